This is an optimization exercise on Yosys and OpenROAD, whose aim is small area, a short achievable clock period and few clock cycles, not a production implementation.
Function was checked by simulation only, so behaviour that the tests miss may differ from the original.
The runs stand in the order in which they began. Some may have run side by side, so a run need not build on the results above it, and the first need not be the original design.
Some runs may be left out. An edit can pass the tests and still lose a function that they never use.
Power figures rest on the tool's default switching activity, not on a simulated workload.

==> design.v <==
module square_matrix_rotate_clockwise #(
	parameter int MAX_N     = 8,
	parameter int ELEM_BITS = 32
) (
	input  logic                                clk,
	input  logic                                arst_n,
	input  logic                                start,
	output logic                                busy,
	input  logic [1:0]        op,
	input  logic signed [31:0] elem_in,
	output logic                                done,
	output logic signed [31:0] elem_out,
	output logic                                last_elem,
	output logic                                status,
	input  logic                                cfg_valid,
	output logic                                cfg_ready,
	input  logic                                cfg_index,
	input  logic [4:0]      cfg_data
);
	localparam int DATA_BITS  = 32;
	localparam int OP_BITS    = 2;
	localparam int SIZE_BITS  = 5;
	localparam int SIZE_RESET = 16;
	localparam logic [OP_BITS-1:0] OP_LOAD   = 2'd0;
	localparam logic [OP_BITS-1:0] OP_ROTATE = 2'd1;
	localparam logic [OP_BITS-1:0] OP_READ   = 2'd2;
	localparam logic [OP_BITS-1:0] OP_NONE   = 2'd3;
	localparam logic CFG_COLS = 1'b0;
	localparam logic CFG_ROWS = 1'b1;
	localparam int IDX_BITS = $clog2(MAX_N);
	localparam int CNT_BITS = $clog2(MAX_N + 1);
	localparam int DEPTH    = MAX_N * MAX_N;
	localparam int AW       = $clog2(DEPTH);
	localparam int TW       = AW + 1;
	localparam logic [CNT_BITS-1:0] SIZE_RST =
		CNT_BITS'((SIZE_RESET > MAX_N) ? MAX_N : SIZE_RESET);
	localparam logic [3:0] ST_IDLE   = 4'd0;
	localparam logic [3:0] ST_TOTAL  = 4'd1;
	localparam logic [3:0] ST_CLAMP  = 4'd2;
	localparam logic [3:0] ST_DIV    = 4'd3;
	localparam logic [3:0] ST_EXEC   = 4'd4;
	localparam logic [3:0] ST_READ   = 4'd5;
	localparam logic [3:0] ST_ROT    = 4'd6;
	localparam logic [3:0] ST_DRAIN0 = 4'd7;
	localparam logic [3:0] ST_DRAIN1 = 4'd8;
	function automatic logic [CNT_BITS-1:0] clamp_size(input logic [SIZE_BITS-1:0] v);
		if (v == '0) begin
			clamp_size = CNT_BITS'(1);
		end else if (32'(v) > 32'(MAX_N)) begin
			clamp_size = CNT_BITS'(MAX_N);
		end else begin
			clamp_size = CNT_BITS'(v);
		end
	endfunction
	function automatic logic [AW-1:0] addr_of(input logic [IDX_BITS-1:0] r,
		input logic [IDX_BITS-1:0] c);
		addr_of = AW'(32'(r) * MAX_N + 32'(c));
	endfunction
	logic [ELEM_BITS-1:0] store_mem [DEPTH];
	logic [ELEM_BITS-1:0] rdata_q;
	logic                 we;
	logic [AW-1:0]        waddr;
	logic [AW-1:0]        raddr;
	logic [ELEM_BITS-1:0] wdata;
	logic [3:0]          state_q;
	logic                dirty_q;
	logic [CNT_BITS-1:0] cols_q;
	logic [CNT_BITS-1:0] rows_q;
	logic [TW-1:0]       total_q;
	logic [AW-1:0]       lpos_q;
	logic [AW-1:0]       rpos_q;
	logic [IDX_BITS-1:0] lrow_q;
	logic [IDX_BITS-1:0] lcol_q;
	logic [IDX_BITS-1:0] rrow_q;
	logic [IDX_BITS-1:0] rcol_q;
	logic [AW-1:0]       lrem_q;
	logic [AW-1:0]       rrem_q;
	logic [OP_BITS-1:0]  op_q;
	logic [DATA_BITS-1:0] elem_q;
	logic [IDX_BITS-1:0] ring_q;
	logic [IDX_BITS-1:0] k_q;
	logic [1:0]          phase_q;
	logic                pend_q;
	logic [ELEM_BITS-1:0] tmp_q;
	logic [AW-1:0]       caddr_q;
	logic [AW-1:0]       daddr_q;
	logic                done_q;
	logic signed [DATA_BITS-1:0] elem_out_q;
	logic                last_q;
	logic                status_q;
	logic                 disp_go;
	logic [OP_BITS-1:0]   disp_op;
	logic [DATA_BITS-1:0] disp_elem;
	logic [ELEM_BITS-1:0] load_word;
	logic [DATA_BITS-1:0] read_word;
	logic [IDX_BITS-1:0]  cols_m1;
	logic [AW-1:0]        total_m1;
	logic                 lwrap;
	logic                 rwrap;
	logic                 lmore;
	logic                 rmore;
	logic                 load_last;
	logic                 read_last;
	logic                 square;
	logic [CNT_BITS-1:0]  half;
	logic [IDX_BITS-1:0]  hi;
	logic [IDX_BITS-1:0]  span;
	logic [AW-1:0]        a_addr;
	logic [AW-1:0]        b_addr;
	logic [AW-1:0]        c_addr;
	logic [AW-1:0]        d_addr;
	logic                 k_end;
	logic                 ring_end;
	assign busy      = (state_q != ST_IDLE);
	assign cfg_ready = (state_q == ST_IDLE);
	assign done      = done_q;
	assign elem_out  = elem_out_q;
	assign last_elem = last_q;
	assign status    = status_q;
	assign disp_go   = ((state_q == ST_IDLE) && start && !dirty_q) || (state_q == ST_EXEC);
	assign disp_op   = (state_q == ST_EXEC) ? op_q : op;
	assign disp_elem = (state_q == ST_EXEC) ? elem_q : elem_in;
	generate
		if (ELEM_BITS >= DATA_BITS) begin : g_wide
			assign load_word = ELEM_BITS'(disp_elem);
			assign read_word = DATA_BITS'(rdata_q);
		end else begin : g_narrow
			assign load_word = disp_elem[ELEM_BITS-1:0];
			assign read_word = DATA_BITS'($signed(rdata_q));
		end
	endgenerate
	assign cols_m1   = IDX_BITS'(cols_q - 1'b1);
	assign total_m1  = AW'(total_q - 1'b1);
	assign lwrap     = (TW'(lpos_q) >= total_q);
	assign rwrap     = (TW'(rpos_q) >= total_q);
	assign lmore     = (lrem_q >= AW'(cols_q));
	assign rmore     = (rrem_q >= AW'(cols_q));
	assign load_last = (lpos_q == total_m1);
	assign read_last = (rpos_q == total_m1);
	assign square    = (cols_q == rows_q);
	assign half      = cols_q >> 1;
	assign hi       = cols_m1 - ring_q;
	assign span     = cols_m1 - IDX_BITS'(ring_q << 1);
	assign a_addr   = addr_of(ring_q, hi - k_q);
	assign b_addr   = addr_of(ring_q + k_q, ring_q);
	assign c_addr   = addr_of(hi, ring_q + k_q);
	assign d_addr   = addr_of(hi - k_q, hi);
	assign k_end    = (IDX_BITS'(k_q + 1'b1) == span);
	assign ring_end = ((CNT_BITS'(ring_q) + 1'b1) == half);
	always_comb begin
		we    = 1'b0;
		waddr = addr_of(lrow_q, lcol_q);
		wdata = load_word;
		raddr = addr_of(rrow_q, rcol_q);
		priority if (state_q == ST_ROT) begin
			unique case (phase_q)
				2'd0: begin
					raddr = a_addr;
					we    = pend_q;
					waddr = caddr_q;
					wdata = rdata_q;
				end
				2'd1: begin
					raddr = b_addr;
					we    = pend_q;
					waddr = daddr_q;
					wdata = tmp_q;
				end
				2'd2: begin
					raddr = c_addr;
					we    = 1'b1;
					waddr = a_addr;
					wdata = rdata_q;
				end
				default: begin
					raddr = d_addr;
					we    = 1'b1;
					waddr = b_addr;
					wdata = rdata_q;
				end
			endcase
		end else if (state_q == ST_DRAIN0) begin
			we    = 1'b1;
			waddr = caddr_q;
			wdata = rdata_q;
		end else if (state_q == ST_DRAIN1) begin
			we    = 1'b1;
			waddr = daddr_q;
			wdata = tmp_q;
		end else if (disp_go && (disp_op == OP_LOAD)) begin
			we = 1'b1;
		end else begin
			we = 1'b0;
		end
	end
	always_ff @(posedge clk) begin
		if (we) begin
			store_mem[waddr] <= wdata;
		end
		rdata_q <= store_mem[raddr];
	end
	always_ff @(posedge clk or negedge arst_n) begin
		if (!arst_n) begin
			state_q <= ST_IDLE;
			dirty_q <= 1'b1;
			cols_q  <= SIZE_RST;
			rows_q  <= SIZE_RST;
			lpos_q  <= '0;
			lrow_q  <= '0;
			lcol_q  <= '0;
			rpos_q  <= '0;
			rrow_q  <= '0;
			rcol_q  <= '0;
			ring_q  <= '0;
			k_q     <= '0;
			phase_q <= '0;
			pend_q  <= 1'b0;
			done_q  <= 1'b0;
		end else begin
			done_q <= 1'b0;
			if (cfg_valid && cfg_ready) begin
				dirty_q <= 1'b1;
				if (cfg_index == CFG_COLS) begin
					cols_q <= clamp_size(cfg_data);
				end else begin
					rows_q <= clamp_size(cfg_data);
				end
			end
			unique case (state_q)
				ST_IDLE: begin
					if (start && dirty_q) begin
						state_q <= ST_TOTAL;
					end
				end
				ST_TOTAL: begin
					state_q <= ST_CLAMP;
				end
				ST_CLAMP: begin
					if (lwrap) begin
						lpos_q <= '0;
					end
					if (rwrap) begin
						rpos_q <= '0;
					end
					lrow_q  <= '0;
					rrow_q  <= '0;
					state_q <= ST_DIV;
				end
				ST_DIV: begin
					if (lmore) begin
						lrow_q <= lrow_q + 1'b1;
					end
					if (rmore) begin
						rrow_q <= rrow_q + 1'b1;
					end
					if (!lmore && !rmore) begin
						lcol_q  <= lrem_q[IDX_BITS-1:0];
						rcol_q  <= rrem_q[IDX_BITS-1:0];
						dirty_q <= 1'b0;
						state_q <= ST_EXEC;
					end
				end
				ST_EXEC: begin
					state_q <= ST_IDLE;
				end
				ST_READ: begin
					done_q  <= 1'b1;
					state_q <= ST_IDLE;
				end
				ST_ROT: begin
					phase_q <= phase_q + 1'b1;
					if (phase_q == 2'd3) begin
						pend_q <= 1'b1;
						if (k_end) begin
							k_q    <= '0;
							ring_q <= ring_q + 1'b1;
							if (ring_end) begin
								state_q <= ST_DRAIN0;
							end
						end else begin
							k_q <= k_q + 1'b1;
						end
					end
				end
				ST_DRAIN0: begin
					state_q <= ST_DRAIN1;
				end
				ST_DRAIN1: begin
					done_q  <= 1'b1;
					state_q <= ST_IDLE;
				end
				default: begin
					state_q <= ST_IDLE;
				end
			endcase
			if (disp_go) begin
				unique case (disp_op)
					OP_LOAD: begin
						if (load_last) begin
							lpos_q <= '0;
							lrow_q <= '0;
							lcol_q <= '0;
						end else begin
							lpos_q <= lpos_q + 1'b1;
							if (lcol_q == cols_m1) begin
								lcol_q <= '0;
								lrow_q <= lrow_q + 1'b1;
							end else begin
								lcol_q <= lcol_q + 1'b1;
							end
						end
					end
					OP_ROTATE: begin
						if (square && (half != '0)) begin
							state_q <= ST_ROT;
							ring_q  <= '0;
							k_q     <= '0;
							phase_q <= '0;
							pend_q  <= 1'b0;
						end else begin
							done_q <= 1'b1;
						end
					end
					OP_READ: begin
						state_q <= ST_READ;
						if (read_last) begin
							rpos_q <= '0;
							rrow_q <= '0;
							rcol_q <= '0;
						end else begin
							rpos_q <= rpos_q + 1'b1;
							if (rcol_q == cols_m1) begin
								rcol_q <= '0;
								rrow_q <= rrow_q + 1'b1;
							end else begin
								rcol_q <= rcol_q + 1'b1;
							end
						end
					end
					default: begin
					end
				endcase
			end
		end
	end
	always_ff @(posedge clk) begin
		if (start && !busy) begin
			op_q   <= op;
			elem_q <= elem_in;
		end
		if (state_q == ST_TOTAL) begin
			total_q <= TW'(cols_q * rows_q);
		end
		if (state_q == ST_CLAMP) begin
			lrem_q <= lwrap ? '0 : lpos_q;
			rrem_q <= rwrap ? '0 : rpos_q;
		end
		if (state_q == ST_DIV) begin
			if (lmore) begin
				lrem_q <= lrem_q - AW'(cols_q);
			end
			if (rmore) begin
				rrem_q <= rrem_q - AW'(cols_q);
			end
		end
		if ((state_q == ST_ROT) && (phase_q == 2'd1)) begin
			tmp_q <= rdata_q;
		end
		if ((state_q == ST_ROT) && (phase_q == 2'd3)) begin
			caddr_q <= c_addr;
			daddr_q <= d_addr;
		end
		if (state_q == ST_READ) begin
			elem_out_q <= read_word;
		end
		if (disp_go && (disp_op == OP_READ)) begin
			last_q   <= read_last;
			status_q <= 1'b0;
		end
		if (disp_go && (disp_op == OP_ROTATE)) begin
			elem_out_q <= '0;
			last_q     <= 1'b0;
			status_q   <= !square;
		end
	end
endmodule
==> run.sh <==
#!/bin/bash
# synth_recipe.tcl (not shown) runs the flow's synth.tcl, then flattens the netlist and writes it again
# the make line also repeats each setting of config.mk as NAME=value (left out here)
make -C /OpenROAD-flow-scripts/flow DESIGN_CONFIG=/design/flow/config.mk WORK_HOME=/design/flow/orfs CLKGATE_MAP_FILE= SYNTH_SCRIPT=/design/flow/synth_recipe.tcl finish
==> config.mk <==
export PLATFORM = sky130hd
export DESIGN_NAME = square_matrix_rotate_clockwise
export DESIGN_NICKNAME = square_matrix_rotate_clockwise
export VERILOG_FILES = /design/flow/design.v
export SDC_FILE = /design/flow/constraint.sdc
export NUM_CORES = 4
export LEC_CHECK = 0
export CAP_MARGIN = 20
export CORE_MARGIN = 2
export CORE_UTILIZATION = 40
export SLEW_MARGIN = 20
==> constraint.sdc <==
create_clock -name core_clock -period 8.0 [get_ports {clk}]
set_input_delay 1.6000 -clock core_clock [delete_from_list [all_inputs] [get_ports {clk}]]
set_output_delay 1.6000 -clock core_clock [all_outputs]
set_load 0.01 [all_outputs]
==> results of run 1 <==
## worst paths after layout
kind,endpoint,startpoint,slack (ns)
min in group asynchronous,rows_q[1],arst_n,0.82
max reg2reg,store_mem[11][10],cols_q[0],1.80
max in group asynchronous,lpos_q[1],arst_n,6.73
min,elem_out_q[30],elem_out_q[30],0.46
min reg2reg,elem_out_q[30],elem_out_q[30],0.46
max,store_mem[11][10],cols_q[0],1.80
## kinds of logic (layout without fill, tap and decap cells)
group / after synthesis / after routing / synth area share, %
compound gates: 862 / 862 / 7.33
xor+xnor: 52 / 52 / 0.566
fa+ha+maj: 64 / 64 / 0.969
buf+inv: 416 / 698 / 1.96
flops: 2255 / 2255 / 74.5
mux: 552 / 552 / 6.42
other cells: 0 / 5 / 0
simple gates: 1744 / 1744 / 8.27
## power groups by stage
stage,Combinational [mW],Sequential [mW],Clock (mW)
after floorplan,6.64,14.3,0
after global placement,11.1,14.5,0
after detailed placement,11.3,14.5,0
after CTS,11.3,14.3,10.3
after global routing,12.0,14.3,10.7
final,11.5,14.3,10.2
## registers in the layout, summed over array words and instances, names as in the netlist, 7 cells and up
register,count
tmp_q,32
store_mem,2048
total_q,7
rdata_q,32
elem_out_q,32
elem_q,32
## worst min-delay path, cell delays in order (launching register included)
cell,delay (ns)
dfxtp_1,0.31
nand2_1,0.05
a21oi_1,0.05
## metrics by stage
step	cells	worst slack (ns)	area [µm²]
2_1_floorplan	5945	2.59	89600
5_1_grt	9205	1.61	102000
3_5_place_dp	8766	1.73	94900
4_1_cts	9179	1.78	102000
6_report	9207	1.80	102000
3_3_place_gp	8757	1.74	94700
## synth_stat cells, types with 40 or more instances
cell,instances
ha_1,55
dfxtp_1,77
a32oi_1,318
inv_1,47
edfxtp_1,2131
mux2i_1,396
nand3_1,232
nand2_1,1157
o22ai_1,66
nor2_1,114
o21ai_0,81
a22oi_1,64
dfrtp_1,44
a32o_1,64
nand4_1,40
mux2_2,153
nor3_1,77
a31oi_1,101
clkbuf_1,219
buf_2,122
a21oi_1,62
## per-layer routing
| layer | track usage [%] | vias to the layer above |
|---|---|---|
| met4 | 8.42 | 4 |
| li1 | - | 23100 |
| met1 | 31.4 | 27200 |
| met5 | 0 | - |
| met3 | 4.19 | 400 |
| met2 | 34.1 | 2486 |
## final cells by class
type	count	area, µm²
antenna	5	12.5
clock inverter	110	998
inverter	47	176
fill	19300	120000
clock buffer	303	6060
timing repair buffer	238	2770
sequential	2255	66700
multi-input combinational	3274	22000
tap	2975	3720
==> flow_summary.yaml, run 1 <==
cts:
  clock_sinks: 2255
  holdBufCountCts: 0
  post_cts_buffers: 0
  clockRootBuffer: "clkbuf_16"
  clk-insertion-delay-late_ns: 0.90
  path_clk_slew_ns: 0.06
  cts_buffers: 222
  clockBufferDepth: 3
  cts_tree: "done"
  cts_resized: 0
  cts_max_level: 4
floorplan:
  die_w_um: 477
  die-height_um: 477
  core_um2: 223000
  ios: 81
  rows: 173
  dieArea_um2: 228000
  initial_utilization_pct: 40.3
logic_synthesis:
  ys_ff_latch: 2255
  seq_area_frac_synth_pct: 74.5
  synthArstFlopShare_pct: 2.08
  synth-edff-count: 2131
  synth_top_area_share_pct: 71.4
  synth_area_leaders: "edfxtp_1, nand2_1, mux2i_1"
  post_synth_inst_count: 5945
  ys_types: 75
  ys.warnings.count: 1
  synth_nets: 6053
  syn-cell-area_um2: 89600
  avgSynthCellArea_um2: 15.1
  yosysTopAreaCell: "edfxtp_1"
  synthFlopType: "edfxtp_1"
pwr:
  ir_worst_vdd_uv: 321
  p_switching_mw: 13.0
  cellLeakagePower_nw: 34.0
  p_int_mw: 22.9
  powerDensity_nw_per_um2: 351
  power_frac_comb_pct: 32.0
  power.total_mw: 35.9
  swShare_pct: 36.2
  p_seq_share_pct: 39.7
  clockPowerShare_pct: 28.3
route:
  dr_wl_met2_um: 119000
  drt_pass1_iterations: 8
  wl_per_cell_um: 28.3
  wl_um: 261000
  wl_met1_um: 108000
  routed.top_layer: "met5"
  vias: 53200
  via_per_inst: 5.78
  antenna_left: 0
  met3_length_um: 23900
  drtIter0Drc: 6693
  drc_errors: 0
critical_path:
  cp.depth: 11
  max_stage_delay_ns: 1.09
  cp.arrival_ns: 6.65
  path_class: "flip-flop to flip-flop"
  slowest_stage: "nor2_4"
  critPathTopFamily: "simple AND/OR/NAND/NOR gates"
  cp_cell_sequence: "inv_1, ha_1, fa_1, fa_1, xnor2_1, xnor3_1, a222oi_1, o21ai_0, a21oi_1, nand2_1, nor2_4"
  cp-start-kind: "flip-flop"
  path_common_cell: "fa_1"
  end_kind: "flip-flop"
  crit_required_ns: 8.45
  path_buf_inv: 1
  critPathMaxFanout: 32
  reg2reg_depth: 11
timing:
  drv_slew: 0
  fmax_ghz: 0.161
  hold_viol_final: 0
  finalSetupViolCount: 0
  finalCritPeriodShare_pct: 77.4
  maxSlewHeadroom_pct: 21.3
  rsz0062_at_grt: "false"
  hold_slack_ns: 0.455
  worst_pin_slew_ns: 1.18
  fin_crit_ns: 6.20
  fin_skew_ns: 0.0703
  setup-tns-final_ns: 0
placement:
  place_congestion: 0.898
  hpwl_um: 155000
  port_buffers: 80
cells_and_area:
  final_common_cell: "edfxtp_1"
  drive_above_1_share_pct: 11.9
  utilization_pct: 46.1
  synthToLayoutAreaGrowth_pct: 14.4
  nNetsFinal: 6146
  final_cell_mix: "edfxtp_1, nand2_1, mux2i_1"
global_routing:
  antenna_found_initial: 10
  grt_max_degree: 154
  grt_pass1_wl_um: 369000
  grt_pass1_vias: 50500
  overflow: 0
  track_usage_pct: 22.2
outcome:
  status: "finished clean"
run:
  maxCapViolCount: 0
worst_hold_path:
  hp-class: "flip-flop to flip-flop"
  hold_depth: 2
Testbench counts, summed over its fixed seeds: cycles 15,108.
==> inputs of run 2 (changes only) <==
==> design.v (replaced) <==
module square_matrix_rotate_clockwise (
	input  logic               clk,
	input  logic               arst_n,
	input  logic               start,
	output logic               busy,
	input  logic [1:0]         op,
	input  logic signed [31:0] elem_in,
	output logic               done,
	output logic signed [31:0] elem_out,
	output logic               last_elem,
	output logic               status,
	input  logic               cfg_valid,
	output logic               cfg_ready,
	input  logic               cfg_index,
	input  logic [4:0]         cfg_data
);
	localparam logic [1:0] OP_LOAD   = 2'd0;
	localparam logic [1:0] OP_ROTATE = 2'd1;
	localparam logic [1:0] OP_READ   = 2'd2;
	localparam logic [2:0] ST_RUN = 3'd0;
	localparam logic [2:0] ST_FIX = 3'd1;
	localparam logic [2:0] ST_MAT = 3'd2;
	localparam logic [2:0] ST_W1  = 3'd3;
	localparam logic [2:0] ST_W2  = 3'd4;
	localparam logic [2:0] ST_W3  = 3'd5;
	function automatic logic [5:0] xform(input logic [1:0] k, input logic [2:0] mm1,
		input logic [2:0] r, input logic [2:0] c);
		logic [2:0] pr, pc;
		pr = r;
		pc = c;
		if ((r <= mm1) && (c <= mm1)) begin
			case (k)
				2'd1: begin pr = mm1 - c; pc = r; end
				2'd2: begin pr = mm1 - r; pc = mm1 - c; end
				2'd3: begin pr = c; pc = mm1 - r; end
				default: begin pr = r; pc = c; end
			endcase
		end
		xform = {pr, pc};
	endfunction
	function automatic logic [2:0] clamp_m1(input logic [4:0] v);
		if (v == 5'd0) begin
			clamp_m1 = 3'd0;
		end else if (v > 5'd8) begin
			clamp_m1 = 3'd7;
		end else begin
			clamp_m1 = 3'(v - 5'd1);
		end
	endfunction
	logic [31:0] store_mem [64];
	logic        busy_q;
	logic        pend_v;
	logic [1:0]  pend_op;
	logic [31:0] pend_elem;
	logic [2:0] cols_m1, rows_m1;
	logic [3:0] lr, rr;
	logic [2:0] lc, rc;
	logic [5:0] llin, rlin;
	logic [1:0] fk;
	logic [2:0] fmm1;
	logic [2:0] state;
	logic [5:0]  raddr_q, waddr_q;
	logic        rv_q, rfirst_q, rlast_q;
	logic [5:0]  h1_addr;
	logic        h1_v, h1_first, h1_last;
	logic        mw_q, wlast_q;
	logic [31:0] tmp_q;
	logic [1:0] mk;
	logic [2:0] mmm1;
	logic [1:0] mi, mt;
	logic [2:0] mj;
	logic [5:0] frem_l, frem_r;
	logic [3:0] frow_l, frow_r;
	logic        done_q, last_q, status_q;
	logic [31:0] elem_out_q;
	assign busy      = busy_q;
	assign cfg_ready = !busy_q;
	assign done      = done_q;
	assign elem_out  = elem_out_q;
	assign last_elem = last_q;
	assign status    = status_q;
	logic acc, cfg_acc;
	assign acc     = start && !busy_q;
	assign cfg_acc = cfg_valid && !busy_q;
	logic cmd, is_load, is_read, is_rot;
	assign cmd     = pend_v;
	assign is_load = cmd && (pend_op == OP_LOAD);
	assign is_read = cmd && (pend_op == OP_READ);
	assign is_rot  = cmd && (pend_op == OP_ROTATE);
	logic       lwrap, rwrap;
	logic [2:0] elr, elc, err, erc;
	logic [5:0] ellin, erlin;
	logic       llast, rlast_pos;
	assign lwrap     = (lr > {1'b0, rows_m1});
	assign rwrap     = (rr > {1'b0, rows_m1});
	assign elr       = lwrap ? 3'd0 : lr[2:0];
	assign elc       = lwrap ? 3'd0 : lc;
	assign err       = rwrap ? 3'd0 : rr[2:0];
	assign erc       = rwrap ? 3'd0 : rc;
	assign ellin     = lwrap ? 6'd0 : llin;
	assign erlin     = rwrap ? 6'd0 : rlin;
	assign llast     = (elr == rows_m1) && (elc == cols_m1);
	assign rlast_pos = (err == rows_m1) && (erc == cols_m1);
	logic square, rot_mat;
	assign square  = (cols_m1 == rows_m1);
	assign rot_mat = square && (cols_m1 != 3'd0) && (fk != 2'd0) && (fmm1 != cols_m1);
	logic [3:0] lr_d, rr_d;
	logic [2:0] lc_d, rc_d;
	logic [5:0] llin_d, rlin_d;
	logic [1:0] fk_d;
	logic [2:0] fmm1_d;
	logic [2:0] state_d;
	always_comb begin
		lr_d   = lr;
		lc_d   = lc;
		llin_d = llin;
		rr_d   = rr;
		rc_d   = rc;
		rlin_d = rlin;
		fk_d   = fk;
		fmm1_d = fmm1;
		if (cmd) begin
			lr_d   = {1'b0, elr};
			lc_d   = elc;
			llin_d = ellin;
			rr_d   = {1'b0, err};
			rc_d   = erc;
			rlin_d = erlin;
			if (is_load) begin
				llin_d = llast ? 6'd0 : ellin + 6'd1;
				if (llast) begin
					lr_d = 4'd0;
					lc_d = 3'd0;
				end else if (elc == cols_m1) begin
					lr_d = {1'b0, elr} + 4'd1;
					lc_d = 3'd0;
				end else begin
					lc_d = elc + 3'd1;
				end
			end
			if (is_read) begin
				rlin_d = rlast_pos ? 6'd0 : erlin + 6'd1;
				if (rlast_pos) begin
					rr_d = 4'd0;
					rc_d = 3'd0;
				end else if (erc == cols_m1) begin
					rr_d = {1'b0, err} + 4'd1;
					rc_d = 3'd0;
				end else begin
					rc_d = erc + 3'd1;
				end
			end
			if (is_rot && square && (cols_m1 != 3'd0)) begin
				if ((fk == 2'd0) || rot_mat) begin
					fk_d   = 2'd1;
					fmm1_d = cols_m1;
				end else begin
					fk_d = fk + 2'd1;
				end
			end
		end
	end
	logic fl_step, fr_step;
	assign fl_step = (frem_l > {3'd0, cols_m1}) && (frow_l != 4'd8);
	assign fr_step = (frem_r > {3'd0, cols_m1}) && (frow_r != 4'd8);
	logic [2:0] ma, mb, map, mbp;
	logic [1:0] ms;
	logic [5:0] maddr;
	logic       mfirst, mlast, orbit_end, ring_end, move_end;
	logic [2:0] span_m1;
	assign ma  = {1'b0, mi};
	assign mb  = {1'b0, mi} + mj;
	assign map = mmm1 - {1'b0, mi};
	assign mbp = mmm1 - {1'b0, mi} - mj;
	always_comb begin
		case (mk)
			2'd1:    ms = mt;
			2'd3:    ms = 2'd0 - mt;
			default: ms = {mt[0], mt[1]};
		endcase
		case (ms)
			2'd0:    maddr = {ma, mb};
			2'd1:    maddr = {mbp, ma};
			2'd2:    maddr = {map, mbp};
			default: maddr = {mb, map};
		endcase
	end
	assign mfirst    = (mt == 2'd0) || ((mk == 2'd2) && (mt == 2'd2));
	assign mlast     = (mt == 2'd3) || ((mk == 2'd2) && (mt == 2'd1));
	assign span_m1   = mmm1 - {mi, 1'b0} - 3'd1;
	assign orbit_end = (mt == 2'd3);
	assign ring_end  = (mj == span_m1);
	assign move_end  = orbit_end && ring_end && ({1'b0, mmm1} <= {1'b0, mi, 1'b0} + 4'd2);
	logic fix_go;
	assign fix_go = cfg_acc && (cfg_index == 1'b0) && ((llin_d != 6'd0) || (rlin_d != 6'd0));
	always_comb begin
		state_d = state;
		unique case (state)
			ST_RUN: begin
				if (fix_go) begin
					state_d = ST_FIX;
				end else if (is_rot && rot_mat) begin
					state_d = ST_MAT;
				end
			end
			ST_FIX: begin
				if (!fl_step && !fr_step) begin
					state_d = ST_RUN;
				end
			end
			ST_MAT: begin
				if (move_end) begin
					state_d = ST_W1;
				end
			end
			ST_W1: state_d = ST_W2;
			ST_W2: state_d = ST_W3;
			ST_W3: state_d = fix_go ? ST_FIX : ST_RUN;
			default: state_d = ST_RUN;
		endcase
	end
	logic rot_mat_next;
	assign rot_mat_next = square && (cols_m1 != 3'd0) && (fk_d != 2'd0) && (fmm1_d != cols_m1);
	logic busy_d;
	assign busy_d = (state_d == ST_FIX) || (state_d == ST_MAT) || (state_d == ST_W1) ||
		(state_d == ST_W2) || (acc && (op == OP_ROTATE) && rot_mat_next);
	logic [5:0] laddr_n, raddr_n;
	logic       lwrap_n, rwrap_n;
	assign lwrap_n = (lr_d > {1'b0, rows_m1});
	assign rwrap_n = (rr_d > {1'b0, rows_m1});
	assign laddr_n = lwrap_n ? xform(fk_d, fmm1_d, 3'd0, 3'd0) : xform(fk_d, fmm1_d, lr_d[2:0], lc_d);
	assign raddr_n = rwrap_n ? xform(fk_d, fmm1_d, 3'd0, 3'd0) : xform(fk_d, fmm1_d, rr_d[2:0], rc_d);
	logic        we;
	logic [31:0] wdata;
	assign we    = is_load || mw_q;
	assign wdata = mw_q ? (wlast_q ? tmp_q : elem_out_q) : pend_elem;
	always_ff @(posedge clk) begin
		if (we) begin
			store_mem[waddr_q] <= wdata;
		end
		elem_out_q <= is_rot ? 32'd0 : store_mem[raddr_q];
	end
	always_ff @(posedge clk) begin
		pend_op   <= op;
		pend_elem <= elem_in;
		last_q    <= is_read && rlast_pos;
		status_q  <= is_rot && !square;
		if (h1_v && h1_first) begin
			tmp_q <= elem_out_q;
		end
		h1_addr  <= raddr_q;
		h1_first <= rfirst_q;
		h1_last  <= rlast_q;
		wlast_q  <= h1_last;
		if (state_d == ST_RUN) begin
			raddr_q <= raddr_n;
			waddr_q <= laddr_n;
		end else begin
			raddr_q <= maddr;
			waddr_q <= h1_addr;
		end
		rfirst_q <= mfirst;
		rlast_q  <= mlast;
		if (state == ST_RUN) begin
			mk   <= fk;
			mmm1 <= fmm1;
		end
		if (state_d != ST_MAT) begin
			mi <= 2'd0;
			mj <= 3'd0;
			mt <= 2'd0;
		end else begin
			mt <= mt + 2'd1;
			if (orbit_end) begin
				if (ring_end) begin
					mj <= 3'd0;
					mi <= mi + 2'd1;
				end else begin
					mj <= mj + 3'd1;
				end
			end
		end
		if (state != ST_FIX) begin
			frem_l <= llin_d;
			frem_r <= rlin_d;
			frow_l <= 4'd0;
			frow_r <= 4'd0;
		end else begin
			if (fl_step) begin
				frem_l <= frem_l - {3'd0, cols_m1} - 6'd1;
				frow_l <= frow_l + 4'd1;
			end
			if (fr_step) begin
				frem_r <= frem_r - {3'd0, cols_m1} - 6'd1;
				frow_r <= frow_r + 4'd1;
			end
		end
	end
	always_ff @(posedge clk or negedge arst_n) begin
		if (!arst_n) begin
			busy_q  <= 1'b0;
			pend_v  <= 1'b0;
			state   <= ST_RUN;
			cols_m1 <= 3'd7;
			rows_m1 <= 3'd7;
			lr      <= 4'd0;
			lc      <= 3'd0;
			llin    <= 6'd0;
			rr      <= 4'd0;
			rc      <= 3'd0;
			rlin    <= 6'd0;
			fk      <= 2'd0;
			fmm1    <= 3'd7;
			rv_q    <= 1'b0;
			h1_v    <= 1'b0;
			mw_q    <= 1'b0;
			done_q  <= 1'b0;
		end else begin
			busy_q <= busy_d;
			pend_v <= acc;
			state  <= state_d;
			done_q <= is_read || is_rot;
			if (cfg_acc) begin
				if (cfg_index == 1'b0) begin
					cols_m1 <= clamp_m1(cfg_data);
				end else begin
					rows_m1 <= clamp_m1(cfg_data);
				end
			end
			lr   <= lr_d;
			lc   <= lc_d;
			llin <= llin_d;
			rr   <= rr_d;
			rc   <= rc_d;
			rlin <= rlin_d;
			if ((state == ST_FIX) && !fl_step && !fr_step) begin
				lr <= frow_l;
				lc <= frem_l[2:0];
				rr <= frow_r;
				rc <= frem_r[2:0];
			end
			fk   <= fk_d;
			fmm1 <= fmm1_d;
			rv_q <= (state_d == ST_MAT) || ((state == ST_MAT) && (state_d == ST_W1));
			h1_v <= rv_q;
			mw_q <= h1_v;
		end
	end
endmodule
==> run 2 against run 1 <==
Compared with the run above:
- still clean
- area after synthesis down 1.6%
- register-to-register slack better by 0.36 ns
- combinational power down 38%
- critical endpoint is now waddr_q[1]
==> flow_summary.yaml, run 2 <==
outcome:
  status: "finished clean"
critical_path:
  crit_required_ns: 8.72
  reg2reg_to: "waddr_q[1]"
  end_kind: "flip-flop"
  critPathLaunch: "rows_m1[2]"
  reg2reg_depth: 18
  path_class: "flip-flop to flip-flop"
  crit_end: "waddr_q[1]"
  cp.arrival_ns: 6.55
  critPathMaxFanout: 11
  cp-start-kind: "flip-flop"
  r2r_slack_ns: 2.16
  r2r-start: "rows_m1[2]"
timing:
  finalSetupViolCount: 0
  hold_viol_final: 0
  setup-tns-final_ns: 0
  fin_crit_ns: 5.84
  worst_pin_slew_ns: 1.16
  rsz0062_at_grt: "false"
  maxSlewHeadroom_pct: 20.4
  finalCritPeriodShare_pct: 73.0
  fin_skew_ns: 0.0305
  setup_slack_ns: 2.16
  fmax_ghz: 0.171
  drv_slew: 0
logic_synthesis:
  syn-cell-area_um2: 88100
  yosysTopAreaCell: "edfxtp_1"
  synthTopCellsByCount: "edfxtp_1, mux4_2, nor2_1"
  synthFlopType: "edfxtp_1"
  ys_types: 76
  synth_area_leaders: "edfxtp_1, mux4_2, dfxtp_1"
  synth_xor_area_share_pct: 0.368
  post_synth_inst_count: 4055
  synth_nets: 4169
  synth-adder-area-share_pct: 1.08
  synth.most_common_cell: "edfxtp_1"
  seq_area_frac_synth_pct: 75.2
  ys_ff_latch: 2249
  ys.warnings.count: 1
  synth-simple-area-share_pct: 2.22
  synthArstFlopShare_pct: 2.05
  avgSynthCellArea_um2: 21.7
  synth-compound-area-share_pct: 2.13
  synth_comb_area_leader: "multiplexers"
  synth-edff-count: 2097
  synth_top_area_share_pct: 71.5
  muxShareOfSynthArea_pct: 17.8
floorplan:
  ios: 81
  initial_utilization_pct: 40.2
  core_um2: 219000
  die_w_um: 473
  rows: 172
  dieArea_um2: 224000
  die-height_um: 473
cts:
  clk-insertion-delay-late_ns: 0.85
  clock_sinks: 2249
  cts_tree: "done"
  path_clk_slew_ns: 0.06
  clockRootBuffer: "clkbuf_16"
  cts_max_level: 4
  clockBufferDepth: 3
  cts_resized: 0
  holdBufCountCts: 0
  post_cts_buffers: 0
  cts_buffers: 218
global_routing:
  grt_pass1_wl_um: 313000
  antenna_found_initial: 12
  track_usage_pct: 19.5
  overflow: 0
  grt_max_degree: 98
  grt_pass1_vias: 43100
placement:
  port_buffers: 80
  place_congestion: 0.830
  place_worst_setup_slack_ns: 1.98
  hpwl_um: 116000
route:
  antenna_left: 0
  wl_per_cell_um: 29.7
  drtIter0Drc: 4864
  vias: 42500
  drt_pass1_iterations: 5
  drc_errors: 0
  via_per_inst: 5.79
  wl_um: 218000
cells_and_area:
  final_common_cell: "edfxtp_1"
  fillers: 17900
  max_flop_register: "store_mem"
  ff_latch_area_um2: 66300
  drive_above_1_share_pct: 28.1
  multiInputGateArea_um2: 21700
  final_cell_mix: "edfxtp_1, mux4_2, clkbuf_16"
  largest_reg_flops: 2048
  synthToLayoutAreaGrowth_pct: 14.6
  nNetsFinal: 4400
pwr:
  ir_worst_vdd_uv: 207
  powerDensity_nw_per_um2: 310
  power.total_mw: 31.3
  cellLeakagePower_nw: 31.0
run:
  maxCapViolCount: 0
worst_hold_path:
  hp-class: "flip-flop to flip-flop"
==> run 2: cell count changes in the layout (fill, tap and decap cells not counted), moves of 63 or more <==
cell     before  now
nand2_1    1157   66
mux4_2        3  660
mux2i_1     396   62
a32oi_1     318    3
nand3_1     231   23
mux2_2      153   17
a31oi_1     101   13
a32o_1       64    1
==> run 2: cell families (layout without fill, tap and decap cells) <==
logic type	after synthesis	in the layout
flops	2249	2249
other cells	0	5
fa+ha+maj	70	70
mux	742	742
compound gates	283	283
simple gates	400	400
buf+inv	274	684
xor+xnor	37	37
==> run 2: worst min path at each step <==
stage	start	endpoint	slack, ns	depth (start not counted)
4_1_cts	rfirst_q	h1_first	0.33	0
6_report	rfirst_q	h1_first	0.32	0
5_1_grt	rfirst_q	h1_first	0.33	0
3_3_place_gp	rfirst_q	h1_first	0.32	0
2_1_floorplan	rfirst_q	h1_first	0.31	0
3_5_place_dp	h1_last	wlast_q	0.32	0
==> run 2: critical path: stages (launching register included) <==
cell and delay, ns:
dfstp_2 0.62, inv_1 0.14, ha_1 0.34, and3b_1 0.20, o21ai_1 0.58, and3_1 0.32
o221a_2 0.26, o21ai_0 0.15, a22oi_1 0.54, inv_1 0.19, ha_1 0.33, a21o_1 0.16
a21oi_1 0.13, a31oi_1 0.06, a211oi_1 0.88, nor2_1 0.18, a22oi_1 0.24, o21ai_0 0.11
mux2_2 0.26
==> run 2: stage by stage <==
| step | area [µm²] | instances | utilization [%] | hold WS, ns |
|---|---|---|---|---|
| after floorplan | 88100 | 4055 | - | 0.310 |
| final | 101000 | 7341 | 46.0 | 0.322 |
| after global placement | 93700 | 6937 | 42.7 | 0.315 |
| after detailed placement | 93700 | 6937 | 42.7 | 0.317 |
| after CTS | 101000 | 7336 | 46.0 | 0.326 |
| after global routing | 101000 | 7337 | 46.0 | 0.326 |
==> run 2: area by class of cell <==
cell class	count	area share [%]
multi-input cells	1532	21.5
repair buffers	215	1.92
flip-flops and latches	2249	65.6
clock inverters	116	1.35
clock buffers	283	5.80
inverters	70	0.260
well taps	2871	3.56
diodes	5	0.0124
==> run 2: routing by layer <==
metal | GRT usage (%) | vias up | part of all wire, % | routed length [µm]
li1 | - | 17500 | - | -
met1 | 27.8 | 23100 | 42 | 92500
met2 | 31.5 | 1610 | 49 | 106000
met3 | 3.12 | 267 | 6.8 | 14800
met4 | 4.81 | 0 | 2.0 | 4360
met5 | 0 | - | 0 | 0
==> run 2: power breakdown <==
group | leakage, nW | internal, mW | switching [mW]
clock network | 3.48 | 5.93 | 4.38
registers | 20.3 | 13.2 | 0.567
logic | 7.18 | 3.30 | 3.84
Testbench counts for the RTL of run 2, summed over its fixed seeds: cycles 7,433.
==> inputs of run 3 (changes only) <==
==> design.v (replaced) <==
module square_matrix_rotate_clockwise (
	input  logic               clk,
	input  logic               arst_n,
	input  logic               start,
	output logic               busy,
	input  logic [1:0]         op,
	input  logic signed [31:0] elem_in,
	output logic               done,
	output logic signed [31:0] elem_out,
	output logic               last_elem,
	output logic               status,
	input  logic               cfg_valid,
	output logic               cfg_ready,
	input  logic               cfg_index,
	input  logic [4:0]         cfg_data
);
	localparam logic [1:0] OP_LOAD   = 2'd0;
	localparam logic [1:0] OP_ROTATE = 2'd1;
	localparam logic [1:0] OP_READ   = 2'd2;
	localparam logic [1:0] MS_IDLE  = 2'd0;
	localparam logic [1:0] MS_MOVE  = 2'd1;
	localparam logic [1:0] MS_LAST1 = 2'd2;
	localparam logic [1:0] MS_LAST2 = 2'd3;
	function automatic logic [5:0] xform(input logic [1:0] k, input logic [2:0] mm1,
		input logic [2:0] r, input logic [2:0] c);
		logic [2:0] pr, pc;
		pr = r;
		pc = c;
		if ((r <= mm1) && (c <= mm1)) begin
			case (k)
				2'd1: begin pr = mm1 - c; pc = r; end
				2'd2: begin pr = mm1 - r; pc = mm1 - c; end
				2'd3: begin pr = c; pc = mm1 - r; end
				default: begin pr = r; pc = c; end
			endcase
		end
		xform = {pr, pc};
	endfunction
	function automatic logic [2:0] clamp_m1(input logic [4:0] v);
		if (v == 5'd0) begin
			clamp_m1 = 3'd0;
		end else if (v > 5'd8) begin
			clamp_m1 = 3'd7;
		end else begin
			clamp_m1 = 3'(v - 5'd1);
		end
	endfunction
	logic [31:0] store_mem [64];
	logic        busy_q;
	logic [2:0] cols_m1, rows_m1;
	logic [3:0] lr, rr;
	logic [2:0] lc, rc;
	logic [5:0] llin, rlin;
	logic [1:0] fk;
	logic [2:0] fmm1;
	logic        s2_load, s2_read, s2_rot;
	logic [2:0]  s2_r, s2_c;
	logic [1:0]  s2_k;
	logic [2:0]  s2_mm1;
	logic        s2_last, s2_status;
	logic [31:0] s2_elem;
	logic        s3_read, s3_rot;
	logic        s3_last, s3_status;
	logic [31:0] s3_elem;
	logic [7:0]  rrow_q, rcol_q, wrow_q, wcol_q;
	logic [1:0]  mstate;
	logic [1:0]  mk;
	logic [2:0]  mmm1;
	logic [1:0]  mi, mt;
	logic [2:0]  mj;
	logic        rv_q, rfirst_q, rlast_q;
	logic        iss_v, mfirst_q, mlast_q;
	logic [5:0]  maddr_q;
	logic [5:0]  h1_addr, raddr_d_q;
	logic        h1_v, h1_first, h1_last;
	logic        mw_q, wlast_q;
	logic [31:0] tmp_q;
	logic       fix_q;
	logic [5:0] frem_l, frem_r;
	logic [3:0] frow_l, frow_r;
	logic        done_q, last_q, status_q;
	logic [31:0] elem_out_q;
	assign busy      = busy_q;
	assign cfg_ready = !busy_q;
	assign done      = done_q;
	assign elem_out  = elem_out_q;
	assign last_elem = last_q;
	assign status    = status_q;
	logic acc, cfg_acc;
	assign acc     = start && !busy_q;
	assign cfg_acc = cfg_valid && !busy_q;
	logic        pend_v;
	logic [1:0]  pend_op;
	logic [31:0] pend_elem;
	logic is_load, is_read, is_rot;
	assign is_load = pend_v && (pend_op == OP_LOAD);
	assign is_read = pend_v && (pend_op == OP_READ);
	assign is_rot  = pend_v && (pend_op == OP_ROTATE);
	logic       lwrap, rwrap;
	logic [2:0] elr, elc, err, erc;
	logic [5:0] ellin, erlin;
	logic       llast, rlast_pos;
	assign lwrap     = (lr > {1'b0, rows_m1});
	assign rwrap     = (rr > {1'b0, rows_m1});
	assign elr       = lwrap ? 3'd0 : lr[2:0];
	assign elc       = lwrap ? 3'd0 : lc;
	assign err       = rwrap ? 3'd0 : rr[2:0];
	assign erc       = rwrap ? 3'd0 : rc;
	assign ellin     = lwrap ? 6'd0 : llin;
	assign erlin     = rwrap ? 6'd0 : rlin;
	assign llast     = (elr == rows_m1) && (elc == cols_m1);
	assign rlast_pos = (err == rows_m1) && (erc == cols_m1);
	logic [3:0] alr, arr;
	logic [2:0] alc, arc;
	logic [5:0] allin, arlin;
	always_comb begin
		if (llast) begin
			alr = 4'd0;
			alc = 3'd0;
		end else if (elc == cols_m1) begin
			alr = {1'b0, elr} + 4'd1;
			alc = 3'd0;
		end else begin
			alr = {1'b0, elr};
			alc = elc + 3'd1;
		end
		allin = llast ? 6'd0 : ellin + 6'd1;
		if (rlast_pos) begin
			arr = 4'd0;
			arc = 3'd0;
		end else if (erc == cols_m1) begin
			arr = {1'b0, err} + 4'd1;
			arc = 3'd0;
		end else begin
			arr = {1'b0, err};
			arc = erc + 3'd1;
		end
		arlin = rlast_pos ? 6'd0 : erlin + 6'd1;
	end
	logic square, rot_turn, rot_move;
	assign square   = (cols_m1 == rows_m1);
	assign rot_turn = square && (cols_m1 != 3'd0);
	assign rot_move = rot_turn && (fk != 2'd0) && (fmm1 != cols_m1);
	logic fl_step, fr_step, fix_end, fix_go;
	logic [5:0] llin_n, rlin_n;
	assign llin_n = pend_v ? (is_load ? allin : ellin) : llin;
	assign rlin_n = pend_v ? (is_read ? arlin : erlin) : rlin;
	logic [1:0] fk_n;
	logic [2:0] fmm1_n;
	always_comb begin
		fk_n   = fk;
		fmm1_n = fmm1;
		if (is_rot && rot_turn) begin
			if ((fk == 2'd0) || rot_move) begin
				fk_n   = 2'd1;
				fmm1_n = cols_m1;
			end else begin
				fk_n = fk + 2'd1;
			end
		end
	end
	logic rot_move_next;
	assign rot_move_next = rot_turn && (fk_n != 2'd0) && (fmm1_n != cols_m1);
	assign fl_step = (frem_l > {3'd0, cols_m1}) && (frow_l != 4'd8);
	assign fr_step = (frem_r > {3'd0, cols_m1}) && (frow_r != 4'd8);
	assign fix_end = fix_q && !fl_step && !fr_step;
	assign fix_go  = cfg_acc && (cfg_index == 1'b0) && ((llin_n != 6'd0) || (rlin_n != 6'd0));
	logic [2:0] ma, mb, map, mbp;
	logic [1:0] ms;
	logic [5:0] maddr;
	logic       mfirst, mlast, orbit_end, ring_end, move_end;
	logic [2:0] span_m1;
	assign ma  = {1'b0, mi};
	assign mb  = {1'b0, mi} + mj;
	assign map = mmm1 - {1'b0, mi};
	assign mbp = mmm1 - {1'b0, mi} - mj;
	always_comb begin
		case (mk)
			2'd1:    ms = mt;
			2'd3:    ms = 2'd0 - mt;
			default: ms = {mt[0], mt[1]};
		endcase
		case (ms)
			2'd0:    maddr = {ma, mb};
			2'd1:    maddr = {mbp, ma};
			2'd2:    maddr = {map, mbp};
			default: maddr = {mb, map};
		endcase
	end
	assign mfirst    = (mt == 2'd0) || ((mk == 2'd2) && (mt == 2'd2));
	assign mlast     = (mt == 2'd3) || ((mk == 2'd2) && (mt == 2'd1));
	assign span_m1   = mmm1 - {mi, 1'b0} - 3'd1;
	assign orbit_end = (mt == 2'd3);
	assign ring_end  = (mj == span_m1);
	assign move_end  = orbit_end && ring_end && ({1'b0, mmm1} <= {1'b0, mi, 1'b0} + 4'd2);
	logic [1:0] mstate_d;
	always_comb begin
		mstate_d = mstate;
		unique case (mstate)
			MS_IDLE:  if (is_rot && rot_move) mstate_d = MS_MOVE;
			MS_MOVE:  if (move_end) mstate_d = MS_LAST1;
			MS_LAST1: mstate_d = MS_LAST2;
			default:  mstate_d = MS_IDLE;
		endcase
	end
	logic busy_d, fix_d;
	assign fix_d  = fix_go || (fix_q && !fix_end);
	assign busy_d = (mstate_d == MS_MOVE) || (mstate_d == MS_LAST1) || fix_d ||
		(acc && (op == OP_ROTATE) && rot_move_next);
	logic [5:0] s2_addr;
	assign s2_addr = xform(s2_k, s2_mm1, s2_r, s2_c);
	logic [31:0] rdata;
	always_comb begin
		rdata = 32'd0;
		for (int i = 0; i < 64; i++) begin
			rdata = rdata | (store_mem[i] & {32{rrow_q[i / 8] && rcol_q[i % 8]}});
		end
	end
	logic [31:0] wdata;
	assign wdata = mw_q ? (wlast_q ? tmp_q : elem_out_q) : s3_elem;
	always_ff @(posedge clk) begin
		for (int i = 0; i < 64; i++) begin
			if (wrow_q[i / 8] && wcol_q[i % 8]) begin
				store_mem[i] <= wdata;
			end
		end
		elem_out_q <= s3_rot ? 32'd0 : rdata;
	end
	logic [5:0] raddr_d, waddr_d;
	logic       we_d;
	assign raddr_d = iss_v ? maddr_q : s2_addr;
	assign waddr_d = h1_v ? h1_addr : s2_addr;
	assign we_d    = h1_v || s2_load;
	always_ff @(posedge clk) begin
		pend_op   <= op;
		pend_elem <= elem_in;
		s2_elem   <= pend_elem;
		s2_r      <= (pend_op == OP_LOAD) ? elr : err;
		s2_c      <= (pend_op == OP_LOAD) ? elc : erc;
		s2_k      <= fk;
		s2_mm1    <= fmm1;
		s2_last   <= rlast_pos;
		s2_status <= !square;
		s3_elem   <= s2_elem;
		s3_last   <= s2_last;
		s3_status <= s2_status;
		rrow_q    <= 8'd1 << raddr_d[5:3];
		rcol_q    <= 8'd1 << raddr_d[2:0];
		wcol_q    <= 8'd1 << waddr_d[2:0];
		raddr_d_q <= raddr_d;
		maddr_q   <= maddr;
		mfirst_q  <= mfirst;
		mlast_q   <= mlast;
		rfirst_q  <= mfirst_q;
		rlast_q   <= mlast_q;
		h1_addr   <= raddr_d_q;
		h1_first  <= rfirst_q;
		h1_last   <= rlast_q;
		wlast_q   <= h1_last;
		if (h1_v && h1_first) begin
			tmp_q <= elem_out_q;
		end
		if (mstate == MS_IDLE) begin
			mk   <= fk;
			mmm1 <= fmm1;
		end
		if (mstate != MS_MOVE) begin
			mi <= 2'd0;
			mj <= 3'd0;
			mt <= 2'd0;
		end else begin
			mt <= mt + 2'd1;
			if (orbit_end) begin
				if (ring_end) begin
					mj <= 3'd0;
					mi <= mi + 2'd1;
				end else begin
					mj <= mj + 3'd1;
				end
			end
		end
		if (!fix_q) begin
			frem_l <= llin_n;
			frem_r <= rlin_n;
			frow_l <= 4'd0;
			frow_r <= 4'd0;
		end else begin
			if (fl_step) begin
				frem_l <= frem_l - {3'd0, cols_m1} - 6'd1;
				frow_l <= frow_l + 4'd1;
			end
			if (fr_step) begin
				frem_r <= frem_r - {3'd0, cols_m1} - 6'd1;
				frow_r <= frow_r + 4'd1;
			end
		end
	end
	always_ff @(posedge clk or negedge arst_n) begin
		if (!arst_n) begin
			busy_q      <= 1'b0;
			pend_v      <= 1'b0;
			cols_m1     <= 3'd7;
			rows_m1     <= 3'd7;
			lr          <= 4'd0;
			lc          <= 3'd0;
			llin        <= 6'd0;
			rr          <= 4'd0;
			rc          <= 3'd0;
			rlin        <= 6'd0;
			fk          <= 2'd0;
			fmm1        <= 3'd7;
			s2_load     <= 1'b0;
			s2_read     <= 1'b0;
			s2_rot      <= 1'b0;
			wrow_q      <= 8'd0;
			s3_read     <= 1'b0;
			s3_rot      <= 1'b0;
			mstate      <= MS_IDLE;
			rv_q        <= 1'b0;
			iss_v       <= 1'b0;
			h1_v        <= 1'b0;
			mw_q        <= 1'b0;
			fix_q       <= 1'b0;
			done_q      <= 1'b0;
			last_q      <= 1'b0;
			status_q    <= 1'b0;
		end else begin
			busy_q      <= busy_d;
			pend_v      <= acc;
			if (cfg_acc) begin
				if (cfg_index == 1'b0) begin
					cols_m1 <= clamp_m1(cfg_data);
				end else begin
					rows_m1 <= clamp_m1(cfg_data);
				end
			end
			if (pend_v) begin
				lr   <= is_load ? alr : {1'b0, elr};
				lc   <= is_load ? alc : elc;
				llin <= is_load ? allin : ellin;
				rr   <= is_read ? arr : {1'b0, err};
				rc   <= is_read ? arc : erc;
				rlin <= is_read ? arlin : erlin;
			end
			if (fix_end) begin
				lr <= frow_l;
				lc <= frem_l[2:0];
				rr <= frow_r;
				rc <= frem_r[2:0];
			end
			fk   <= fk_n;
			fmm1 <= fmm1_n;
			s2_load  <= is_load;
			s2_read  <= is_read;
			s2_rot   <= is_rot;
			wrow_q   <= we_d ? (8'd1 << waddr_d[5:3]) : 8'd0;
			s3_read  <= s2_read;
			s3_rot   <= s2_rot;
			mstate   <= mstate_d;
			iss_v    <= (mstate == MS_MOVE);
			rv_q     <= iss_v;
			h1_v     <= rv_q;
			mw_q     <= h1_v;
			fix_q    <= fix_d;
			done_q   <= s3_read || s3_rot;
			last_q   <= s3_read && s3_last;
			status_q <= s3_rot && s3_status;
		end
	end
endmodule
--- a/config.mk
+++ b/config.mk
@@ -10,2 +10,3 @@
 export CORE_UTILIZATION = 40
+export SETUP_SLACK_MARGIN = 5.0
 export SLEW_MARGIN = 20
==> run 3 against run 2 <==
Compared with the run above:
- still clean on timing, DRC and antenna
- critical path depth is 16 lower
- clock skew is 0.038 ns higher
- combinational power is 23% lower
- worst setup slack better by 2.7 ns
- critical path type is now flip-flop to primary output
- critical endpoint is now busy
- largest cell class unchanged
- highest routed layer is now met5
==> flow_summary.yaml, run 3 <==
global_routing:
  track_usage_pct: 31.1
  grt_pass1_wl_um: 456000
  grt_pass1_vias: 51000
  antenna_found_initial: 9
  overflow: 0
  grt_max_degree: 65
timing:
  hold_viol_final: 0
  rsz0062_at_grt: "true"
  finalSetupViolCount: 0
  hold_slack_ns: 0.323
  fmax_ghz: 0.320
  maxSlewHeadroom_pct: 10.3
  setup_slack_ns: 4.88
  fin_crit_ns: 3.12
  finalCritPeriodShare_pct: 39.1
  worst_pin_slew_ns: 1.34
  setup-tns-final_ns: 0
  drv_slew: 0
  fin_skew_ns: 0.0684
placement:
  hpwl_um: 175000
  placed_area_um2: 90800
  post-place-cells: 7649
  place_congestion: 0.851
  port_buffers: 80
  place_worst_setup_slack_ns: 4.30
pwr:
  powerDensity_nw_per_um2: 317
  power.total_mw: 31.3
  ir_worst_vdd_uv: 342
  cellLeakagePower_nw: 31.9
outcome:
  status: "finished clean"
critical_path:
  path_buf_inv: 2
  path_common_cell: "buf_6"
  end_kind: "primary output"
  critPathMaxFanout: 3
  path_class: "flip-flop to primary output"
  cp.arrival_ns: 1.52
  max_stage_delay_ns: 0.45
  slowest_stage: "dfrtp_2"
  crit_required_ns: 6.40
  cp-start-kind: "flip-flop"
  cp_cell_sequence: "buf_6, buf_6"
  critPathTopFamily: "flip-flops"
logic_synthesis:
  syn-cell-area_um2: 85700
  synth_top_area_share_pct: 73.5
  muxShareOfSynthArea_pct: 0.621
  synth-edff-count: 2097
  synthTopCellsByCount: "edfxtp_1, a22oi_1, a221oi_1"
  synthArstFlopShare_pct: 2.62
  ys_types: 75
  synth_xor_area_share_pct: 0.389
  ys_ff_latch: 2368
  synth-compound-area-share_pct: 11.8
  ys.warnings.count: 2
  synth-simple-area-share_pct: 4.55
  synthFlopType: "edfxtp_1"
  synth_comb_area_leader: "compound AO/OA/AOI/OAI gates"
  post_synth_inst_count: 4876
  avgSynthCellArea_um2: 17.6
  synth-adder-area-share_pct: 0.830
  yosysTopAreaCell: "edfxtp_1"
  seq_area_frac_synth_pct: 80.2
  synth_nets: 4972
  synth.most_common_cell: "edfxtp_1"
  synth_area_leaders: "edfxtp_1, dfxtp_1, a22oi_1"
route:
  via_per_inst: 6.87
  drt_pass1_iterations: 7
  wl_per_cell_um: 43.0
  wl_um: 349000
  drtIter0Drc: 12500
  vias: 55800
  drc_errors: 0
  antenna_left: 0
cells_and_area:
  drive_above_1_share_pct: 16.0
  utilization_pct: 46.5
  final_cell_mix: "edfxtp_1, a22oi_1, a221oi_1"
  largest_reg_flops: 2048
  synthToLayoutAreaGrowth_pct: 15.3
  fin_cells: 8123
  final_common_cell: "edfxtp_1"
  multiInputGateArea_um2: 16300
  max_flop_register: "store_mem"
  nNetsFinal: 5199
  fin_area_um2: 98700
  fillers: 17800
  ff_latch_area_um2: 68800
floorplan:
  die_w_um: 467
  core_um2: 213000
  initial_utilization_pct: 40.3
  dieArea_um2: 218000
  die-height_um: 467
  ios: 81
  rows: 169
cts:
  cts_max_level: 4
  clockBufferDepth: 3
  path_clk_slew_ns: 0.06
  cts_buffers: 218
  clk-insertion-delay-late_ns: 0.90
  cts_tree: "done"
  clockRootBuffer: "clkbuf_16"
  clock_sinks: 2368
run:
  maxCapViolCount: 0
worst_hold_path:
  hp-class: "flip-flop to flip-flop"
[run 3: changes by cell type after synthesis, moves of 48 or more]
cell / delta
mux4_2: -660
a22oi_1: +407
a221oi_1: +309
a22o_1: +303
nand4_1: +131
clkbuf_1: +115
and2_1: +112
dfxtp_1: +103
nand3_1: +67
nor2_1: -48
[run 3: cell families after synthesis]
group	Yosys count
flip-flops	2368
AO/OA/AOI/OAI	1281
AND/OR/NAND/NOR	730
buffers and inverters	355
multiplexers	52
adder cells (fa/ha/maj)	52
XOR/XNOR	38
[run 3: report_power, final]
group / switching [mW] / total, mW / internal (mW)
Combinational: 3.70 / 5.50 / 1.80
Clock: 4.74 / 10.5 / 5.73
Sequential: 0.576 / 15.3 / 14.7
Total: 9.02 / 31.3 / 22.3
[run 3: timing repair]
item                       in CTS  in global routing
setup endpoints to repair      67                 78
setup buffers                  43                 10
gates cloned                    1                  1
hold buffers                    0                  0
gates resized for setup       264                 47
pin swaps                       6                 14
[run 3: worst paths after layout]
kind                               startpoint             end  slack, ns  depth (start not counted)
worst max register to register      rrow_q[7]  elem_out_q[31]       4.88                          7
worst min-delay path            pend_elem[29]     s2_elem[29]       0.32                          0
worst max-delay path                   busy_q            busy       4.88                          2
max in group asynchronous              arst_n            mw_q       6.39                          2
min in group asynchronous              arst_n         rlin[4]       0.91                          2
worst min register to register  pend_elem[29]     s2_elem[29]       0.32                          0
[run 3: area by class of cell]
cell class	instances	share of cell area, %
sequential	2368	69.7
multi-input combinational	2154	16.5
clock buffer	335	6.44
tap	2821	3.57
timing repair buffer	304	2.72
clock inverter	81	0.774
inverter	56	0.221
timing repair inverter	1	0.00760
antenna	3	0.00760
[run 3: layer usage]
metal,track usage [%],share of wire [%],vias up
li1,-,-,20500
met1,41.6,34,28300
met2,45.3,42,5729
met3,10.7,17,1228
met4,15.2,6.4,12
met5,0,0.026,-
Testbench counts for the RTL of run 3, summed over its fixed seeds: cycles 7,449.
==> inputs of run 4 (changes only) <==
--- a/design.v
+++ b/design.v
@@ -89,4 +89,6 @@
 	logic acc, cfg_acc;
-	assign acc     = start && !busy_q;
-	assign cfg_acc = cfg_valid && !busy_q;
+	logic pred_q, busy_int;
+	assign busy_int = (mstate == MS_MOVE) || (mstate == MS_LAST1) || fix_q || pred_q;
+	assign acc      = start && !busy_int;
+	assign cfg_acc  = cfg_valid && !busy_int;
 	logic        pend_v;
@@ -147,2 +149,5 @@
 	assign rlin_n = pend_v ? (is_read ? arlin : erlin) : rlin;
+	logic lnz_n, rnz_n;
+	assign lnz_n = is_load ? !llast : !((pend_v && lwrap) || (llin == 6'd0));
+	assign rnz_n = is_read ? !rlast_pos : !((pend_v && rwrap) || (rlin == 6'd0));
 	logic [1:0] fk_n;
@@ -162,3 +167,3 @@
 	logic rot_move_next;
-	assign rot_move_next = rot_turn && (fk_n != 2'd0) && (fmm1_n != cols_m1);
+	assign rot_move_next = !is_rot && rot_move;
 	assign fl_step = (frem_l > {3'd0, cols_m1}) && (frow_l != 4'd8);
@@ -166,3 +171,3 @@
 	assign fix_end = fix_q && !fl_step && !fr_step;
-	assign fix_go  = cfg_acc && (cfg_index == 1'b0) && ((llin_n != 6'd0) || (rlin_n != 6'd0));
+	assign fix_go  = cfg_acc && (cfg_index == 1'b0) && (lnz_n || rnz_n);
 	logic [2:0] ma, mb, map, mbp;
@@ -207,4 +212,5 @@
 	assign fix_d  = fix_go || (fix_q && !fix_end);
-	assign busy_d = (mstate_d == MS_MOVE) || (mstate_d == MS_LAST1) || fix_d ||
-		(acc && (op == OP_ROTATE) && rot_move_next);
+	logic pred_d;
+	assign pred_d = acc && (op == OP_ROTATE) && rot_move_next;
+	assign busy_d = (mstate_d == MS_MOVE) || (mstate_d == MS_LAST1) || fix_d || pred_d;
 	logic [5:0] s2_addr;
@@ -300,2 +306,3 @@
 			busy_q      <= 1'b0;
+			pred_q      <= 1'b0;
 			pend_v      <= 1'b0;
@@ -328,2 +335,3 @@
 			busy_q      <= busy_d;
+			pred_q      <= pred_d;
 			pend_v      <= acc;
--- a/config.mk
+++ b/config.mk
@@ -10,2 +10,4 @@
 export CORE_UTILIZATION = 40
+export CTS_CLUSTER_DIAMETER = 100
+export CTS_CLUSTER_SIZE = 24
 export SETUP_SLACK_MARGIN = 5.0
==> run 4 against run 3 <==
Compared with the run above:
- maximum frequency increased by 0.88%
- die area up 1.5%
- register-to-register slack gained 0.03 ns
- flip-flop and latch count rose by 1
- non-clock buffer count shrank 14
- area after synthesis up 1.5%
- hold slack lost 0.035 ns
- combinational power increased by 27%
- highest routed layer unchanged
- synthesized cell count rose by 5.2%
==> flow_summary.yaml, run 4 <==
outcome:
  status: "finished clean"
logic_synthesis:
  seq_area_frac_synth_pct: 79.1
  ys_types: 91
  ys_ff_latch: 2369
  synthTopCellsByCount: "edfxtp_1, a22oi_1, dfxtp_1"
  synthArstFlopShare_pct: 2.66
  ys.warnings.count: 2
  syn-cell-area_um2: 86900
  synth_top_area_share_pct: 72.4
  synth-adder-area-share_pct: 0.887
  synth-edff-count: 2097
  synthFlopType: "edfxtp_1"
  post_synth_inst_count: 5130
  synth-compound-area-share_pct: 13.2
  synth.most_common_cell: "edfxtp_1"
  synth-simple-area-share_pct: 3.94
  yosysTopAreaCell: "edfxtp_1"
  synth_xor_area_share_pct: 0.494
  synth_comb_area_leader: "compound AO/OA/AOI/OAI gates"
  muxShareOfSynthArea_pct: 0.638
  avgSynthCellArea_um2: 16.9
  synth_area_leaders: "edfxtp_1, a22oi_1, dfxtp_1"
  synth_nets: 5230
critical_path:
  slowest_stage: "nor2_2"
  end_kind: "flip-flop"
  max_stage_delay_ns: 0.89
  path_buf_inv: 1
  critPathTopFamily: "simple AND/OR/NAND/NOR gates"
  cp-start-kind: "flip-flop"
  critPathMaxFanout: 22
  cp_cell_sequence: "clkinv_2, nor2_2, a22oi_1, o2111ai_1, nor4_1, a41oi_1"
  cp.depth: 6
  reg2reg_depth: 6
  crit_required_ns: 8.76
  path_class: "flip-flop to flip-flop"
  cp.arrival_ns: 3.86
timing:
  worst_pin_slew_ns: 1.27
  fmax_ghz: 0.323
  rsz0062_at_grt: "true"
  fin_crit_ns: 3.10
  finalSetupViolCount: 0
  maxSlewHeadroom_pct: 15.6
  drv_slew: 0
  setup-tns-final_ns: 0
  setup_slack_ns: 4.90
  finalCritPeriodShare_pct: 38.7
  hold_viol_final: 0
  fin_skew_ns: 0.0908
floorplan:
  die_w_um: 470
  dieArea_um2: 221000
  core_um2: 217000
  initial_utilization_pct: 40.1
  die-height_um: 470
  rows: 171
  ios: 81
placement:
  port_buffers: 80
  place_worst_setup_slack_ns: 4.21
  hpwl_um: 161000
  place_congestion: 0.851
route:
  drtIter0Drc: 11900
  drc_errors: 0
  wl_um: 324000
  drt_pass1_iterations: 7
  wl_per_cell_um: 39.7
  via_per_inst: 6.81
  antenna_left: 0
  vias: 55600
worst_hold_path:
  hold_depth: 0
  hp-class: "flip-flop to flip-flop"
cells_and_area:
  fillers: 18800
  drive_above_1_share_pct: 11.5
  max_flop_register: "store_mem"
  synthToLayoutAreaGrowth_pct: 10.5
  nNetsFinal: 5316
  final_cell_mix: "edfxtp_1, a22oi_1, nor2_1"
  ff_latch_area_um2: 68900
  multiInputGateArea_um2: 17300
  largest_reg_flops: 2048
  final_common_cell: "edfxtp_1"
pwr:
  powerDensity_nw_per_um2: 301
  power.total_mw: 28.9
  ir_worst_vdd_uv: 204
  cellLeakagePower_nw: 29.1
global_routing:
  track_usage_pct: 28.4
  antenna_found_initial: 7
  grt_max_degree: 91
  overflow: 0
  grt_pass1_wl_um: 436000
  grt_pass1_vias: 51900
cts:
  clock_sinks: 2369
  cts_tree: "done"
  cts_buffers: 110
  clockBufferDepth: 3
  clk-insertion-delay-late_ns: 0.85
  path_clk_slew_ns: 0.10
  clockRootBuffer: "clkbuf_16"
  cts_max_level: 3
  holdBufCountCts: 0
run:
  maxCapViolCount: 0
[run 4: cell types whose count changed after synthesis, sizes merged, moves of 102 or more]
cell / before / now
a21oi: 105 / 207
a221oi: 309 / 50
a222oi: 0 / 144
a22o: 307 / 80
a22oi: 420 / 600
o22ai: 6 / 156
[run 4: kinds of logic after synthesis]
kind of cell,count (synthesis)
AO/OA/AOI/OAI,1534
XOR/XNOR,49
adder cells (fa/ha/maj),57
buffers and inverters,392
flip-flops,2369
multiplexers,54
AND/OR/NAND/NOR,675
[run 4: final timing paths]
path | start | end | slack (ns)
worst max register to register | rrow_q[6] | elem_out_q[8] | 4.90
min in group asynchronous | arst_n | rr[1] | 1.02
worst min register to register | s2_elem[4] | s3_elem[4] | 0.29
worst max-delay path | rrow_q[6] | elem_out_q[8] | 4.90
worst min-delay path | s2_elem[4] | s3_elem[4] | 0.29
max in group asynchronous | arst_n | mw_q | 6.34
[run 4: routing by layer]
layer / share of wire, % / global-route usage, % / vias up
li1: - / - / 21200
met1: 35 / 38.6 / 28500
met2: 44 / 43.3 / 5068
met3: 15 / 6.89 / 867
met4: 5.5 / 12.8 / 2
met5: 0.0040 / 0 / -
[run 4: report_power, final]
part / switching [mW] / total, mW / internal, mW
registers: 0.838 / 15.3 / 14.4
logic: 4.80 / 6.99 / 2.19
clock network: 3.94 / 6.63 / 2.69
total: 9.57 / 28.9 / 19.3
[run 4: area by class of cell]
class | count | share of cell area (%)
inverter | 76 | 0.344
antenna | 5 | 0.0130
clock inverter | 9 | 0.232
tap | 2854 | 3.72
timing repair buffer | 290 | 2.72
sequential | 2369 | 71.7
clock buffer | 197 | 3.23
multi-input combinational | 2369 | 18.0
[run 4: repair_timing]
action                                  CTS  global route
endpoints found under the setup margin  104           280
pin swaps                                 1             8
cloned                                    0             0
setup buffers                            21            11
resized for setup                       290            45
[run 4: through the flow]
stage          hold WS (ns)  area [µm²]  instances  utilization (%)
2_1_floorplan         0.310       87000       5130                -
3_5_place_dp          0.312       92000       7926             42.5
5_1_grt               0.304       96100       8165             44.4
6_report              0.288       96100       8169             44.4
4_1_cts               0.291       95800       8153             44.2
3_3_place_gp          0.310       92000       7926             42.5
Testbench counts for the RTL of run 4, summed over its fixed seeds: cycles 7,449.
==> inputs of run 5 (changes only) <==
--- a/config.mk
+++ b/config.mk
@@ -9,3 +9,3 @@
 export CORE_MARGIN = 2
-export CORE_UTILIZATION = 40
+export CORE_UTILIZATION = 50
 export CTS_CLUSTER_DIAMETER = 100
==> run 5 against run 4 <==
Compared with the run above:
- worst setup slack got worse by 0.039 ns
- critical path depth grew 1
- highest routed layer unchanged
- largest power group unchanged
- critical endpoint is now elem_out_q[25]
- power is 0.56% higher
- die area down 20%
- cell area is 0.63% lower
- sequential power hardly changed
- hold slack gained 0.022 ns
==> flow_summary.yaml, run 5 <==
route:
  vias: 55900
  via_per_inst: 7.31
  antenna_left: 0
  wl_um: 329000
  wl_per_cell_um: 43.0
  drtIter0Drc: 12400
  routed.top_layer: "met5"
  wl_met1_um: 113000
  drc_errors: 0
  dr_wl_met2_um: 146000
  met3_length_um: 48700
  drt_pass1_iterations: 8
logic_synthesis:
  synth_top_area_share_pct: 72.4
  avgSynthCellArea_um2: 16.9
  ys.warnings.count: 2
  synth_nets: 5230
  ys_types: 91
  synthFlopType: "edfxtp_1"
  synth.most_common_cell: "edfxtp_1"
  synthArstFlopShare_pct: 2.66
  synth_area_leaders: "edfxtp_1, a22oi_1, dfxtp_1"
  synth-edff-count: 2097
  syn-cell-area_um2: 86900
  ys_ff_latch: 2369
  synthTopCellsByCount: "edfxtp_1, a22oi_1, dfxtp_1"
  yosysTopAreaCell: "edfxtp_1"
  seq_area_frac_synth_pct: 79.1
  post_synth_inst_count: 5130
global_routing:
  track_usage_pct: 36.3
  antenna_found_initial: 10
  grt_pass1_vias: 52100
  grt_pass1_wl_um: 442000
  overflow: 0
  grt_max_degree: 98
cells_and_area:
  largest_reg_flops: 2048
  max_flop_register: "store_mem"
  nNetsFinal: 5327
  synthToLayoutAreaGrowth_pct: 9.82
  fin_cells: 7644
  utilization_pct: 55.1
  fillers: 13400
  final_common_cell: "edfxtp_1"
  drive_above_1_share_pct: 11.9
  final_cell_mix: "edfxtp_1, a22oi_1, nor2_1"
timing:
  finalCritPeriodShare_pct: 39.2
  drv_slew: 0
  worst_pin_slew_ns: 1.24
  maxSlewHeadroom_pct: 17.3
  setup-tns-final_ns: 0
  finalSetupViolCount: 0
  fmax_ghz: 0.319
  fin_skew_ns: 0.0557
  rsz0062_at_grt: "true"
  fin_crit_ns: 3.14
  hold_viol_final: 0
  hold_slack_ns: 0.309
pwr:
  power.total_mw: 29.1
  powerDensity_nw_per_um2: 304
  p_seq_share_pct: 52.6
  p_switching_mw: 9.73
  p_int_mw: 19.3
  ir_worst_vdd_uv: 271
  cellLeakagePower_nw: 29.2
  swShare_pct: 33.5
  power_frac_comb_pct: 24.9
  clockPowerShare_pct: 22.5
floorplan:
  die-height_um: 421
  rows: 153
  ios: 81
  die_w_um: 421
  initial_utilization_pct: 50.2
  dieArea_um2: 177000
  core_um2: 173000
critical_path:
  cp.arrival_ns: 3.79
  crit_required_ns: 8.66
  critPathMaxFanout: 28
  r2r_slack_ns: 4.86
  path_class: "flip-flop to flip-flop"
  cp-start-kind: "flip-flop"
  end_kind: "flip-flop"
cts:
  cts_tree: "done"
  clockBufferDepth: 3
  clock_sinks: 2369
  clk-insertion-delay-late_ns: 0.82
  path_clk_slew_ns: 0.10
  cts_max_level: 3
  cts_buffers: 109
  clockRootBuffer: "clkbuf_16"
worst_hold_path:
  hp-class: "flip-flop to flip-flop"
placement:
  place_congestion: 0.848
  post-place-cells: 7404
  port_buffers: 80
  hpwl_um: 171000
outcome:
  status: "finished clean"
run:
  maxCapViolCount: 0
run 5: cell count changes in the layout (fill, tap and decap cells not counted), moves of 3 or more:
cell / delta
clkinv_16: -4
buf_4: +16
buf_6: -11
clkbuf_1: -5
nor3_1: -3
buf_2: +6
nor3_2: +3
diode_2: -3
nor2_1: -3
nor4_1: -3
run 5: kinds of logic (layout without fill, tap and decap cells):
logic type                 count (synthesis)  after routing  share of synthesized area (%)
buffers and inverters                    392            579                           1.72
adders and majority gates                 57             57                          0.887
DFF                                     2369           2369                           79.1
and+or+nand+nor                          675            675                           3.94
xor gates and xnor gates                  49             49                          0.494
AOI/OAI and AO/OA                       1534           1534                           13.2
muxes                                     54             54                          0.638
other                                      0              2                              0
run 5: power by group through the flow:
stage | logic, mW | registers, mW | clock network [mW]
6_report | 7.24 | 15.3 | 6.52
3_5_place_dp | 6.64 | 15.5 | 0
3_3_place_gp | 6.58 | 15.5 | 0
4_1_cts | 6.91 | 15.3 | 6.51
2_1_floorplan | 3.91 | 14.9 | 0
5_1_grt | 7.46 | 15.3 | 6.92
run 5: path summary, 6_finish.rpt:
kind                                       end    startpoint  depth (start not counted)
worst min-delay path                s2_elem[0]  pend_elem[0]                          0
worst max-delay path            elem_out_q[25]     rrow_q[6]                          7
worst min register to register      s2_elem[0]  pend_elem[0]                          0
min in group asynchronous              llin[5]        arst_n                          2
max in group asynchronous               s3_rot        arst_n                          2
worst max register to register  elem_out_q[25]     rrow_q[6]                          7
run 5: critical path, cell delays in order, from the launching register on:
cell	delay, ns
dfxtp_4	0.52
clkinv_2	0.53
buf_4	0.58
o22ai_1	0.27
nor2_1	0.27
nand4_1	0.13
nor4_1	0.47
a21oi_1	0.14
run 5: per-stage QoR:
step	area (µm²)	worst slack, ns
6_report	95500	4.86
4_1_cts	95200	4.95
3_3_place_gp	91400	4.28
5_1_grt	95400	4.94
2_1_floorplan	87000	4.96
3_5_place_dp	91400	4.29
run 5: area by class of cell:
| cell class | count | area [µm²] | share of cell area, % |
|---|---|---|---|
| flip-flops and latches | 2369 | 68900 | 72.2 |
| multi-input cells | 2369 | 17400 | 18.2 |
| clock buffers | 192 | 3080 | 3.23 |
| well taps | 2325 | 2910 | 3.05 |
| repair buffers | 302 | 2700 | 2.83 |
| inverters | 76 | 307 | 0.321 |
| clock inverters | 9 | 136 | 0.143 |
| diodes | 2 | 5.00 | 0.00524 |
run 5: per-layer routing:
metal  global-route usage (%)  vias to the layer above
li1                         -                    21300
met1                     49.3                    28500
met2                     55.0                     5113
met3                     8.82                      966
met4                     18.0                       10
met5                        0                        -
run 5: what timing repair did:
action                                  CTS  global route
hold buffers                              0             0
gates resized for setup                 299            33
pin swaps                                 4             8
setup buffers                            29             6
endpoints found under the setup margin  104           293
gates cloned                              1             1
==> inputs of run 6 (changes only) <==
--- a/design.v
+++ b/design.v
@@ -64,3 +64,4 @@
 	logic [31:0] s3_elem;
-	logic [7:0]  rrow_q, rcol_q, wrow_q, wcol_q;
+	logic [63:0] rsel_q;
+	logic [7:0]  wrow_q, wcol_q;
 	logic [1:0]  mstate;
@@ -221,3 +222,3 @@
 		for (int i = 0; i < 64; i++) begin
-			rdata = rdata | (store_mem[i] & {32{rrow_q[i / 8] && rcol_q[i % 8]}});
+			rdata = rdata | (store_mem[i] & {32{rsel_q[i]}});
 		end
@@ -252,4 +253,3 @@
 		s3_status <= s2_status;
-		rrow_q    <= 8'd1 << raddr_d[5:3];
-		rcol_q    <= 8'd1 << raddr_d[2:0];
+		rsel_q    <= 64'd1 << raddr_d;
 		wcol_q    <= 8'd1 << waddr_d[2:0];
--- a/config.mk
+++ b/config.mk
@@ -9,3 +9,3 @@
 export CORE_MARGIN = 2
-export CORE_UTILIZATION = 50
+export CORE_UTILIZATION = 40
 export CTS_CLUSTER_DIAMETER = 100
==> run 6 against run 5 <==
Compared with the run above:
- cell area up 0.80%
- die area up 25%
- worst setup slack improved by 0.013 ns
- critical endpoint is now elem_out_q[0]
==> flow_summary.yaml, run 6 <==
outcome:
  status: "finished clean"
critical_path:
  reg2reg_depth: 6
  cp.arrival_ns: 3.78
  r2r-start: "rsel_q[12]"
  r2r_slack_ns: 4.88
  reg2reg_to: "elem_out_q[0]"
  critPathMaxFanout: 18
  crit_required_ns: 8.66
  path_class: "flip-flop to flip-flop"
  cp-start-kind: "flip-flop"
  end_kind: "flip-flop"
logic_synthesis:
  synth.most_common_cell: "edfxtp_1"
  ys_ff_latch: 2417
  yosysTopAreaCell: "edfxtp_1"
  syn-cell-area_um2: 86800
  avgSynthCellArea_um2: 17.7
  synthFlopType: "edfxtp_1"
  synthTopCellsByCount: "edfxtp_1, a22oi_1, a221oi_1"
  synth_area_leaders: "edfxtp_1, dfxtp_1, a22oi_1"
  ys.warnings.count: 2
  seq_area_frac_synth_pct: 80.3
  post_synth_inst_count: 4910
  synthArstFlopShare_pct: 2.61
  ys_types: 94
  synth_top_area_share_pct: 72.5
  synth-edff-count: 2097
  synth_nets: 5010
global_routing:
  grt_pass1_vias: 50400
  track_usage_pct: 31.0
  antenna_found_initial: 19
  grt_pass1_wl_um: 460000
  grt_max_degree: 65
  overflow: 0
route:
  drt_pass1_iterations: 8
  wl_per_cell_um: 44.1
  drtIter0Drc: 13000
  wl_um: 354000
  drc_errors: 0
  antenna_left: 0
  via_per_inst: 6.99
  vias: 56000
timing:
  fmax_ghz: 0.320
  fin_skew_ns: 0.0809
  fin_crit_ns: 3.12
  drv_slew: 0
  setup-tns-final_ns: 0
  worst_pin_slew_ns: 1.33
  hold_viol_final: 0
  maxSlewHeadroom_pct: 11.3
  rsz0062_at_grt: "true"
  finalCritPeriodShare_pct: 39.0
  finalSetupViolCount: 0
  hold_slack_ns: 0.333
floorplan:
  rows: 170
  dieArea_um2: 221000
  die_w_um: 470
  die-height_um: 470
  core_um2: 215000
  initial_utilization_pct: 40.3
  ios: 81
placement:
  hpwl_um: 171000
  port_buffers: 80
  place_congestion: 0.845
cts:
  clock_sinks: 2417
  clk-insertion-delay-late_ns: 0.85
  cts_buffers: 112
  cts_tree: "done"
  cts_max_level: 3
  clockBufferDepth: 3
  clockRootBuffer: "clkbuf_16"
  path_clk_slew_ns: 0.10
pwr:
  cellLeakagePower_nw: 30.2
  powerDensity_nw_per_um2: 306
  power.total_mw: 29.5
  ir_worst_vdd_uv: 216
cells_and_area:
  final_common_cell: "edfxtp_1"
  drive_above_1_share_pct: 12.3
  synthToLayoutAreaGrowth_pct: 10.9
  utilization_pct: 44.7
  largest_reg_flops: 2048
  final_cell_mix: "edfxtp_1, a22oi_1, a221oi_1"
  nNetsFinal: 5170
  max_flop_register: "store_mem"
  top_regs: "store_mem: 2048 flops, rsel_q: 64 flops"
worst_hold_path:
  hold_start: "pend_elem[18]"
  hold_depth: 0
  hp-class: "flip-flop to flip-flop"
  min_to: "s2_elem[18]"
run:
  maxCapViolCount: 0
run 6: worst max-delay path, stage by stage (launching register included):
cell,delay (ns)
dfxtp_2,1.18
buf_4,0.61
a22o_1,0.23
a221oi_1,0.05
nand4_1,0.17
nor3_1,0.08
a21oi_1,0.65
run 6: worst max path at each step:
stage,from,to,slack (ns),cells after the start
5_1_grt,busy_q,cfg_ready,4.92,2
3_3_place_gp,mw_q,store_mem[11][2],4.64,3
4_1_cts,elem_out_q[17],elem_out[17],4.92,1
2_1_floorplan,mw_q,store_mem[0][0],4.96,3
6_report,rsel_q[12],elem_out_q[0],4.88,6
3_5_place_dp,cols_m1[1],rr[3],4.84,9
run 6: cell type report:
type,instances,area [µm²]
fill,18500,119000
inverter,62,240
sequential,2417,69900
antenna,16,40.0
clock buffer,202,3230
tap,2838,3550
clock inverter,7,159
timing repair buffer,286,2690
multi-input combinational,2191,16400
run 6: layer usage:
metal | track usage (%) | up-vias | part of all wire, % | wire [µm]
met5 | 0 | - | 0.052 | 185
met4 | 15.8 | 18 | 6.8 | 24100
met3 | 12.1 | 1291 | 18 | 63100
met2 | 45.4 | 5865 | 42 | 150000
met1 | 39.9 | 28400 | 33 | 117000
li1 | - | 20400 | - | -
run 6: what timing repair did:
action,4_1_cts,5_1_grt
pin swaps,3,8
setup endpoints to repair,207,83
setup buffers,16,15
gates cloned,0,1
resized for setup,217,14
hold buffers,0,0
run 6: report_power, final:
part           internal, mW  switching [mW]  leakage, nW
clock network          2.78            4.00         1.60
logic                  1.97            4.38         6.71
registers              15.6           0.796         21.8
run 6: per-stage QoR:
stage / cell area (µm²) / setup slack, ns / std cells
finish: 96200 / 4.88 / 8019
global route: 96200 / 4.92 / 8004
CTS: 95900 / 4.92 / 7987
detailed placement: 92400 / 4.84 / 7762
global placement: 91900 / 4.64 / 7744
floorplan: 86900 / 4.96 / 4910
run 6: kinds of logic (layout without fill, tap and decap cells):
kind of cell             count (synthesis)  after routing  share of synthesized area, %
buffers and inverters                  303            557                          1.38
other                                    0             16                             0
AND/OR/NAND/NOR                        721            721                          4.32
multiplexers                            46             46                         0.541
flip-flops                            2417           2417                          80.3
AO/OA/AOI/OAI                         1314           1315                          12.0
XOR/XNOR                                52             52                         0.525
adder cells (fa/ha/maj)                 57             57                         0.888
Testbench counts for the RTL of run 6, summed over its fixed seeds: cycles 7,449.

## what the ideal ports hide
No port has a modelled driver above. Below, the same layouts with a new extraction and two added sets of constraints.
Step 1 sets driving cells, clkbuf_16 on the clock port and buf_2 on the other inputs (assumed; they add their load-dependent delay and slew).
Step 2 times the ports against the registers' clock, not the clock port: input delays grow and output delays shrink by t, the midpoint of the rising clock arrivals with the driver on.
a / b / c = ideal / step 1 / step 2; a / b = the first two.
run	t, ns	setup WS [ns]	clock arrival spread, ns	worst slew at a driven data input, ns
run 1	0.951	1.805 / 1.805 / 1.616	0.071 / 0.071	0.07
run 2	0.927	2.163 / 2.163 / 2.163	0.033 / 0.033	0.13
run 3	0.945	4.876 / 4.792 / 4.620	0.072 / 0.071	0.11
run 4	0.892	4.903 / 4.867 / 4.452	0.092 / 0.092	0.04
run 5	0.875	4.864 / 4.864 / 4.402	0.058 / 0.058	0.05
run 6	0.897	4.878 / 4.866 / 4.878	0.094 / 0.094	0.04
After both steps every run listed still meets setup and hold. For run 5, which loses most, drivers alone change the setup slack by 0.000 ns; drivers and shift together by -0.462 ns.
